What follows belongs to an exercise in optimizing a design on an open flow for small area; a production flow would make more cautious choices.
The RTL was checked by simulation tests, not by an equivalence proof against the original design.
Runs are listed by start time; runs that overlapped did not see each other's results, and the first one shown may already differ from the original design.
Not every run is shown, and edits may drop behaviour that the tests do not exercise.
Power and IR drop assume default switching activity. The clock port is modelled as an ideal driver; clocking choices that lean on that would not hold on a real chip.

## config.mk

```make
export PLATFORM = sky130hd
export DESIGN_NAME = rpc_chan_pipe
export DESIGN_NICKNAME = rpc_chan_pipe
export VERILOG_FILES = /design/flow/design.v
export SDC_FILE = /design/flow/constraint.sdc
export NUM_CORES = 4
export LEC_CHECK = 0
export ABC_AREA = 1
export CAP_MARGIN = 20
export CORE_AREA = 5 5 445 445
export DIE_AREA = 0 0 450 450
export SLEW_MARGIN = 20
```

## design.v

```verilog
module rpc_chan_pipe #(
    parameter int unsigned NumChan    = 5,
    parameter int unsigned DataWidth  = 128,
    parameter int unsigned Depth      = 2,
    parameter int unsigned WdogCycles = 1024,
    localparam int unsigned OccW      = (Depth < 1) ? 1 : $clog2(Depth + 1)
) (
    input  logic                         clk_i,
    input  logic                         rst_i,
    input  logic                         flush_i,
    input  logic [NumChan-1:0]           in_valid_i,
    output logic [NumChan-1:0]           in_ready_o,
    input  logic [NumChan*DataWidth-1:0] in_data_i,
    output logic [NumChan-1:0]           out_valid_o,
    input  logic [NumChan-1:0]           out_ready_i,
    output logic [NumChan*DataWidth-1:0] out_data_o,
    output logic [NumChan*OccW-1:0]      occ_o,
    input  logic                         wdog_clr_i,
    output logic [NumChan-1:0]           wdog_o
);
    logic init_q;
    always_ff @(posedge clk_i or posedge rst_i) begin
        if (rst_i) begin
            init_q <= 1'b0;
        end else begin
            init_q <= 1'b1;
        end
    end
    for (genvar c = 0; c < NumChan; c++) begin : g_chan
        logic                 one_q, full_q;    
        logic                 one_d, full_d;
        logic                 valid, push, pop;
        logic                 sel_hold, sel_in, sel_tail;
        logic [DataWidth-1:0] head_q, tail_q, din;
        assign din            = in_data_i[c*DataWidth +: DataWidth];
        assign valid          = one_q | full_q;
        assign in_ready_o[c]  = init_q & ~full_q & ~flush_i;
        assign out_valid_o[c] = valid;
        assign push           = in_valid_i[c] & in_ready_o[c];
        assign pop            = valid & out_ready_i[c];
        assign out_data_o[c*DataWidth +: DataWidth] = head_q;
        assign occ_o[c*OccW +: OccW]                = {full_q, one_q};
        always_comb begin
            one_d  = 1'b0;
            full_d = 1'b0;
            if (!flush_i) begin
                if (full_q) begin
                    full_d = ~pop;
                    one_d  = pop;
                end else if (one_q) begin
                    full_d = push & ~pop;
                    one_d  = push ~^ pop;
                end else begin
                    one_d  = push;
                end
            end
        end
        always_ff @(posedge clk_i or posedge rst_i) begin
            if (rst_i) begin
                one_q  <= 1'b0;
                full_q <= 1'b0;
            end else begin
                one_q  <= one_d;
                full_q <= full_d;
            end
        end
        assign sel_hold = valid & ~out_ready_i[c];
        assign sel_tail = full_q & out_ready_i[c];
        assign sel_in   = ~full_q & ~sel_hold;
        always_ff @(posedge clk_i) begin
            head_q <= ({DataWidth{sel_hold}} & head_q)
                    | ({DataWidth{sel_tail}} & tail_q)
                    | ({DataWidth{sel_in}}   & din);
            if (!full_q) begin
                tail_q <= din;
            end
        end
    end
    localparam int unsigned    WdW     = $clog2(WdogCycles + 1);
    localparam logic [WdW-1:0] WdMax   = WdW'(WdogCycles);
    for (genvar c = 0; c < NumChan; c++) begin : g_wdog
        logic [WdW-1:0] wd_cnt_q, wd_cnt_d;
        logic           wd_flag_q, wd_flag_d;
        logic           stall;
        assign stall = out_valid_o[c] & ~out_ready_i[c] & ~flush_i;
        always_comb begin
            if (!stall) begin
                wd_cnt_d = '0;
            end else if (wd_cnt_q != WdMax) begin
                wd_cnt_d = wd_cnt_q + WdW'(1);
            end else begin
                wd_cnt_d = wd_cnt_q;
            end
            wd_flag_d = ((wd_cnt_d == WdMax) && (wd_cnt_q != WdMax))
                      || (wd_flag_q && !wdog_clr_i);
        end
        always_ff @(posedge clk_i) begin
            wd_cnt_q <= wd_cnt_d;
        end
        always_ff @(posedge clk_i or posedge rst_i) begin
            if (rst_i) begin
                wd_flag_q <= 1'b0;
            end else begin
                wd_flag_q <= wd_flag_d;
            end
        end
        assign wdog_o[c] = wd_flag_q;
    end
endmodule
```

## constraint.sdc

```tcl
create_clock -name core_clock -period 5.0 [get_ports {clk_i}]
set_input_delay 1.0000 -clock core_clock [delete_from_list [all_inputs] [get_ports {clk_i}]]
set_output_delay 1.0000 -clock core_clock [all_outputs]
set_load 0.01 [all_outputs]
```

## run.sh

```bash
#!/bin/bash
# synth_recipe.tcl (not shown) runs the flow's synth.tcl, then flattens the netlist and writes it again
# the make line also repeats each setting of config.mk as NAME=value (left out here)
make -C /OpenROAD-flow-scripts/flow DESIGN_CONFIG=/design/flow/config.mk WORK_HOME=/design/flow/orfs CLKGATE_MAP_FILE= SYNTH_SCRIPT=/design/flow/synth_recipe.tcl finish
```

==> results of run 1 <==
==> per-stage QoR <==
stage / power (mW) / setup slack [ns]
3_5_place_dp: 15.9 / 1.30
3_3_place_gp: 15.8 / 1.31
6_report: 27.6 / 0.967
4_1_cts: 27.9 / 0.888
2_1_floorplan: 13.8 / 1.52
5_1_grt: 28.6 / 0.850
==> final cells by class <==
| cell class | instances | area [µm²] | share of cell area [%] |
|---|---|---|---|
| Clock buffer | 207 | 4350 | 6.31 |
| Antenna cell | 30 | 75.1 | 0.109 |
| Sequential cell | 1351 | 33500 | 48.7 |
| Multi-Input combinational cell | 2483 | 12500 | 18.1 |
| Tap cell | 2526 | 3160 | 4.59 |
| Inverter | 134 | 537 | 0.779 |
| Timing Repair Buffer | 1373 | 13700 | 19.9 |
| Clock inverter | 76 | 1050 | 1.53 |
==> sequential cells by signal, indices dropped and copies added (netlist names) <==
name,flops
g_chan.head_q,640
g_wdog.wd_cnt_q,55
g_wdog.wd_flag_q,5
init_q,1
g_chan.full_q,5
g_chan.tail_q,640
g_chan.one_q,5
==> kinds of logic after synthesis <==
group	after synthesis	synth area share (%)
compound gates	552	8.49
flops	1351	70.2
xor+xnor	20	0.367
fa+ha+maj	15	0.393
other cells	1	0.00785
simple gates	1895	16.7
buf+inv	422	3.87
==> worst max-delay path, stage by stage, from the launching register on <==
cell	delay, ns
sky130_fd_sc_hd__dfrtp_1	0.92
sky130_fd_sc_hd__or2_4	0.66
sky130_fd_sc_hd__clkdlybuf4s50_1	0.66
==> routing by layer <==
layer	global-route usage [%]	wire length (µm)	share of wire, %
met4	6.38	6470	3.3
met2	29.4	91600	47
met1	22.2	77600	40
met5	0	86	0.044
met3	6.52	17600	9.1
==> Yosys cell counts, drive strengths merged <==
| library cell | number | share of area [%] |
|---|---|---|
| a21oi | 21 | 0.22 |
| inv | 134 | 1.1 |
| edfxtp | 640 | 40 |
| buf | 191 | 2.1 |
| dfxtp | 695 | 29 |
| o21ai | 14 | 0.15 |
| conb | 1 | 0.0078 |
| a22oi | 513 | 8.1 |
| o21bai | 4 | 0.063 |
| nand2 | 1194 | 9.4 |
| nor3b | 6 | 0.094 |
| xnor2 | 2 | 0.037 |
| nand4 | 12 | 0.16 |
| or2 | 4 | 0.052 |
| nor3 | 12 | 0.14 |
| nand3 | 575 | 6.0 |
| xor2 | 18 | 0.33 |
| dfrtp | 16 | 0.84 |
| nand3b | 7 | 0.11 |
| nor2 | 85 | 0.70 |
| ha | 15 | 0.39 |
| clkbuf | 97 | 0.76 |
==> worst min path at each step <==
stage / from / to / slack (ns) / cells after the start
after floorplan: g_chan[1].tail_q[0] / g_chan[1].head_q[0] / 0.42 / 2
after global placement: g_chan[4].tail_q[17] / g_chan[4].head_q[17] / 0.42 / 2
after detailed placement: g_chan[4].tail_q[24] / g_chan[4].head_q[24] / 0.43 / 2
after CTS: g_chan[4].tail_q[26] / g_chan[4].head_q[26] / 0.42 / 2
after global routing: g_chan[0].tail_q[72] / g_chan[0].head_q[72] / 0.44 / 2
final: g_chan[4].tail_q[26] / g_chan[4].head_q[26] / 0.42 / 2
==> report_power, final <==
| part | switching, mW | internal, mW | total (mW) | leakage [nW] |
|---|---|---|---|---|
| logic | 1.42 | 1.47 | 2.89 | 12.6 |
| clock network | 4.83 | 7.07 | 11.9 | 2.63 |
| registers | 0.412 | 12.4 | 12.8 | 12.8 |
| total | 6.66 | 20.9 | 27.6 | 28.1 |
==> cells in the final DEF, fill, tap and decap left out, types with 30 or more instances in the layout <==
| cell | instances |
|---|---|
| sky130_fd_sc_hd__diode_2 | 30 |
| sky130_fd_sc_hd__buf_4 | 44 |
| sky130_fd_sc_hd__inv_1 | 117 |
| sky130_fd_sc_hd__clkdlybuf4s50_1 | 1317 |
| sky130_fd_sc_hd__nand3_1 | 575 |
| sky130_fd_sc_hd__nor2_1 | 78 |
| sky130_fd_sc_hd__clkbuf_16 | 156 |
| sky130_fd_sc_hd__dfxtp_1 | 695 |
| sky130_fd_sc_hd__nand2_1 | 1190 |
| sky130_fd_sc_hd__a22oi_1 | 513 |
| sky130_fd_sc_hd__edfxtp_1 | 640 |
==> metrics.json, run 1 <==
{
  "grt.total_usage": {"value": 18.1, "unit": "%"},
  "criticalPathCategory": {"value": "reg2out"},
  "timing.clock.skew": {"value": 0.0484, "unit": "ns"},
  "wirelength_per_cell": {"value": 23.6, "unit": "µm"},
  "grt_setup_unrepaired": {"value": "false"},
  "cts_inserted_buffers": {"value": 153},
  "final_cell_count_no_fill": {"value": 8180},
  "finalCoreUtilization": {"value": 35.8, "unit": "%"},
  "grt_antenna_before_repair": {"value": 50},
  "min-delay-path-class": {"value": "reg2reg"},
  "cts-hold-fix-buffers": {"value": 0},
  "worstSetupEndpoint": {"value": "out_valid_o[2]"},
  "post-route-period-util": {"value": 80.7, "unit": "%"},
  "global_route_wire_length_before_repair": {"value": 273000, "unit": "µm"},
  "route.detailed.vias_per_inst": {"value": 4.67},
  "netlist-cell-type-count": {"value": 33},
  "std_cell_core_area": {"value": 193000, "unit": "µm²"},
  "post_synth.cell_area_avg": {"value": 11.2, "unit": "µm²"},
  "report.final.slew_viol_count": {"value": 0},
  "htree_levels": {"value": 4},
  "synthesis.area": {"value": 47800, "unit": "µm²"},
  "critical_path_required": {"value": 4.00, "unit": "ns"},
  "setup_viol": {"value": 0},
  "p_leak": {"value": 28.1, "unit": "nW"},
  "clkSinkCount": {"value": 1351},
  "post_cts_buffers": {"value": 0},
  "finish.net_count": {"value": 6165},
  "io_pins": {"value": 1319},
  "layout.filler_cells": {"value": 18800},
  "synth_fp_nets": {"value": 4925},
  "clock_slew_at_the_register_clock_pins_of_the_worst_setup_and_hold_paths": {"value": 0.06, "unit": "ns"},
  "ctsResizeCount": {"value": 0},
  "critical_path.startpoint": {"value": "g_chan[2].full_q"},
  "crit_arrival": {"value": 3.03, "unit": "ns"},
  "worst_setup_sp_type": {"value": "flop"},
  "drt_wl_total": {"value": 193000, "unit": "µm"},
  "yosys_warnings": {"value": 1},
  "grt_start_max_net_pins": {"value": 129},
  "post_synthesis_to_final_layout_area_growth": {"value": 44.2, "unit": "%"},
  "worst_hold_slack_across_all_endpoints": {"value": 0.423, "unit": "ns"},
  "floorplan_die_area": {"value": 203000, "unit": "µm²"},
  "finalSetupTns": {"value": 0, "unit": "ns"},
  "core.rowCount": {"value": 161},
  "die-height": {"value": 450, "unit": "µm"},
  "dpl.cell_count": {"value": 7867},
  "drv_cap": {"value": 0},
  "rr_endpoint": {"value": "g_chan[4].head_q[120]"},
  "synth.yosys.seq_area_share": {"value": 70.2, "unit": "%"},
  "synth-seq-cells": {"value": 1351},
  "via_count_of_the_first_global_routing_pass": {"value": 37100},
  "max-clock-path-buffers": {"value": 3},
  "worstReg2RegStart": {"value": "g_chan[4].full_q"},
  "detail-route-antenna-nets": {"value": 0},
  "grt_remaining_overflow": {"value": 0},
  "synth_cells": {"value": 4256},
  "timing.reg2reg.worst_path_depth": {"value": 6},
  "timing.critical_path.fanout_max": {"value": 44},
  "clk_root_buffer_cell": {"value": "sky130_fd_sc_hd__clkbuf_16"},
  "detail_route.drc_violations": {"value": 0},
  "tritoncts": {"value": "built"},
  "final_design_area_no_fill": {"value": 68900, "unit": "µm²"},
  "hold_viol": {"value": 0},
  "cellPowerDensity": {"value": 400, "unit": "nW/µm²"},
  "port_buffers": {"value": 1318},
  "layout-drive-gt1-share": {"value": 6.12, "unit": "%"},
  "worst_rel_slew_slack": {"value": 29.1, "unit": "%"},
  "timing_limited_maximum_frequency": {"value": 248, "unit": "MHz"},
  "run_status": {"value": "complete, no violations"},
  "worst_setup_path_end_kind": {"value": "primary output"},
  "peakVddDrop": {"value": 0.000267, "unit": "V"},
  "dp_hpwl": {"value": 140000, "unit": "µm"},
  "initial_core_util": {"value": 24.8, "unit": "%"},
  "clk-insertion-delay-late": {"value": 0.78, "unit": "ns"},
  "timing.final.crit_period": {"value": 4.03, "unit": "ns"},
  "post_dp_cell_area": {"value": 63400, "unit": "µm²"},
  "via_count": {"value": 38200},
  "chipWidth": {"value": 450, "unit": "µm"},
  "routabilityCongestion": {"value": 0.918},
  "worst_slew_pin_slew": {"value": 1.06, "unit": "ns"},
  "ff2ff_setup_slack": {"value": 1.90, "unit": "ns"},
  "drt_pass_1_iters": {"value": 5},
  "drt_initial_violations": {"value": 3600}
}
==> run 2, diff against run 1 <==
==> flow/run.sh (new file) <==
#!/bin/bash
# Standard layout, with two changes: ports are buffered with the smallest plain buffer
# (sky130_fd_sc_hd__buf_1) instead of the default delay buffer, and clock tree synthesis
# inserts no dummy loads. Make's full output goes to flow_make.log in the work folder.
set -euo pipefail
bash standard.sh \
  "BUFFER_PORTS_ARGS=-buffer_cell sky130_fd_sc_hd__buf_1" \
  "CTS_ARGS=-sink_clustering_enable -repair_clock_nets -dont_use_dummy_load -buf_list {sky130_fd_sc_hd__clkbuf_4 sky130_fd_sc_hd__clkbuf_8}" \
  finish > flow_make.log 2>&1
==> standard.sh (new file) <==
#!/bin/bash
# synth_recipe.tcl (not shown) runs the flow's synth.tcl, then flattens the netlist and writes it again
# the make line also repeats each setting of config.mk as NAME=value (left out here)
make -C /OpenROAD-flow-scripts/flow DESIGN_CONFIG=/design/flow/config.mk WORK_HOME=/design/flow/orfs CLKGATE_MAP_FILE= SYNTH_SCRIPT=/design/flow/synth_recipe.tcl "${@:-finish}"
--- a/config.mk
+++ b/config.mk
@@ -9,4 +9,5 @@
 export CAP_MARGIN = 20
 export CORE_AREA = 5 5 445 445
+export CTS_BUF_LIST = sky130_fd_sc_hd__clkbuf_4 sky130_fd_sc_hd__clkbuf_8
 export DIE_AREA = 0 0 450 450
 export SLEW_MARGIN = 20
removed: run.sh
==> run 2 against run 1 <==
  * Maximum frequency rose by 13%
  * Critical endpoint is now out_valid_o[0]
  * Die area did not move
  * Highest routed layer unchanged
  * Register-to-register slack improved by 0.23 ns
  * Worst setup slack improved by 0.46 ns
  * Clock power fell by 33%
  * Critical path depth did not move
  * Largest cell class unchanged
  * Sequential power barely moved
  * Sequential share of layout area rose by 8.7 points
  * Core utilization fell by 5.4 points
  * Via count rose by 0.37%
==> metrics.json, run 2 <==
{
  "run_status": {"value": "complete, no violations"},
  "cts_inserted_buffers": {"value": 227, "change": "+48%"},
  "via_count": {"value": 38400, "change": "+0.37%"},
  "netlist-cell-type-count": {"value": 33, "change": "unchanged"},
  "mostFrequentLayoutCell": {"value": "sky130_fd_sc_hd__buf_1"},
  "largest_registers": {"value": "g_chan.head_q x640, g_chan.tail_q x640, g_wdog.wd_cnt_q x55"},
  "netlist_top_cells_area": {"value": "sky130_fd_sc_hd__edfxtp_1, sky130_fd_sc_hd__dfxtp_1, sky130_fd_sc_hd__nand2_1"},
  "post_dp_cell_area": {"value": 55200, "unit": "µm²", "change": "-13%"},
  "detail-route-antenna-nets": {"value": 0, "change": "unchanged"},
  "hold_viol": {"value": 0, "change": "unchanged"},
  "clk_root_buffer_cell": {"value": "sky130_fd_sc_hd__clkbuf_8"},
  "post-route-period-util": {"value": 71.5, "unit": "%", "change": "-9.2 points"},
  "die-height": {"value": 450, "unit": "µm", "change": "unchanged"},
  "worst_setup_path_end_kind": {"value": "primary output"},
  "chipWidth": {"value": 450, "unit": "µm", "change": "unchanged"},
  "yosysMostFrequentCell": {"value": "sky130_fd_sc_hd__nand2_1"},
  "synth_edf_count": {"value": 640, "change": "unchanged"},
  "area_of_the_multi_input_gates": {"value": 12500, "unit": "µm²", "change": "unchanged"},
  "clk-insertion-delay-late": {"value": 0.96, "unit": "ns", "change": "+0.18 ns"},
  "post_synthesis_to_final_layout_area_growth": {"value": 22.4, "unit": "%"},
  "port_buffers": {"value": 1318, "change": "unchanged"},
  "worst_setup_sp_type": {"value": "flop"},
  "min-delay-path-class": {"value": "in2reg"},
  "initial_core_util": {"value": 24.8, "unit": "%", "change": "unchanged"},
  "global_route_wire_length_before_repair": {"value": 261000, "unit": "µm", "change": "-4.3%"},
  "ctsResizeCount": {"value": 0, "change": "unchanged"},
  "io_pins": {"value": 1319, "change": "unchanged"},
  "dp_hpwl": {"value": 136000, "unit": "µm", "change": "-3.2%"},
  "worst_rel_slew_slack": {"value": 25.0, "unit": "%", "change": "-4.1 points"},
  "via_count_of_the_first_global_routing_pass": {"value": 36600, "change": "-1.3%"},
  "worst_slew_pin_slew": {"value": 1.12, "unit": "ns", "change": "+0.0619 ns"},
  "drt_initial_violations": {"value": 3299, "change": "-8.4%"},
  "peakVddDrop": {"value": 0.000225, "unit": "V", "change": "-16%"},
  "crit_arrival": {"value": 2.57, "unit": "ns", "change": "-0.46 ns"},
  "grt.total_usage": {"value": 17.2, "unit": "%", "change": "-0.87 points"},
  "seq_area": {"value": 33500, "unit": "µm²", "change": "unchanged"},
  "tritoncts": {"value": "built"},
  "floorplan_die_area": {"value": 203000, "unit": "µm²", "change": "unchanged"},
  "critical_path.startpoint": {"value": "g_chan[0].full_q"},
  "netlist.top_cell.by_area": {"value": "sky130_fd_sc_hd__edfxtp_1"},
  "synth_fp_nets": {"value": 4925, "change": "unchanged"},
  "netlist_top_cells_count": {"value": "sky130_fd_sc_hd__nand2_1, sky130_fd_sc_hd__dfxtp_1, sky130_fd_sc_hd__edfxtp_1"},
  "core.rowCount": {"value": 161, "change": "unchanged"},
  "post-synth-top-area-fraction": {"value": 40.2, "unit": "%", "change": "unchanged"},
  "rr_endpoint": {"value": "g_chan[4].head_q[60]"},
  "routabilityCongestion": {"value": 0.960, "change": "+4.5%"},
  "hold-path-cell-count": {"value": 1, "change": "-1"},
  "grt_setup_unrepaired": {"value": "false"},
  "clock_slew_at_the_register_clock_pins_of_the_worst_setup_and_hold_paths": {"value": 0.06, "unit": "ns", "change": "about the same"},
  "p_leak": {"value": 23.5, "unit": "nW", "change": "-16%"},
  "report.final.slew_viol_count": {"value": 0, "change": "unchanged"},
  "finalSetupTns": {"value": 0, "unit": "ns", "change": "unchanged"},
  "synth-seq-cells": {"value": 1351, "change": "unchanged"},
  "critical_path_required": {"value": 4.00, "unit": "ns", "change": "about the same"},
  "max-clock-path-buffers": {"value": 3, "change": "unchanged"},
  "ff2ff_setup_slack": {"value": 2.13, "unit": "ns", "change": "+0.23 ns"},
  "timing_limited_maximum_frequency": {"value": 280, "unit": "MHz", "change": "+13%"},
  "detail_route.drc_violations": {"value": 0, "change": "unchanged"},
  "post_synth.cell_area_avg": {"value": 11.2, "unit": "µm²", "change": "unchanged"},
  "layout-drive-gt1-share": {"value": 5.70, "unit": "%", "change": "-0.42 points"},
  "timing.clock.skew": {"value": 0.127, "unit": "ns", "change": "+0.0786 ns"},
  "post_cts_buffers": {"value": 0, "change": "unchanged"},
  "cellPowerDensity": {"value": 388, "unit": "nW/µm²", "change": "-3.0%"},
  "yosys_warnings": {"value": 1, "change": "unchanged"},
  "criticalPathCategory": {"value": "reg2out"},
  "layout_common_cells": {"value": "sky130_fd_sc_hd__buf_1, sky130_fd_sc_hd__nand2_1, sky130_fd_sc_hd__dfxtp_1, sky130_fd_sc_hd__edfxtp_1, sky130_fd_sc_hd__nand3_1"},
  "timing.reg2reg.worst_path_depth": {"value": 7, "change": "+1"},
  "grt_remaining_overflow": {"value": 0, "change": "unchanged"},
  "htree_levels": {"value": 4, "change": "unchanged"},
  "finish.net_count": {"value": 6237, "change": "+1.2%"},
  "drt_wl_total": {"value": 185000, "unit": "µm", "change": "-4.5%"},
  "final_cell_count_no_fill": {"value": 8135, "change": "-0.55%"},
  "synth.yosys.seq_area_share": {"value": 70.2, "unit": "%", "change": "unchanged"},
  "grt_antenna_before_repair": {"value": 67, "change": "+34%"},
  "layout.filler_cells": {"value": 20000, "change": "+6.4%"},
  "timing.critical_path.fanout_max": {"value": 66, "change": "+50%"},
  "cts-hold-fix-buffers": {"value": 0, "change": "unchanged"},
  "route.detailed.vias_per_inst": {"value": 4.72, "change": "+0.93%"},
  "worstReg2RegStart": {"value": "g_chan[4].full_q"},
  "drv_cap": {"value": 0, "change": "unchanged"},
  "worstSetupEndpoint": {"value": "out_valid_o[0]"},
  "drt_pass_1_iters": {"value": 6, "change": "+1"},
  "setup_viol": {"value": 0, "change": "unchanged"},
  "final_design_area_no_fill": {"value": 58500, "unit": "µm²", "change": "-15%"},
  "clkSinkCount": {"value": 1351, "change": "unchanged"},
  "dpl.cell_count": {"value": 7864, "change": "-0.038%"},
  "worst_hold_slack_across_all_endpoints": {"value": 0.253, "unit": "ns", "change": "-0.170 ns"},
  "synthesis.area": {"value": 47800, "unit": "µm²", "change": "unchanged"},
  "grt_start_max_net_pins": {"value": 129, "change": "unchanged"},
  "asyncSetResetFlopFracSynth": {"value": 1.18, "unit": "%", "change": "unchanged"},
  "timing.final.crit_period": {"value": 3.57, "unit": "ns", "change": "-0.460 ns"},
  "wirelength_per_cell": {"value": 22.7, "unit": "µm", "change": "-4.0%"},
  "std_cell_core_area": {"value": 193000, "unit": "µm²", "change": "unchanged"},
  "synth_cells": {"value": 4256, "change": "unchanged"},
  "ys.flop_type": {"value": "sky130_fd_sc_hd__dfxtp_1"}
}
## run 2: critical path, stage by stage (launching register included)
cell                      delay [ns]
sky130_fd_sc_hd__dfrtp_1        0.65
sky130_fd_sc_hd__or2_4          0.81
sky130_fd_sc_hd__buf_1          0.27
## run 2: how the worst min path moves through the flow
stage	from	endpoint	slack [ns]
2_1_floorplan	g_chan[1].tail_q[0]	g_chan[1].head_q[0]	0.42
3_3_place_gp	g_chan[4].tail_q[38]	g_chan[4].head_q[38]	0.42
3_5_place_dp	g_chan[4].tail_q[49]	g_chan[4].head_q[49]	0.43
4_1_cts	in_data_i[520]	g_chan[4].tail_q[8]	0.09
5_1_grt	in_data_i[520]	g_chan[4].tail_q[8]	0.11
6_report	in_data_i[520]	g_chan[4].tail_q[8]	0.25
## run 2: report_power, final
part	internal (mW)	total [mW]	leakage [nW]	switching (mW)
sequential	12.4	12.7	12.8	0.379
combinational	0.586	1.99	9.06	1.40
clock	3.95	7.95	1.63	4.00
## run 2: per-stage QoR
step / utilization [%] / setup WS [ns] / total power [mW]
3_3_place_gp: 28.7 / 1.87 / 14.9
3_5_place_dp: 28.7 / 1.86 / 14.9
5_1_grt: 30.4 / 1.18 / 23.7
2_1_floorplan: - / 1.52 / 13.8
4_1_cts: 30.3 / 1.22 / 22.9
6_report: 30.4 / 1.43 / 22.7
## run 2: area by class of cell
cell class | instances | area share, %
timing repair buffer | 1371 | 9.48
sequential | 1351 | 57.3
antenna | 43 | 0.184
multi-input combinational | 2483 | 21.3
clock buffer | 227 | 5.34
tap | 2526 | 5.41
inverter | 134 | 0.927
## run 2: cell families after synthesis
group                    count (synthesis)  share of synthesized area, %
AO/OA/AOI/OAI                          552                          8.49
buffers and inverters                  422                          3.87
other                                    1                       0.00785
adder cells (fa/ha/maj)                 15                         0.393
flip-flops                            1351                          70.2
AND/OR/NAND/NOR                       1895                          16.7
XOR/XNOR                                20                         0.367
## run 2: layer usage
| layer | global-route usage [%] | vias to the layer above | wire length (µm) |
|---|---|---|---|
| met5 | 0 | - | 59 |
| met1 | 21.3 | 18700 | 73700 |
| met2 | 26.6 | 1836 | 84400 |
| li1 | - | 17500 | - |
| met3 | 6.68 | 408 | 19000 |
| met4 | 7.65 | 12 | 7530 |
==> run 3, diff against run 2 <==
==> flow/run.sh (replaced) <==
#!/bin/bash
# Standard layout with three changes:
#  1. after the standard synthesis, the combinational cells are re-mapped by ABC with an
#     area-oriented mapper (flow/remap.ys, flow/remap.abc); registers are left untouched;
#  2. ports are buffered with the smallest plain buffer (sky130_fd_sc_hd__buf_1);
#  3. clock tree synthesis uses larger sink clusters and inserts no dummy loads.
# Each tool's full output goes to a log file of its own in the work folder.
set -euo pipefail
W=$PWD
R=$W/orfs/results/$FLOW_PLATFORM/rpc_chan_pipe/base
YOSYS=$(command -v yosys || echo "$FLOW_HOME/../tools/install/yosys/bin/yosys")
LIB=$FLOW_HOME/platforms/$FLOW_PLATFORM/lib/sky130_fd_sc_hd__tt_025C_1v80.lib

bash standard.sh synth > flow_synth.log 2>&1

cp "$R/1_2_yosys.v" "$W/flow_std_1_2_yosys.v"
sed -e "s#@LIB@#$LIB#g" -e "s#@IN@#$W/flow_std_1_2_yosys.v#" -e "s#@TOP@#$FLOW_TOP#" \
    -e "s#@ABC@#$W/flow/remap.abc#" -e "s#@OUT@#$W/flow_remap.v#" flow/remap.ys > flow_remap.ys
"$YOSYS" -l flow_remap.log -q -s flow_remap.ys > /dev/null
cp "$W/flow_remap.v" "$R/1_2_yosys.v"
touch "$R/1_2_yosys.v"

bash standard.sh \
  "BUFFER_PORTS_ARGS=-buffer_cell sky130_fd_sc_hd__buf_1" \
  "CTS_ARGS=-sink_clustering_enable -repair_clock_nets -dont_use_dummy_load -sink_clustering_size 24 -sink_clustering_max_diameter 100 -buf_list {sky130_fd_sc_hd__clkbuf_8 sky130_fd_sc_hd__clkbuf_16}" \
  finish > flow_make.log 2>&1
==> flow/remap.abc (new file) <==
strash
&get -n
&nf -p -a
&put
==> flow/remap.ys (new file) <==
# Re-map the combinational cells of the standard synthesis netlist with an area-oriented ABC
# mapper. Flip-flops (and the tie cell) are kept as black boxes, so every register keeps its
# instance name and cell type.
read_liberty -ignore_miss_func @LIB@
blackbox sky130_fd_sc_hd__df* sky130_fd_sc_hd__edf* sky130_fd_sc_hd__sdf* sky130_fd_sc_hd__dl* sky130_fd_sc_hd__conb_1
read_verilog -noautowire @IN@
hierarchy -top @TOP@
flatten
opt_clean -purge
abc -script @ABC@ -liberty @LIB@ -dont_use sky130_fd_sc_hd__probe* -dont_use sky130_fd_sc_hd__lpflow*
opt_clean -purge
stat -liberty @LIB@
write_verilog -noattr -nohex -nodec @OUT@
--- a/config.mk
+++ b/config.mk
@@ -9,5 +9,4 @@
 export CAP_MARGIN = 20
 export CORE_AREA = 5 5 445 445
-export CTS_BUF_LIST = sky130_fd_sc_hd__clkbuf_4 sky130_fd_sc_hd__clkbuf_8
 export DIE_AREA = 0 0 450 450
 export SLEW_MARGIN = 20
==> run 3 against run 2 <==
  * Core utilization fell by 1.8 points
  * Sequential power barely moved
  * Critical path depth up 2
  * Cell count shrank 14%
  * Wire length grew 6.2%
  * Critical endpoint is now in_ready_o[2]
  * Register-to-register slack got worse by 0.22 ns
  * Synthesized cell count decreased by 30%
  * Clock power down 23%
  * Clock skew fell by 0.043 ns
  * Still clean
  * Die area unchanged
==> metrics.json, run 3 <==
{
  "grt_antenna_before_repair": {"value": 116, "change": "+73%"},
  "layout.filler_cells": {"value": 19800, "change": "-1.4%"},
  "timing_limited_maximum_frequency": {"value": 297, "unit": "MHz", "change": "+6.3%"},
  "setup_viol": {"value": 0, "change": "unchanged"},
  "cellPowerDensity": {"value": 374, "unit": "nW/µm²", "change": "-3.7%"},
  "grt_setup_unrepaired": {"value": "false"},
  "via_count": {"value": 34200, "change": "-11%"},
  "std_cell_core_area": {"value": 193000, "unit": "µm²", "change": "unchanged"},
  "critical_path_required": {"value": 4.00, "unit": "ns", "change": "about the same"},
  "min-delay-path-class": {"value": "reg2reg"},
  "cts_inserted_buffers": {"value": 73, "change": "-68%"},
  "grt_remaining_overflow": {"value": 0, "change": "unchanged"},
  "wirelength_per_cell": {"value": 28.1, "unit": "µm", "change": "+24%"},
  "synth_fp_nets": {"value": 3625, "change": "-26%"},
  "worst_hold_slack_across_all_endpoints": {"value": 0.372, "unit": "ns", "change": "+0.119 ns"},
  "report.final.slew_viol_count": {"value": 0, "change": "unchanged"},
  "detail_route.drc_violations": {"value": 0, "change": "unchanged"},
  "met3_usage": {"value": 8.98, "unit": "%", "change": "+2.3 points"},
  "global_route.peak_usage_layer": {"value": "met2"},
  "layout-drive-gt1-share": {"value": 3.22, "unit": "%", "change": "-2.5 points"},
  "dp_hpwl": {"value": 150000, "unit": "µm", "change": "+11%"},
  "route.detailed.vias_per_inst": {"value": 4.91, "change": "+4.1%"},
  "use_met1": {"value": 22.4, "unit": "%", "change": "+1.0 points"},
  "finish.net_count": {"value": 5067, "change": "-19%"},
  "hold_viol": {"value": 0, "change": "unchanged"},
  "post-route-period-util": {"value": 67.2, "unit": "%", "change": "-4.2 points"},
  "worst_setup_sp_type": {"value": "primary input"},
  "synth_cells": {"value": 2971, "change": "-30%"},
  "routabilityCongestion": {"value": 0.999, "change": "+4.1%"},
  "post_synth.cell_area_avg": {"value": 14.9, "unit": "µm²", "change": "+33%"},
  "post_dp_cell_area": {"value": 53100, "unit": "µm²", "change": "-3.8%"},
  "run_status": {"value": "complete, no violations"},
  "clk_root_buffer_cell": {"value": "sky130_fd_sc_hd__clkbuf_16"},
  "initial_core_util": {"value": 23.0, "unit": "%", "change": "-1.8 points"},
  "peakVddDrop": {"value": 0.000337, "unit": "V", "change": "+50%"},
  "grt.total_usage": {"value": 18.2, "unit": "%", "change": "+0.97 points"},
  "grt_start_max_net_pins": {"value": 129, "change": "unchanged"},
  "drv_cap": {"value": 0, "change": "unchanged"},
  "mostFrequentLayoutCell": {"value": "sky130_fd_sc_hd__buf_1"},
  "finalCoreUtilization": {"value": 28.6, "unit": "%", "change": "-1.8 points"},
  "worst_rel_slew_slack": {"value": 25.0, "unit": "%", "change": "about the same"},
  "p_leak": {"value": 18.6, "unit": "nW", "change": "-21%"},
  "final.setup.worst_slack": {"value": 1.64, "unit": "ns", "change": "+0.212 ns"},
  "io_pins": {"value": 1319, "change": "unchanged"},
  "max-clock-path-buffers": {"value": 3, "change": "unchanged"},
  "yosys_warnings": {"value": 1, "change": "unchanged"},
  "post_synthesis_to_final_layout_area_growth": {"value": 24.2, "unit": "%"},
  "die-height": {"value": 450, "unit": "µm", "change": "unchanged"},
  "post_cts_buffers": {"value": 0, "change": "unchanged"},
  "port_buffers": {"value": 1318, "change": "unchanged"},
  "gr_util_met2": {"value": 28.1, "unit": "%", "change": "+1.6 points"},
  "clkSinkCount": {"value": 1351, "change": "unchanged"},
  "criticalPathCategory": {"value": "in2out"},
  "core.rowCount": {"value": 161, "change": "unchanged"},
  "drt_pass_1_iters": {"value": 14, "change": "+8"},
  "drt_initial_violations": {"value": 6173, "change": "+87%"},
  "worst_slew_pin_slew": {"value": 1.13, "unit": "ns", "change": "+0.0000794 ns"},
  "chipWidth": {"value": 450, "unit": "µm", "change": "unchanged"},
  "hold-path-cell-count": {"value": 2, "change": "+1"},
  "layout_common_cells": {"value": "sky130_fd_sc_hd__buf_1, sky130_fd_sc_hd__dfxtp_1, sky130_fd_sc_hd__clkinv_1, sky130_fd_sc_hd__a222oi_1, sky130_fd_sc_hd__edfxtp_1"},
  "final_design_area_no_fill": {"value": 55000, "unit": "µm²", "change": "-5.9%"},
  "largest_registers": {"value": "g_chan.head_q x640, g_chan.tail_q x640, g_wdog.wd_cnt_q x55"},
  "ctsResizeCount": {"value": 0, "change": "unchanged"},
  "htree_levels": {"value": 3, "change": "-1"},
  "detail-route-antenna-nets": {"value": 0, "change": "unchanged"},
  "timing.clock.skew": {"value": 0.0836, "unit": "ns", "change": "-0.0434 ns"},
  "post-layout-total-power": {"value": 20.6, "unit": "mW", "change": "-9.3%"},
  "timing.reg2reg.worst_path_depth": {"value": 5, "change": "-2"},
  "drt_wl_total": {"value": 196000, "unit": "µm", "change": "+6.2%"},
  "cts-hold-fix-buffers": {"value": 0, "change": "unchanged"},
  "crit_arrival": {"value": 2.36, "unit": "ns", "change": "-0.21 ns"},
  "clk-insertion-delay-late": {"value": 0.71, "unit": "ns", "change": "-0.25 ns"},
  "floorplan_die_area": {"value": 203000, "unit": "µm²", "change": "unchanged"},
  "synthesis.area": {"value": 44300, "unit": "µm²", "change": "-7.3%"},
  "tritoncts": {"value": "built"},
  "global_route_wire_length_before_repair": {"value": 265000, "unit": "µm", "change": "+1.3%"},
  "pre_cts_slack": {"value": 1.47, "unit": "ns", "change": "-0.392 ns"},
  "clock_slew_at_the_register_clock_pins_of_the_worst_setup_and_hold_paths": {"value": 0.09, "unit": "ns", "change": "+0.03 ns"},
  "worst_setup_path_end_kind": {"value": "primary output"},
  "ff2ff_setup_slack": {"value": 1.91, "unit": "ns", "change": "-0.22 ns"},
  "timing.critical_path.fanout_max": {"value": 5, "change": "-92%"},
  "timing.final.crit_period": {"value": 3.36, "unit": "ns", "change": "-0.212 ns"},
  "via_count_of_the_first_global_routing_pass": {"value": 32000, "change": "-13%"}
}
-- run 3: area by class of cell --
cell class,instances,area (µm²),share of cell area (%)
Tap cell,2526,3160,5.74
Clock buffer,73,1830,3.32
Antenna cell,33,82.6,0.150
Sequential cell,1351,33500,60.9
Multi-Input combinational cell,963,8410,15.3
Timing Repair Buffer,1367,5530,10.1
Inverter,657,2490,4.52
-- run 3: power by group --
group	leakage [nW]	total, mW	switching, mW	internal, mW
Clock	0.900	6.15	3.54	2.61
Combinational	4.89	1.81	1.20	0.607
Sequential	12.8	12.6	0.354	12.3
Total	18.6	20.6	5.10	15.5
-- run 3: worst paths after layout --
check	to	startpoint
setup reg to reg	g_chan[2].head_q[46]	g_chan[2].full_q
setup / recovery	in_ready_o[2]	flush_i
min in group asynchronous	g_chan[2].full_q	rst_i
hold / removal	g_chan[3].head_q[96]	g_chan[3].tail_q[96]
max in group asynchronous	g_wdog[2].wd_flag_q	rst_i
hold reg to reg	g_chan[3].head_q[96]	g_chan[3].tail_q[96]
-- run 3: layer usage --
layer  wire length, µm  vias to the layer above
li1                  -                    14800
met1             76700                    17100
met2             87800                     1850
met3             24700                      331
met4              6250                      102
met5               669                        -
-- run 3: per-stage QoR --
stage,setup TNS (ns),cells
floorplan,-162.35,2971
global placement,0,6864
detailed placement,0,6864
CTS,0,6937
global route,0,6943
finish,0,6970
-- run 3: worst max-delay path: stages --
cell and delay [ns]:
sky130_fd_sc_hd__buf_1 0.08, sky130_fd_sc_hd__nand2b_1 0.38, sky130_fd_sc_hd__nor2_1 0.62, sky130_fd_sc_hd__buf_1 0.27
==> run 4, diff against run 3 <==
--- a/design.v
+++ b/design.v
@@ -31,6 +31,6 @@
         logic                 one_d, full_d;
         logic                 valid, push, pop;
-        logic                 sel_hold, sel_in, sel_tail;
-        logic [DataWidth-1:0] head_q, tail_q, din;
+        logic                 sel_hold;
+        logic [DataWidth-1:0] head_q, tail_q, tail_d, din;
         assign din            = in_data_i[c*DataWidth +: DataWidth];
         assign valid          = one_q | full_q;
@@ -66,12 +66,9 @@
         end
         assign sel_hold = valid & ~out_ready_i[c];
-        assign sel_tail = full_q & out_ready_i[c];
-        assign sel_in   = ~full_q & ~sel_hold;
+        assign tail_d   = ({DataWidth{full_q}} & tail_q) | ({DataWidth{~full_q}} & din);
         always_ff @(posedge clk_i) begin
-            head_q <= ({DataWidth{sel_hold}} & head_q)
-                    | ({DataWidth{sel_tail}} & tail_q)
-                    | ({DataWidth{sel_in}}   & din);
-            if (!full_q) begin
-                tail_q <= din;
+            tail_q <= tail_d;
+            if (!sel_hold) begin
+                head_q <= tail_d;
             end
         end
==> run 4 against run 3 <==
  * Still clean
  * Total power decreased by 2.3%
  * Area after synthesis decreased by 3.0%
  * Core utilization down 0.88 points
  * Global-route usage is 4.3 points lower
  * Count of clock-buffer cells in the layout increased by 3
  * Clock skew is 0.028 ns lower
  * Via count down 25%
  * Sequential power about the same
  * Flip-flop and latch count is the same
  * Worst setup slack better by 0.18 ns
  * Maximum frequency grew 5.7%
  * Worst hold slack got worse by 0.064 ns
  * Critical path type unchanged
==> metrics.json, run 4 <==
{
  "criticalPathCategory": {"value": "in2out"},
  "drv_cap": {"value": 0, "change": "unchanged"},
  "layout_common_cells": {"value": "sky130_fd_sc_hd__buf_1, sky130_fd_sc_hd__dfxtp_1, sky130_fd_sc_hd__mux2_1, sky130_fd_sc_hd__edfxtp_1, sky130_fd_sc_hd__clkbuf_16"},
  "tritoncts": {"value": "built"},
  "core.rowCount": {"value": 161, "change": "unchanged"},
  "peakVddDrop": {"value": 0.000252, "unit": "V", "change": "-25%"},
  "initial_core_util": {"value": 22.3, "unit": "%", "change": "-0.68 points"},
  "grt_antenna_before_repair": {"value": 56, "change": "-52%"},
  "final.setup.worst_slack": {"value": 1.82, "unit": "ns", "change": "+0.180 ns"},
  "worst_setup_sp_type": {"value": "primary input"},
  "global_route_wire_length_before_repair": {"value": 200000, "unit": "µm", "change": "-25%"},
  "synth_fp_nets": {"value": 3012, "change": "-17%"},
  "finalSetupTns": {"value": 0, "unit": "ns", "change": "unchanged"},
  "grt_start_max_net_pins": {"value": 129, "change": "unchanged"},
  "worst_setup_path_end_kind": {"value": "primary output"},
  "largest_registers": {"value": "g_chan.head_q x640, g_chan.tail_q x640, g_wdog.wd_cnt_q x55"},
  "worstReg2RegStart": {"value": "g_chan[4].full_q"},
  "seq_area": {"value": 33600, "unit": "µm²", "change": "about the same"},
  "timing.final.crit_period": {"value": 3.18, "unit": "ns", "change": "-0.180 ns"},
  "post-route-period-util": {"value": 63.6, "unit": "%", "change": "-3.6 points"},
  "grt_remaining_overflow": {"value": 0, "change": "unchanged"},
  "htree_levels": {"value": 3, "change": "unchanged"},
  "grt_setup_unrepaired": {"value": "false"},
  "layout-drive-gt1-share": {"value": 2.78, "unit": "%", "change": "-0.43 points"},
  "pre_cts_slack": {"value": 1.86, "unit": "ns", "change": "+0.389 ns"},
  "timing.clock.skew": {"value": 0.0553, "unit": "ns", "change": "-0.0283 ns"},
  "cellPowerDensity": {"value": 377, "unit": "nW/µm²", "change": "+0.80%"},
  "drt_pass_1_iters": {"value": 5, "change": "-9"},
  "area_of_the_multi_input_gates": {"value": 9360, "unit": "µm²", "change": "+11%"},
  "mostFrequentLayoutCell": {"value": "sky130_fd_sc_hd__buf_1"},
  "min-delay-path-class": {"value": "in2async"},
  "drt_initial_violations": {"value": 1452, "change": "-76%"},
  "chipWidth": {"value": 450, "unit": "µm", "change": "unchanged"},
  "detail_route.drc_violations": {"value": 0, "change": "unchanged"},
  "ctsResizeCount": {"value": 0, "change": "unchanged"},
  "run_status": {"value": "complete, no violations"},
  "post-layout-total-power": {"value": 20.1, "unit": "mW", "change": "-2.3%"},
  "worst_rel_slew_slack": {"value": 29.7, "unit": "%", "change": "+4.7 points"},
  "crit_top_cell": {"value": "sky130_fd_sc_hd__buf_1"},
  "detail-route-antenna-nets": {"value": 0, "change": "unchanged"},
  "synth_cells": {"value": 2358, "change": "-21%"},
  "crit_arrival": {"value": 2.18, "unit": "ns", "change": "-0.18 ns"},
  "die-height": {"value": 450, "unit": "µm", "change": "unchanged"},
  "cts-hold-fix-buffers": {"value": 0, "change": "unchanged"},
  "critical_path_required": {"value": 4.00, "unit": "ns", "change": "about the same"},
  "post_cts_buffers": {"value": 0, "change": "unchanged"},
  "dominant_delay_contributor_by_cell_family_on_the_critical_path": {"value": "simple AND/OR/NAND/NOR gates"},
  "drt_wl_total": {"value": 147000, "unit": "µm", "change": "-25%"},
  "p_leak": {"value": 18.4, "unit": "nW", "change": "-1.1%"},
  "synthesis.area": {"value": 43000, "unit": "µm²", "change": "-3.0%"},
  "grt.total_usage": {"value": 13.9, "unit": "%", "change": "-4.3 points"},
  "cts_inserted_buffers": {"value": 76, "change": "+4.1%"},
  "setup_viol": {"value": 0, "change": "unchanged"},
  "worst_slew_pin_slew": {"value": 1.05, "unit": "ns", "change": "-0.0708 ns"},
  "clk-insertion-delay-late": {"value": 0.67, "unit": "ns", "change": "-0.04 ns"},
  "layout.filler_cells": {"value": 19700, "change": "-0.17%"},
  "timing_limited_maximum_frequency": {"value": 314, "unit": "MHz", "change": "+5.7%"},
  "post_synthesis_to_final_layout_area_growth": {"value": 24.1, "unit": "%"},
  "yosys_warnings": {"value": 1, "change": "unchanged"},
  "std_cell_core_area": {"value": 193000, "unit": "µm²", "change": "unchanged"},
  "via_count": {"value": 25500, "change": "-25%"},
  "post_synth.cell_area_avg": {"value": 18.2, "unit": "µm²", "change": "+22%"},
  "hold_viol": {"value": 0, "change": "unchanged"},
  "dp_hpwl": {"value": 117000, "unit": "µm", "change": "-22%"},
  "floorplan_die_area": {"value": 203000, "unit": "µm²", "change": "unchanged"},
  "report.final.slew_viol_count": {"value": 0, "change": "unchanged"},
  "route.detailed.vias_per_inst": {"value": 4.04, "change": "-18%"},
  "clk_root_buffer_cell": {"value": "sky130_fd_sc_hd__clkbuf_16"},
  "crit_path_top_delay_cell": {"value": "sky130_fd_sc_hd__nand2b_1"},
  "critical_path.cell_chain": {"value": "buf_1 > buf_4 > nand2b_1 > nor2_1 > buf_1"},
  "critPathMaxStageDelay": {"value": 0.44, "unit": "ns", "change": "-0.18 ns"},
  "clkSinkCount": {"value": 1351, "change": "unchanged"},
  "max-clock-path-buffers": {"value": 3, "change": "unchanged"},
  "critPathBufInv": {"value": 3, "change": "+1"},
  "finalCoreUtilization": {"value": 27.7, "unit": "%", "change": "-0.88 points"},
  "io_pins": {"value": 1319, "change": "unchanged"},
  "wirelength_per_cell": {"value": 23.3, "unit": "µm", "change": "-17%"},
  "clock_slew_at_the_register_clock_pins_of_the_worst_setup_and_hold_paths": {"value": 0.10, "unit": "ns", "change": "about the same"},
  "critical_path.startpoint": {"value": "flush_i"},
  "timing.critical_path.fanout_max": {"value": 21, "change": "+16"},
  "port_buffers": {"value": 1318, "change": "unchanged"},
  "finish.net_count": {"value": 4427, "change": "-13%"},
  "via_count_of_the_first_global_routing_pass": {"value": 26200, "change": "-18%"},
  "routabilityCongestion": {"value": 0.889, "change": "-11%"}
}
## run 4: area by class of cell
type                            instances  share of cell area [%]
Inverter                               26                   0.183
Tap cell                             2526                    5.93
Sequential cell                      1351                    62.9
Antenna cell                           26                   0.122
Clock buffer                           76                    3.57
Timing Repair Buffer                 1337                    9.73
Multi-Input combinational cell        981                    17.5
## run 4: worst reg2reg max path, delay by kind of cell (launching register included)
kind                   cells  cell delay (ns)
DFF                        1             0.77
buffers and inverters      1             0.43
and+or+nand+nor            2             1.07
## run 4: final timing paths
| check | end | slack, ns | cells past startpoint |
|---|---|---|---|
| max in group asynchronous | g_chan[3].full_q | 4.27 | 2 |
| min | g_wdog[4].wd_flag_q | 0.31 | 2 |
| min in group core_clock | g_chan[3].tail_q[9] | 0.45 | 1 |
| min reg2reg | g_chan[3].tail_q[9] | 0.45 | 1 |
| max reg2reg | g_chan[4].head_q[98] | 2.22 | 3 |
| max | in_ready_o[3] | 1.82 | 5 |
## run 4: power breakdown
part	leakage [nW]	total, mW	internal (mW)	switching [mW]
Sequential	12.8	12.6	12.3	0.246
Clock	0.937	6.15	2.71	3.44
Combinational	4.73	1.37	0.451	0.918
## run 4: routing by layer
metal / part of all wire (%) / routed length [µm] / global-route usage, %
met5: 0.12 / 180 / 0
met4: 6.4 / 9370 / 8.64
met3: 8.8 / 13000 / 5.24
met2: 50 / 74300 / 24.3
met1: 34 / 50300 / 14.0
## run 4: metrics by stage
step                      hold WS, ns  instances  area (µm²)
after detailed placement        0.447       6221       51400
after global routing            0.266       6319       53300
after global placement          0.440       6221       51400
after floorplan                 0.435       2358       43000
final                           0.308       6323       53300
after CTS                       0.238       6297       53300
==> run 5, diff against run 4 <==
--- a/design.v
+++ b/design.v
@@ -74,24 +74,17 @@
         end
     end
-    localparam int unsigned    WdW     = $clog2(WdogCycles + 1);
-    localparam logic [WdW-1:0] WdMax   = WdW'(WdogCycles);
+    localparam int unsigned WdSeqW = 10;
     for (genvar c = 0; c < NumChan; c++) begin : g_wdog
-        logic [WdW-1:0] wd_cnt_q, wd_cnt_d;
-        logic           wd_flag_q, wd_flag_d;
-        logic           stall;
-        assign stall = out_valid_o[c] & ~out_ready_i[c] & ~flush_i;
-        always_comb begin
-            if (!stall) begin
-                wd_cnt_d = '0;
-            end else if (wd_cnt_q != WdMax) begin
-                wd_cnt_d = wd_cnt_q + WdW'(1);
-            end else begin
-                wd_cnt_d = wd_cnt_q;
-            end
-            wd_flag_d = ((wd_cnt_d == WdMax) && (wd_cnt_q != WdMax))
-                      || (wd_flag_q && !wdog_clr_i);
-        end
+        logic [WdSeqW-1:0] wd_seq_q;
+        logic              wd_sat_q;
+        logic              wd_flag_q;
+        logic              stall, low_zero, last, fb;
+        assign stall    = out_valid_o[c] & ~out_ready_i[c] & ~flush_i;
+        assign low_zero = ~|wd_seq_q[WdSeqW-2:0];
+        assign last     = wd_seq_q[WdSeqW-1] & low_zero;
+        assign fb       = wd_seq_q[9] ^ wd_seq_q[6] ^ low_zero;
         always_ff @(posedge clk_i) begin
-            wd_cnt_q <= wd_cnt_d;
+            wd_seq_q <= stall ? {wd_seq_q[WdSeqW-2:0], fb} : '0;
+            wd_sat_q <= stall & (wd_sat_q | last);
         end
         always_ff @(posedge clk_i or posedge rst_i) begin
@@ -99,5 +92,5 @@
                 wd_flag_q <= 1'b0;
             end else begin
-                wd_flag_q <= wd_flag_d;
+                wd_flag_q <= (stall & last & ~wd_sat_q) | (wd_flag_q & ~wdog_clr_i);
             end
         end
==> run 5 against run 4 <==
  * Cell area decreased by 2.1%
  * Wire length increased by 2.3%
  * Critical endpoint is now occ_o[9]
  * Synthesized cell count shrank 7.2%
  * Die area unchanged
  * Core utilization is 0.58 points lower
  * Via count decreased by 3.7%
  * Critical path type is now reg2out
  * Worst hold slack improved by 0.12 ns
  * Non-clock buffer count did not move
  * Worst setup slack got worse by 0.17 ns
  * Count of clock-buffer cells in the layout fell by 1
  * Area after synthesis shrank 2.5%
  * Flip-flop and latch count is the same
==> metrics.json, run 5 <==
{
  "critical_path.cell_chain": {"value": "buf_4 > buf_1"},
  "grt_remaining_overflow": {"value": 0, "change": "unchanged"},
  "crit_arrival": {"value": 2.36, "unit": "ns", "change": "+0.18 ns"},
  "dp_hpwl": {"value": 120000, "unit": "µm", "change": "+2.8%"},
  "drv_cap": {"value": 0, "change": "unchanged"},
  "drt_wl_total": {"value": 151000, "unit": "µm", "change": "+2.3%"},
  "critical_path_required": {"value": 4.00, "unit": "ns", "change": "about the same"},
  "layout-drive-gt1-share": {"value": 2.92, "unit": "%", "change": "+0.13 points"},
  "run_status": {"value": "complete, no violations"},
  "synthesis.area": {"value": 41900, "unit": "µm²", "change": "-2.5%"},
  "detail_route.drc_violations": {"value": 0, "change": "unchanged"},
  "core.rowCount": {"value": 161, "change": "unchanged"},
  "port_buffers": {"value": 1318, "change": "unchanged"},
  "setup_viol": {"value": 0, "change": "unchanged"},
  "grt_antenna_before_repair": {"value": 51, "change": "-8.9%"},
  "global_route_wire_length_before_repair": {"value": 202000, "unit": "µm", "change": "+1.1%"},
  "critPathMaxStageDelay": {"value": 0.82, "unit": "ns", "change": "+0.38 ns"},
  "p_leak": {"value": 18.2, "unit": "nW", "change": "-1.4%"},
  "timing_limited_maximum_frequency": {"value": 298, "unit": "MHz", "change": "-5.2%"},
  "tritoncts": {"value": "built"},
  "detail-route-antenna-nets": {"value": 0, "change": "unchanged"},
  "initial_core_util": {"value": 21.8, "unit": "%", "change": "-0.56 points"},
  "switching_share": {"value": 23.3, "unit": "%", "change": "+0.37 points"},
  "layout_common_cells": {"value": "sky130_fd_sc_hd__buf_1, sky130_fd_sc_hd__dfxtp_1, sky130_fd_sc_hd__mux2_1, sky130_fd_sc_hd__edfxtp_1, sky130_fd_sc_hd__clkbuf_16"},
  "synth_cells": {"value": 2188, "change": "-7.2%"},
  "cts_inserted_buffers": {"value": 75, "change": "-1.3%"},
  "largest_registers": {"value": "g_chan.head_q x640, g_chan.tail_q x640, g_wdog.wd_seq_q x50"},
  "floorplan_die_area": {"value": 203000, "unit": "µm²", "change": "unchanged"},
  "crit_path_top_delay_cell": {"value": "sky130_fd_sc_hd__dfrtp_4"},
  "post_synthesis_to_final_layout_area_growth": {"value": 24.6, "unit": "%"},
  "synth_fp_nets": {"value": 2842, "change": "-5.6%"},
  "post_synth.cell_area_avg": {"value": 19.1, "unit": "µm²", "change": "+5.1%"},
  "hold_viol": {"value": 0, "change": "unchanged"},
  "worst_rel_slew_slack": {"value": 24.5, "unit": "%", "change": "-5.2 points"},
  "htree_levels": {"value": 3, "change": "unchanged"},
  "clk-insertion-delay-late": {"value": 0.72, "unit": "ns", "change": "+0.05 ns"},
  "clk_root_buffer_cell": {"value": "sky130_fd_sc_hd__clkbuf_16"},
  "yosys_warnings": {"value": 1, "change": "unchanged"},
  "finalSetupTns": {"value": 0, "unit": "ns", "change": "unchanged"},
  "drt_initial_violations": {"value": 2024, "change": "+39%"},
  "switching_power": {"value": 4.70, "unit": "mW", "change": "+2.0%"},
  "wirelength_per_cell": {"value": 24.5, "unit": "µm", "change": "+5.3%"},
  "p_comb_share": {"value": 6.8, "unit": "%", "change": "about the same"},
  "cts-hold-fix-buffers": {"value": 0, "change": "unchanged"},
  "criticalPathCategory": {"value": "reg2out"},
  "finish.net_count": {"value": 4256, "change": "-3.9%"},
  "clock_power_share": {"value": 30.4, "unit": "%", "change": "-0.2 points"},
  "worst_slew_pin_slew": {"value": 1.12, "unit": "ns", "change": "+0.0627 ns"},
  "worst_hold_slack_across_all_endpoints": {"value": 0.428, "unit": "ns", "change": "+0.120 ns"},
  "dpl.cell_count": {"value": 6051, "change": "-2.7%"},
  "timing.clock.skew": {"value": 0.0967, "unit": "ns", "change": "+0.0414 ns"},
  "io_pins": {"value": 1319, "change": "unchanged"},
  "clkSinkCount": {"value": 1351, "change": "unchanged"},
  "min-delay-path-class": {"value": "reg2reg"},
  "die-height": {"value": 450, "unit": "µm", "change": "unchanged"},
  "post-route-period-util": {"value": 67.1, "unit": "%", "change": "+3.5 points"},
  "peakVddDrop": {"value": 0.000300, "unit": "V", "change": "+19%"},
  "mostFrequentLayoutCell": {"value": "sky130_fd_sc_hd__buf_1"},
  "route.detailed.vias_per_inst": {"value": 4.01, "change": "-0.85%"},
  "share_seq_of_total_power": {"value": 62.8, "unit": "%", "change": "+0.2 points"},
  "final_cell_count_no_fill": {"value": 6144, "change": "-2.8%"},
  "grt.total_usage": {"value": 14.2, "unit": "%", "change": "+0.29 points"},
  "layout.filler_cells": {"value": 19800, "change": "+0.49%"},
  "chipWidth": {"value": 450, "unit": "µm", "change": "unchanged"},
  "grt_start_max_net_pins": {"value": 117, "change": "-9.3%"},
  "routabilityCongestion": {"value": 0.934, "change": "+5.0%"},
  "timing.final.crit_period": {"value": 3.36, "unit": "ns", "change": "+0.175 ns"},
  "post_cts_buffers": {"value": 0, "change": "unchanged"},
  "worst_setup_sp_type": {"value": "flop"},
  "via_count_of_the_first_global_routing_pass": {"value": 24300, "change": "-7.3%"},
  "grt_setup_unrepaired": {"value": "false"},
  "report.final.slew_viol_count": {"value": 0, "change": "unchanged"},
  "drt_pass_1_iters": {"value": 5, "change": "unchanged"},
  "worst_setup_path_end_kind": {"value": "primary output"},
  "p_int": {"value": 15.5, "unit": "mW", "change": "-0.11%"},
  "ctsResizeCount": {"value": 0, "change": "unchanged"},
  "clock_slew_at_the_register_clock_pins_of_the_worst_setup_and_hold_paths": {"value": 0.09, "unit": "ns", "change": "about the same"},
  "max-clock-path-buffers": {"value": 3, "change": "unchanged"},
  "via_count": {"value": 24600, "change": "-3.7%"},
  "std_cell_core_area": {"value": 193000, "unit": "µm²", "change": "unchanged"},
  "cellPowerDensity": {"value": 386, "unit": "nW/µm²", "change": "+2.5%"},
  "timing.critical_path.fanout_max": {"value": 39, "change": "+86%"}
}
[run 5: cell count changes in the layout (fill, tap and decap cells not counted), moves of 8 or more]
cell / delta
sky130_fd_sc_hd__and2_0: +41
sky130_fd_sc_hd__clkinv_1: -11
sky130_fd_sc_hd__diode_2: -8
sky130_fd_sc_hd__nand2_1: -18
sky130_fd_sc_hd__nand2b_1: -9
sky130_fd_sc_hd__nand4_1: -14
sky130_fd_sc_hd__nor2_1: -31
sky130_fd_sc_hd__nor2b_1: +10
sky130_fd_sc_hd__nor3b_1: -10
sky130_fd_sc_hd__o21ai_0: -9
sky130_fd_sc_hd__or3_1: -10
sky130_fd_sc_hd__or4_1: -8
sky130_fd_sc_hd__xor2_1: -14
[run 5: final timing paths]
check	from	end	slack [ns]	cells past startpoint
max	g_chan[4].full_q	occ_o[9]	1.64	2
min	g_wdog[0].wd_seq_q[1]	g_wdog[0].wd_seq_q[2]	0.43	1
max reg2reg	g_chan[2].full_q	g_chan[2].head_q[32]	2.22	3
min reg2reg	g_wdog[0].wd_seq_q[1]	g_wdog[0].wd_seq_q[2]	0.43	1
max in group asynchronous	rst_i	g_chan[2].full_q	4.08	2
min in group asynchronous	rst_i	g_wdog[3].wd_flag_q	0.45	2
[run 5: power by group through the flow]
stage	Sequential [mW]	Combinational [mW]	Clock [mW]
6_report	12.7	1.36	6.13
2_1_floorplan	13.0	0.341	0
3_5_place_dp	12.9	1.39	0
4_1_cts	12.7	1.40	6.37
3_3_place_gp	12.9	1.37	0
5_1_grt	12.7	1.48	6.76
[run 5: layout make-up]
type / instances / area (µm²) / area share (%)
Multi-Input combinational cell: 821 / 8310 / 15.9
Inverter: 16 / 60.1 / 0.115
Clock buffer: 75 / 1880 / 3.60
Timing Repair Buffer: 1337 / 5190 / 9.94
Antenna cell: 18 / 45.0 / 0.0863
Tap cell: 2526 / 3160 / 6.05
Sequential cell: 1351 / 33600 / 64.3
[run 5: worst max-delay path: cells and delay by family (launching register included)]
family                 cells  cell delay [ns]
buffers and inverters      2             0.80
flip-flops                 1             0.82
[run 5: through the flow]
stage | worst slack, ns | power [mW] | cell area [µm²] | utilization (%)
floorplan | 0.0142 | 13.3 | 41900 | -
global placement | 1.86 | 14.3 | 50300 | 26.1
detailed placement | 1.91 | 14.3 | 50300 | 26.1
CTS | 1.45 | 20.4 | 52200 | 27.1
global route | 1.42 | 21.0 | 52200 | 27.1
finish | 1.64 | 20.2 | 52200 | 27.1
[run 5: layer usage]
layer	global-route usage (%)	share of wire, %	up-vias
met5	0	0.031	-
met4	3.34	2.1	6
met3	4.69	8.8	164
met2	22.5	46	1003
met1	18.8	43	12500
li1	-	-	10900
==> run 6, diff against run 5 <==
--- a/config.mk
+++ b/config.mk
@@ -8,5 +8,5 @@
 export ABC_AREA = 1
 export CAP_MARGIN = 20
-export CORE_AREA = 5 5 445 445
-export DIE_AREA = 0 0 450 450
+export CORE_AREA = 5 5 315 315
+export DIE_AREA = 0 0 320 320
 export SLEW_MARGIN = 20
==> run 6 against run 5 <==
  * The run now fails in I/O pin placement (3_2_place_iop)
  * Area after synthesis is the same
  * Synthesized cell count stayed put
==> metrics.json, run 6 <==
{
  "synthesis.area": {"value": 41900, "unit": "µm²", "change": "unchanged"},
  "run_status": {"value": "did not finish"},
  "initial_core_util": {"value": 44.0, "unit": "%", "change": "+22 points"},
  "core.rowCount": {"value": 113, "change": "-30%"},
  "yosys_warnings": {"value": 1, "change": "unchanged"},
  "post_synth.cell_area_avg": {"value": 19.1, "unit": "µm²", "change": "unchanged"},
  "synth_cells": {"value": 2188, "change": "unchanged"},
  "chipWidth": {"value": 320, "unit": "µm", "change": "-29%"},
  "outcome.stop_stage": {"value": "I/O pin placement (3_2_place_iop)"},
  "die-height": {"value": 320, "unit": "µm", "change": "-29%"},
  "toolErrorMsg": {"value": "[ERROR PPL-0024] Number of IO pins (1319) exceeds maximum number of available positions (1154). Increase the die perimeter from 1280.00um to 1793.84um."},
  "synth_fp_nets": {"value": 2842, "change": "unchanged"}
}
==> run 7, diff against run 6 <==
--- a/flow/run.sh
+++ b/flow/run.sh
@@ -22,4 +22,5 @@
 
 bash standard.sh \
+  "PLACE_PINS_ARGS=-min_distance 1 -min_distance_in_tracks" \
   "BUFFER_PORTS_ARGS=-buffer_cell sky130_fd_sc_hd__buf_1" \
   "CTS_ARGS=-sink_clustering_enable -repair_clock_nets -dont_use_dummy_load -sink_clustering_size 24 -sink_clustering_max_diameter 100 -buf_list {sky130_fd_sc_hd__clkbuf_8 sky130_fd_sc_hd__clkbuf_16}" \
--- a/config.mk
+++ b/config.mk
@@ -8,5 +8,5 @@
 export ABC_AREA = 1
 export CAP_MARGIN = 20
-export CORE_AREA = 5 5 315 315
-export DIE_AREA = 0 0 320 320
+export CORE_AREA = 5 5 335 335
+export DIE_AREA = 0 0 340 340
 export SLEW_MARGIN = 20
==> run 7 against run 6 <==
  * Now clean on timing, DRC and antenna
  * Area after synthesis stayed put
  * Synthesized cell count unchanged
==> metrics.json, run 7 <==
{
  "run_status": {"value": "complete, no violations"},
  "p_comb_share": {"value": 6.8, "unit": "%"},
  "p_leak": {"value": 18.1, "unit": "nW"},
  "min-delay-path-class": {"value": "in2async"},
  "finalSetupTns": {"value": 0, "unit": "ns"},
  "cts_inserted_buffers": {"value": 67},
  "clock_power_share": {"value": 29.0, "unit": "%"},
  "clock_slew_at_the_register_clock_pins_of_the_worst_setup_and_hold_paths": {"value": 0.09, "unit": "ns"},
  "worstReg2RegStart": {"value": "g_chan[3].full_q"},
  "die-height": {"value": 340, "unit": "µm", "change": "+6.3%"},
  "htree_levels": {"value": 3},
  "largest_registers": {"value": "g_chan.head_q x640, g_chan.tail_q x640, g_wdog.wd_seq_q x50"},
  "mostFrequentLayoutCell": {"value": "sky130_fd_sc_hd__buf_1"},
  "chipWidth": {"value": 340, "unit": "µm", "change": "+6.3%"},
  "worst_setup_sp_type": {"value": "flop"},
  "critPathBufInv": {"value": 2},
  "criticalPathCategory": {"value": "reg2out"},
  "via_count": {"value": 24500},
  "dominant_delay_contributor_by_cell_family_on_the_critical_path": {"value": "buffers and inverters"},
  "post_cts_buffers": {"value": 0},
  "met2_wirelength": {"value": 52100, "unit": "µm"},
  "met3WireLength": {"value": 13800, "unit": "µm"},
  "wirelength_per_cell": {"value": 23.3, "unit": "µm"},
  "p_int": {"value": 15.2, "unit": "mW"},
  "synth_fp_nets": {"value": 2842, "change": "unchanged"},
  "routabilityCongestion": {"value": 0.926},
  "report.final.slew_viol_count": {"value": 0},
  "max-clock-path-buffers": {"value": 3},
  "switching_share": {"value": 22.1, "unit": "%"},
  "timing_limited_maximum_frequency": {"value": 290, "unit": "MHz"},
  "dpl.cell_count": {"value": 4939},
  "worst_rel_slew_slack": {"value": 28.1, "unit": "%"},
  "drv_cap": {"value": 0},
  "seq_area": {"value": 33600, "unit": "µm²"},
  "cts-hold-fix-buffers": {"value": 0},
  "floorplan_die_area": {"value": 116000, "unit": "µm²"},
  "worst_setup_path_end_kind": {"value": "primary output"},
  "finish.net_count": {"value": 4248},
  "critical_path.cell_chain": {"value": "buf_4 > nor2_1 > buf_1"},
  "clk_root_buffer_cell": {"value": "sky130_fd_sc_hd__clkbuf_16"},
  "std_cell_core_area": {"value": 109000, "unit": "µm²"},
  "timing.reg2reg.worst_path_depth": {"value": 3},
  "route.layer.met1.wl": {"value": 39600, "unit": "µm"},
  "rr_endpoint": {"value": "g_chan[3].head_q[42]"},
  "post_synth.cell_area_avg": {"value": 19.1, "unit": "µm²", "change": "unchanged"},
  "drt_initial_violations": {"value": 1236},
  "grt.total_usage": {"value": 19.6, "unit": "%"},
  "tritoncts": {"value": "built"},
  "core.rowCount": {"value": 121, "change": "+7.1%"},
  "crit_arrival": {"value": 2.45, "unit": "ns"},
  "area_of_the_multi_input_gates": {"value": 8310, "unit": "µm²"},
  "worst_hold_slack_across_all_endpoints": {"value": 0.368, "unit": "ns"},
  "yosys_warnings": {"value": 1, "change": "unchanged"},
  "via_count_of_the_first_global_routing_pass": {"value": 24800},
  "route.detailed.vias_per_inst": {"value": 4.81},
  "global_route_wire_length_before_repair": {"value": 167000, "unit": "µm"},
  "detail-route-antenna-nets": {"value": 0},
  "dp_hpwl": {"value": 91900, "unit": "µm"},
  "drt_wl_total": {"value": 119000, "unit": "µm"},
  "hold_viol": {"value": 0},
  "worst_slew_pin_slew": {"value": 1.08, "unit": "ns"},
  "timing.clock.skew": {"value": 0.0363, "unit": "ns"},
  "drt_pass_1_iters": {"value": 5},
  "synth_cells": {"value": 2188, "change": "unchanged"},
  "final.setup.worst_slack": {"value": 1.55, "unit": "ns"},
  "setup_viol": {"value": 0},
  "grt_setup_unrepaired": {"value": "false"},
  "port_buffers": {"value": 1318},
  "detail_route.drc_violations": {"value": 0},
  "post-route-period-util": {"value": 69.0, "unit": "%"},
  "top_signal_layer_used": {"value": "met5"},
  "timing.critical_path.fanout_max": {"value": 47},
  "switching_power": {"value": 4.32, "unit": "mW"},
  "initial_core_util": {"value": 38.6, "unit": "%", "change": "-5.4 points"},
  "timing.final.crit_period": {"value": 3.45, "unit": "ns"},
  "clkSinkCount": {"value": 1351},
  "layout.filler_cells": {"value": 9794},
  "critPathMaxStageDelay": {"value": 0.84, "unit": "ns"},
  "layout_common_cells": {"value": "sky130_fd_sc_hd__buf_1, sky130_fd_sc_hd__dfxtp_1, sky130_fd_sc_hd__mux2_1, sky130_fd_sc_hd__edfxtp_1, sky130_fd_sc_hd__clkbuf_16"},
  "critical_path_required": {"value": 4.00, "unit": "ns"},
  "grt_antenna_before_repair": {"value": 97},
  "crit_path_top_delay_cell": {"value": "sky130_fd_sc_hd__dfrtp_4"},
  "final_cell_count_no_fill": {"value": 5091},
  "synthesis.area": {"value": 41900, "unit": "µm²", "change": "unchanged"},
  "pre_cts_slack": {"value": 2.09, "unit": "ns"},
  "cellPowerDensity": {"value": 384, "unit": "nW/µm²"},
  "finalCoreUtilization": {"value": 46.7, "unit": "%"},
  "peakVddDrop": {"value": 0.000285, "unit": "V"},
  "grt_remaining_overflow": {"value": 0},
  "grt_start_max_net_pins": {"value": 105},
  "ctsResizeCount": {"value": 0},
  "clk-insertion-delay-late": {"value": 0.62, "unit": "ns"},
  "ff2ff_setup_slack": {"value": 2.17, "unit": "ns"},
  "post_synthesis_to_final_layout_area_growth": {"value": 21.1, "unit": "%"},
  "layout-drive-gt1-share": {"value": 2.67, "unit": "%"},
  "io_pins": {"value": 1319},
  "share_seq_of_total_power": {"value": 64.2, "unit": "%"}
}
==> run 7: worst reg2reg max path, cell delays in order (launching register included) <==
cell                      delay (ns)
sky130_fd_sc_hd__dfrtp_4        0.92
sky130_fd_sc_hd__buf_4          0.64
sky130_fd_sc_hd__buf_4          0.60
sky130_fd_sc_hd__mux2_1         0.43
==> run 7: routing by layer <==
layer	track usage, %	up-vias
met5	0	-
met4	20.2	26
met3	9.45	517
met2	28.7	1311
met1	20.0	11700
li1	-	10900
==> run 7: worst max-delay path by stage <==
stage,cells after the start,endpoint,from
finish,3,in_ready_o[4],g_chan[4].full_q
detailed placement,3,g_chan[4].head_q[11],out_ready_i[4]
CTS,3,in_ready_o[4],g_chan[4].full_q
global placement,3,g_chan[4].head_q[38],out_ready_i[4]
floorplan,2,g_chan[0].head_q[0],g_chan[0].full_q
global route,3,in_ready_o[4],g_chan[4].full_q
==> run 7: final cells by class <==
| type | count | area share, % |
|---|---|---|
| Multi-Input combinational cell | 821 | 16.4 |
| Tap cell | 1414 | 3.49 |
| Clock buffer | 67 | 3.30 |
| Timing Repair Buffer | 1337 | 10.2 |
| Antenna cell | 85 | 0.419 |
| Inverter | 16 | 0.118 |
| Sequential cell | 1351 | 66.1 |
==> run 7: power groups by stage <==
stage | Sequential, mW | Combinational [mW] | Clock [mW]
floorplan | 13.0 | 0.341 | 0
global placement | 12.8 | 1.31 | 0
detailed placement | 12.8 | 1.33 | 0
CTS | 12.5 | 1.33 | 5.89
global route | 12.6 | 1.43 | 6.31
finish | 12.5 | 1.33 | 5.65
==> run 7: metrics by stage <==
stage / cell area, µm² / power (mW)
after floorplan: 41900 / 13.3
after global placement: 48800 / 14.1
after detailed placement: 48800 / 14.1
after CTS: 50500 / 19.8
after global routing: 50700 / 20.3
final: 50700 / 19.5
==> run 8, diff against run 7 <==
--- a/flow/run.sh
+++ b/flow/run.sh
@@ -24,4 +24,4 @@
   "PLACE_PINS_ARGS=-min_distance 1 -min_distance_in_tracks" \
   "BUFFER_PORTS_ARGS=-buffer_cell sky130_fd_sc_hd__buf_1" \
-  "CTS_ARGS=-sink_clustering_enable -repair_clock_nets -dont_use_dummy_load -sink_clustering_size 24 -sink_clustering_max_diameter 100 -buf_list {sky130_fd_sc_hd__clkbuf_8 sky130_fd_sc_hd__clkbuf_16}" \
+  "CTS_ARGS=-sink_clustering_enable -repair_clock_nets -dont_use_dummy_load -sink_clustering_size 32 -sink_clustering_max_diameter 100 -buf_list sky130_fd_sc_hd__clkbuf_16" \
   finish > flow_make.log 2>&1
--- a/config.mk
+++ b/config.mk
@@ -8,5 +8,5 @@
 export ABC_AREA = 1
 export CAP_MARGIN = 20
-export CORE_AREA = 5 5 335 335
-export DIE_AREA = 0 0 340 340
+export CORE_AREA = 5 5 295 295
+export DIE_AREA = 0 0 300 300
 export SLEW_MARGIN = 20
==> run 8 against run 7 <==
  * Still clean
  * Worst hold slack lost 0.0064 ns
  * Worst setup slack gained 0.18 ns
  * First-iteration DRC count grew 34%
  * Synthesized cell count is the same
  * Core utilization grew 13 points
  * Cell area shrank 1.8%
  * Clock power shrank 15%
  * Critical endpoint is now in_ready_o[3]
  * Highest routed layer unchanged
==> metrics.json, run 8 <==
{
  "synth_fp_nets": {"value": 2842, "change": "unchanged"},
  "max-clock-path-buffers": {"value": 3, "change": "unchanged"},
  "floorplan_die_area": {"value": 90000, "unit": "µm²", "change": "-22%"},
  "io_pins": {"value": 1319, "change": "unchanged"},
  "detail-route-antenna-nets": {"value": 0, "change": "unchanged"},
  "report.final.slew_viol_count": {"value": 0, "change": "unchanged"},
  "ctsResizeCount": {"value": 0, "change": "unchanged"},
  "criticalPathCategory": {"value": "reg2out"},
  "post_cts_buffers": {"value": 0, "change": "unchanged"},
  "mostFrequentLayoutCell": {"value": "sky130_fd_sc_hd__buf_1"},
  "detail_route.drc_violations": {"value": 0, "change": "unchanged"},
  "route.detailed.vias_per_inst": {"value": 5.18, "change": "+7.5%"},
  "tritoncts": {"value": "built"},
  "worstReg2RegStart": {"value": "g_chan[2].full_q"},
  "setup_viol": {"value": 0, "change": "unchanged"},
  "critical_path.startpoint": {"value": "g_chan[3].full_q"},
  "htree_levels": {"value": 2, "change": "-1"},
  "worstSetupEndpoint": {"value": "in_ready_o[3]"},
  "worst_rel_slew_slack": {"value": 28.2, "unit": "%", "change": "+0.12 points"},
  "timing.final.crit_period": {"value": 3.27, "unit": "ns", "change": "-0.180 ns"},
  "die-height": {"value": 300, "unit": "µm", "change": "-12%"},
  "peakVddDrop": {"value": 0.000340, "unit": "V", "change": "+20%"},
  "ff2ff_setup_slack": {"value": 2.26, "unit": "ns", "change": "+0.09 ns"},
  "synthesis.area": {"value": 41900, "unit": "µm²", "change": "unchanged"},
  "wirelength_per_cell": {"value": 25.1, "unit": "µm", "change": "+7.6%"},
  "grt_start_max_net_pins": {"value": 127, "change": "+21%"},
  "via_count_of_the_first_global_routing_pass": {"value": 25200, "change": "+1.8%"},
  "post_synth.cell_area_avg": {"value": 19.1, "unit": "µm²", "change": "unchanged"},
  "std_cell_core_area": {"value": 83600, "unit": "µm²", "change": "-23%"},
  "drv_cap": {"value": 0, "change": "unchanged"},
  "grt.total_usage": {"value": 25.1, "unit": "%", "change": "+5.5 points"},
  "cts_inserted_buffers": {"value": 48, "change": "-28%"},
  "cts-hold-fix-buffers": {"value": 0, "change": "unchanged"},
  "hold_viol": {"value": 0, "change": "unchanged"},
  "timing.reg2reg.worst_path_depth": {"value": 3, "change": "unchanged"},
  "core.rowCount": {"value": 106, "change": "-12%"},
  "min-delay-path-class": {"value": "in2async"},
  "clock_slew_at_the_register_clock_pins_of_the_worst_setup_and_hold_paths": {"value": 0.12, "unit": "ns", "change": "+0.03 ns"},
  "routabilityCongestion": {"value": 0.936, "change": "+1.1%"},
  "timing.clock.skew": {"value": 0.0467, "unit": "ns", "change": "+0.0104 ns"},
  "grt_antenna_before_repair": {"value": 105, "change": "+8.2%"},
  "clk_root_buffer_cell": {"value": "sky130_fd_sc_hd__clkbuf_16"},
  "worst_setup_sp_type": {"value": "flop"},
  "grt_remaining_overflow": {"value": 0, "change": "unchanged"},
  "clkSinkCount": {"value": 1351, "change": "unchanged"},
  "timing_limited_maximum_frequency": {"value": 306, "unit": "MHz", "change": "+5.5%"},
  "layout-drive-gt1-share": {"value": 2.07, "unit": "%", "change": "-0.60 points"},
  "dp_hpwl": {"value": 93000, "unit": "µm", "change": "+1.1%"},
  "run_status": {"value": "complete, no violations"},
  "pre_cts_slack": {"value": 2.16, "unit": "ns", "change": "+0.0711 ns"},
  "layout_common_cells": {"value": "sky130_fd_sc_hd__buf_1, sky130_fd_sc_hd__dfxtp_1, sky130_fd_sc_hd__mux2_1, sky130_fd_sc_hd__edfxtp_1, sky130_fd_sc_hd__clkbuf_16"},
  "post-route-period-util": {"value": 65.4, "unit": "%", "change": "-3.6 points"},
  "synth_cells": {"value": 2188, "change": "unchanged"},
  "timing.critical_path.fanout_max": {"value": 43, "change": "-8.5%"},
  "finalSetupTns": {"value": 0, "unit": "ns", "change": "unchanged"},
  "post_synthesis_to_final_layout_area_growth": {"value": 18.9, "unit": "%"},
  "crit_arrival": {"value": 2.27, "unit": "ns", "change": "-0.18 ns"},
  "worst_slew_pin_slew": {"value": 1.08, "unit": "ns", "change": "-0.00173 ns"},
  "largest_registers": {"value": "g_chan.head_q x640, g_chan.tail_q x640, g_wdog.wd_seq_q x50"},
  "final.setup.worst_slack": {"value": 1.73, "unit": "ns", "change": "+0.180 ns"},
  "worst_setup_path_end_kind": {"value": "primary output"},
  "cellPowerDensity": {"value": 375, "unit": "nW/µm²", "change": "-2.5%"},
  "rr_endpoint": {"value": "g_chan[2].head_q[75]"},
  "finish.net_count": {"value": 4226, "change": "-0.52%"},
  "chipWidth": {"value": 300, "unit": "µm", "change": "-12%"},
  "yosys_warnings": {"value": 1, "change": "unchanged"},
  "p_leak": {"value": 17.8, "unit": "nW", "change": "-1.3%"},
  "drt_wl_total": {"value": 119000, "unit": "µm", "change": "about the same"},
  "drt_initial_violations": {"value": 1656, "change": "+34%"},
  "via_count": {"value": 24500, "change": "-0.0082%"},
  "clk-insertion-delay-late": {"value": 0.64, "unit": "ns", "change": "+0.02 ns"},
  "global_route_wire_length_before_repair": {"value": 165000, "unit": "µm", "change": "-1.0%"},
  "initial_core_util": {"value": 50.1, "unit": "%", "change": "+12 points"},
  "critical_path_required": {"value": 4.00, "unit": "ns", "change": "about the same"},
  "port_buffers": {"value": 1318, "change": "unchanged"},
  "grt_setup_unrepaired": {"value": "false"},
  "drt_pass_1_iters": {"value": 5, "change": "unchanged"}
}
## run 8: how the worst min path moves through the flow
| stage | startpoint | endpoint | slack (ns) |
|---|---|---|---|
| finish | rst_i | g_chan[0].full_q | 0.36 |
| CTS | rst_i | g_chan[1].one_q | 0.34 |
| detailed placement | g_wdog[4].wd_sat_q | g_wdog[4].wd_sat_q | 0.43 |
| global placement | g_wdog[4].wd_sat_q | g_wdog[4].wd_sat_q | 0.43 |
| global route | rst_i | g_chan[0].full_q | 0.37 |
| floorplan | g_wdog[0].wd_sat_q | g_wdog[0].wd_sat_q | 0.42 |
## run 8: cell type report
class / count / area, µm²
diodes: 84 / 210
inverters: 16 / 60.1
fillers: 6738 / 33700
clock buffers: 48 / 1200
multi-input cells: 821 / 8310
well taps: 1080 / 1350
flip-flops and latches: 1351 / 33600
repair buffers: 1334 / 5130
## run 8: power by group
part	internal (mW)	switching (mW)	total, mW
Combinational	0.454	0.886	1.34
Clock	1.74	3.05	4.79
Sequential	12.3	0.207	12.5
## run 8: layer usage
| layer | track usage, % | vias to the layer above | wire length, µm |
|---|---|---|---|
| met2 | 36.0 | 1293 | 50300 |
| li1 | - | 10900 | - |
| met4 | 19.3 | 56 | 10600 |
| met1 | 27.0 | 11900 | 40200 |
| met5 | 0.216 | - | 314 |
| met3 | 14.9 | 407 | 17400 |
## run 8: worst max-delay path, cell delays in order (launching register included)
cell and delay (ns):
sky130_fd_sc_hd__dfrtp_4 0.81, sky130_fd_sc_hd__buf_4 0.57, sky130_fd_sc_hd__nor2_1 0.10, sky130_fd_sc_hd__buf_1 0.15
## run 8: stage by stage
step	instances	power, mW	hold WS (ns)	utilization, %	cell area (µm²)
floorplan	2188	13.3	0.420	-	41900
global placement	4601	14.1	0.429	57.9	48400
detailed placement	4601	14.1	0.435	57.9	48400
CTS	4649	18.8	0.337	59.4	49600
global route	4709	19.4	0.372	59.6	49800
finish	4734	18.7	0.362	59.6	49800
==> run 9, diff against run 8 <==
--- a/config.mk
+++ b/config.mk
@@ -8,5 +8,5 @@
 export ABC_AREA = 1
 export CAP_MARGIN = 20
-export CORE_AREA = 5 5 295 295
-export DIE_AREA = 0 0 300 300
+export CORE_AREA = 5 5 335 335
+export DIE_AREA = 0 0 340 340
 export SLEW_MARGIN = 20
==> run 9 against run 8 <==
  * Still clean
  * Total power is 0.62% higher
  * Global-route usage is 5.6 points lower
  * Area after synthesis stayed put
  * Clock power is 3% higher
  * Maximum frequency is 5.9% lower
  * Worst setup slack worse by 0.20 ns
  * Critical path depth stayed put
  * Core utilization is 13 points lower
  * Clock skew is 0.017 ns higher
==> metrics.json, run 9 <==
{
  "worst_setup_sp_type": {"value": "flop"},
  "timing_limited_maximum_frequency": {"value": 288, "unit": "MHz", "change": "-5.9%"},
  "post_cts_buffers": {"value": 0, "change": "unchanged"},
  "area_of_the_multi_input_gates": {"value": 8310, "unit": "µm²", "change": "unchanged"},
  "via_count_of_the_first_global_routing_pass": {"value": 24700, "change": "-2.3%"},
  "grt_setup_unrepaired": {"value": "false"},
  "criticalPathCategory": {"value": "reg2out"},
  "yosys_warnings": {"value": 1, "change": "unchanged"},
  "worst_rel_slew_slack": {"value": 29.0, "unit": "%", "change": "+0.84 points"},
  "routabilityCongestion": {"value": 0.926, "change": "-1.1%"},
  "largest_registers": {"value": "g_chan.head_q x640, g_chan.tail_q x640, g_wdog.wd_seq_q x50"},
  "clock_slew_at_the_register_clock_pins_of_the_worst_setup_and_hold_paths": {"value": 0.11, "unit": "ns", "change": "about the same"},
  "die-height": {"value": 340, "unit": "µm", "change": "+13%"},
  "finalSetupTns": {"value": 0, "unit": "ns", "change": "unchanged"},
  "layout-drive-gt1-share": {"value": 2.21, "unit": "%", "change": "+0.14 points"},
  "clkSinkCount": {"value": 1351, "change": "unchanged"},
  "post_synthesis_to_final_layout_area_growth": {"value": 20.1, "unit": "%"},
  "peakVddDrop": {"value": 0.000242, "unit": "V", "change": "-29%"},
  "htree_levels": {"value": 2, "change": "unchanged"},
  "timing.critical_path.fanout_max": {"value": 47, "change": "+9.3%"},
  "worst_hold_slack_across_all_endpoints": {"value": 0.326, "unit": "ns", "change": "-0.0358 ns"},
  "finish.net_count": {"value": 4231, "change": "+0.12%"},
  "grt_remaining_overflow": {"value": 0, "change": "unchanged"},
  "std_cell_core_area": {"value": 109000, "unit": "µm²", "change": "+30%"},
  "grt_start_max_net_pins": {"value": 105, "change": "-17%"},
  "route.detailed.vias_per_inst": {"value": 4.81, "change": "-7.1%"},
  "ctsResizeCount": {"value": 0, "change": "unchanged"},
  "crit_path_top_delay_cell": {"value": "sky130_fd_sc_hd__dfrtp_4"},
  "cellPowerDensity": {"value": 373, "unit": "nW/µm²", "change": "-0.35%"},
  "critical_path_required": {"value": 4.00, "unit": "ns", "change": "about the same"},
  "detail_route.drc_violations": {"value": 0, "change": "unchanged"},
  "cts_inserted_buffers": {"value": 50, "change": "+4.2%"},
  "grt_antenna_before_repair": {"value": 94, "change": "-10%"},
  "cts-hold-fix-buffers": {"value": 0, "change": "unchanged"},
  "detail-route-antenna-nets": {"value": 0, "change": "unchanged"},
  "chipWidth": {"value": 340, "unit": "µm", "change": "+13%"},
  "synthesis.area": {"value": 41900, "unit": "µm²", "change": "unchanged"},
  "port_buffers": {"value": 1318, "change": "unchanged"},
  "setup_viol": {"value": 0, "change": "unchanged"},
  "io_pins": {"value": 1319, "change": "unchanged"},
  "clk-insertion-delay-late": {"value": 0.67, "unit": "ns", "change": "+0.03 ns"},
  "layout_common_cells": {"value": "sky130_fd_sc_hd__buf_1, sky130_fd_sc_hd__dfxtp_1, sky130_fd_sc_hd__mux2_1, sky130_fd_sc_hd__edfxtp_1, sky130_fd_sc_hd__clkbuf_16"},
  "wirelength_per_cell": {"value": 23.3, "unit": "µm", "change": "-7.1%"},
  "post-layout-total-power": {"value": 18.8, "unit": "mW", "change": "+0.62%"},
  "critPathMaxStageDelay": {"value": 0.84, "unit": "ns", "change": "+0.03 ns"},
  "min-delay-path-class": {"value": "in2async"},
  "report.final.slew_viol_count": {"value": 0, "change": "unchanged"},
  "drt_wl_total": {"value": 118000, "unit": "µm", "change": "-0.47%"},
  "synth_cells": {"value": 2188, "change": "unchanged"},
  "worst_setup_path_end_kind": {"value": "primary output"},
  "crit_arrival": {"value": 2.48, "unit": "ns", "change": "+0.21 ns"},
  "synth_fp_nets": {"value": 2842, "change": "unchanged"},
  "mostFrequentLayoutCell": {"value": "sky130_fd_sc_hd__buf_1"},
  "dp_hpwl": {"value": 91900, "unit": "µm", "change": "-1.1%"},
  "core.rowCount": {"value": 121, "change": "+14%"},
  "post-route-period-util": {"value": 69.5, "unit": "%", "change": "+4.1 points"},
  "worst_slew_pin_slew": {"value": 1.06, "unit": "ns", "change": "-0.0126 ns"},
  "hold_viol": {"value": 0, "change": "unchanged"},
  "global_route_wire_length_before_repair": {"value": 166000, "unit": "µm", "change": "+0.50%"},
  "seq_area": {"value": 33600, "unit": "µm²", "change": "unchanged"},
  "max-clock-path-buffers": {"value": 3, "change": "unchanged"},
  "drt_initial_violations": {"value": 1213, "change": "-27%"},
  "drt_pass_1_iters": {"value": 5, "change": "unchanged"},
  "clk_root_buffer_cell": {"value": "sky130_fd_sc_hd__clkbuf_16"},
  "p_leak": {"value": 17.9, "unit": "nW", "change": "+0.18%"},
  "post_synth.cell_area_avg": {"value": 19.1, "unit": "µm²", "change": "unchanged"},
  "floorplan_die_area": {"value": 116000, "unit": "µm²", "change": "+28%"},
  "tritoncts": {"value": "built"},
  "via_count": {"value": 24400, "change": "-0.42%"},
  "initial_core_util": {"value": 38.6, "unit": "%", "change": "-12 points"},
  "critical_path.cell_chain": {"value": "buf_4 > nor2_1 > buf_1"},
  "grt.total_usage": {"value": 19.5, "unit": "%", "change": "-5.6 points"},
  "run_status": {"value": "complete, no violations"},
  "timing.final.crit_period": {"value": 3.48, "unit": "ns", "change": "+0.204 ns"},
  "timing.clock.skew": {"value": 0.0638, "unit": "ns", "change": "+0.0171 ns"},
  "drv_cap": {"value": 0, "change": "unchanged"},
  "layout.filler_cells": {"value": 9808, "change": "+46%"}
}
-- run 9: cell types whose count changed in the layout (fill, tap and decap cells not counted) --
cell	delta
sky130_fd_sc_hd__buf_6	-1
sky130_fd_sc_hd__clkbuf_4	-1
sky130_fd_sc_hd__diode_2	-1
sky130_fd_sc_hd__clkbuf_16	+2
sky130_fd_sc_hd__buf_4	+5
-- run 9: critical path: cells and delay by family (launching register included) --
family | cells | cell delay (ns)
buffers and inverters | 2 | 0.84
flip-flops | 1 | 0.84
AND/OR/NAND/NOR | 1 | 0.11
-- run 9: path summary, 6_finish.rpt --
| kind | start | to | slack [ns] | depth (start not counted) |
|---|---|---|---|---|
| min in group core_clock | g_wdog[2].wd_seq_q[7] | g_wdog[2].wd_seq_q[8] | 0.40 | 1 |
| min reg2reg | g_wdog[2].wd_seq_q[7] | g_wdog[2].wd_seq_q[8] | 0.40 | 1 |
| min | rst_i | g_chan[3].one_q | 0.33 | 2 |
| max | g_chan[4].full_q | in_ready_o[4] | 1.52 | 3 |
| max in group asynchronous | rst_i | g_chan[4].full_q | 4.26 | 2 |
| max reg2reg | g_chan[3].full_q | g_chan[3].head_q[12] | 2.13 | 3 |
-- run 9: report_power, final --
group / internal, mW / switching, mW
Clock: 1.81 / 3.12
Sequential: 12.3 / 0.197
Combinational: 0.455 / 0.879
-- run 9: metrics by stage --
stage	setup slack (ns)	cells	utilization, %	cell area, µm²
2_1_floorplan	0.0142	2188	-	41900
3_3_place_gp	2.07	4939	45.0	48800
3_5_place_dp	2.09	4939	45.0	48800
4_1_cts	1.37	4989	46.2	50100
5_1_grt	1.34	5060	46.3	50300
6_report	1.52	5072	46.3	50300
-- run 9: final cells by class --
cell class                 instances  share of cell area, %
clock buffer                      50                   2.49
timing repair buffer            1337                   10.2
inverter                          16                  0.119
multi-input combinational        821                   16.5
sequential                      1351                   66.7
antenna                           83                  0.413
tap                             1414                   3.52
-- run 9: layer usage --
layer	share of wire, %	GRT usage (%)	vias to the layer above
met3	12	9.49	527
li1	-	-	10900
met1	33	19.8	11600
met2	44	28.9	1294
met4	11	18.9	24
met5	0.13	0	-
==> run 10, diff against run 9 <==
--- a/config.mk
+++ b/config.mk
@@ -8,5 +8,5 @@
 export ABC_AREA = 1
 export CAP_MARGIN = 20
-export CORE_AREA = 5 5 335 335
-export DIE_AREA = 0 0 340 340
+export CORE_AREA = 5 5 275 275
+export DIE_AREA = 0 0 280 280
 export SLEW_MARGIN = 20
==> run 10 against run 9 <==
  * Critical path depth fell by 1
  * Still clean
  * Highest routed layer unchanged
  * Sequential share of layout area rose by 0.89 points
  * Largest cell class unchanged
  * Die area decreased by 32%
  * Combinational power about the same
==> metrics.json, run 10 <==
{
  "criticalPathCategory": {"value": "reg2out"},
  "critPathBufInv": {"value": 2, "change": "unchanged"},
  "timing.reg2reg.worst_path_depth": {"value": 3, "change": "unchanged"},
  "final.setup.worst_slack": {"value": 1.79, "unit": "ns", "change": "+0.261 ns"},
  "pre_cts_slack": {"value": 2.17, "unit": "ns", "change": "+0.0816 ns"},
  "timing_limited_maximum_frequency": {"value": 311, "unit": "MHz", "change": "+8.1%"},
  "clock_slew_at_the_register_clock_pins_of_the_worst_setup_and_hold_paths": {"value": 0.12, "unit": "ns", "change": "about the same"},
  "timing.final.crit_period": {"value": 3.21, "unit": "ns", "change": "-0.261 ns"},
  "tritoncts": {"value": "built"},
  "via_count": {"value": 24600, "change": "+0.98%"},
  "std_cell_core_area": {"value": 72600, "unit": "µm²", "change": "-33%"},
  "detail-route-antenna-nets": {"value": 0, "change": "unchanged"},
  "worst_setup_path_end_kind": {"value": "primary output"},
  "worst_setup_sp_type": {"value": "flop"},
  "ctsResizeCount": {"value": 0, "change": "unchanged"},
  "port_buffers": {"value": 1318, "change": "unchanged"},
  "grt_remaining_overflow": {"value": 0, "change": "unchanged"},
  "synth_cells": {"value": 2188, "change": "unchanged"},
  "global_route_wire_length_before_repair": {"value": 165000, "unit": "µm", "change": "-0.65%"},
  "critical_path_required": {"value": 4.00, "unit": "ns", "change": "about the same"},
  "grt_antenna_before_repair": {"value": 113, "change": "+20%"},
  "post-route-period-util": {"value": 64.3, "unit": "%", "change": "-5.2 points"},
  "layout_common_cells": {"value": "sky130_fd_sc_hd__buf_1, sky130_fd_sc_hd__dfxtp_1, sky130_fd_sc_hd__mux2_1, sky130_fd_sc_hd__edfxtp_1, sky130_fd_sc_hd__clkbuf_16"},
  "cp.depth": {"value": 2, "change": "-1"},
  "wirelength_per_cell": {"value": 25.8, "unit": "µm", "change": "+11%"},
  "critical_path.cell_chain": {"value": "buf_4 > buf_1"},
  "timing.clock.skew": {"value": 0.0612, "unit": "ns", "change": "-0.00266 ns"},
  "finish.net_count": {"value": 4229, "change": "-0.047%"},
  "critPathMaxStageDelay": {"value": 0.77, "unit": "ns", "change": "-0.07 ns"},
  "clk-insertion-delay-late": {"value": 0.63, "unit": "ns", "change": "-0.04 ns"},
  "grt.total_usage": {"value": 28.9, "unit": "%", "change": "+9.4 points"},
  "clk_root_buffer_cell": {"value": "sky130_fd_sc_hd__clkbuf_16"},
  "finalCoreUtilization": {"value": 68.4, "unit": "%", "change": "+22 points"},
  "run_status": {"value": "complete, no violations"},
  "crit_arrival": {"value": 2.21, "unit": "ns", "change": "-0.27 ns"},
  "dominant_delay_contributor_by_cell_family_on_the_critical_path": {"value": "buffers and inverters"},
  "routabilityCongestion": {"value": 0.947, "change": "+2.3%"},
  "drt_initial_violations": {"value": 1635, "change": "+35%"},
  "largest_registers": {"value": "g_chan.head_q x640, g_chan.tail_q x640, g_wdog.wd_seq_q x50"},
  "worst_rel_slew_slack": {"value": 31.6, "unit": "%", "change": "+2.6 points"},
  "cts-hold-fix-buffers": {"value": 0, "change": "unchanged"},
  "cellPowerDensity": {"value": 375, "unit": "nW/µm²", "change": "+0.55%"},
  "layout.filler_cells": {"value": 5358, "change": "-45%"},
  "clkSinkCount": {"value": 1351, "change": "unchanged"},
  "chipWidth": {"value": 280, "unit": "µm", "change": "-18%"},
  "layout-drive-gt1-share": {"value": 2.16, "unit": "%", "change": "-0.055 points"},
  "grt_setup_unrepaired": {"value": "false"},
  "min-delay-path-class": {"value": "in2async"},
  "post_dp_cell_area": {"value": 48200, "unit": "µm²", "change": "-1.2%"},
  "initial_core_util": {"value": 57.7, "unit": "%", "change": "+19 points"},
  "dp_hpwl": {"value": 92500, "unit": "µm", "change": "+0.64%"},
  "die-height": {"value": 280, "unit": "µm", "change": "-18%"},
  "post_synthesis_to_final_layout_area_growth": {"value": 18.5, "unit": "%"},
  "crit_path_top_delay_cell": {"value": "sky130_fd_sc_hd__dfrtp_4"},
  "drv_cap": {"value": 0, "change": "unchanged"},
  "io_pins": {"value": 1319, "change": "unchanged"},
  "finalSetupTns": {"value": 0, "unit": "ns", "change": "unchanged"},
  "yosys_warnings": {"value": 1, "change": "unchanged"},
  "floorplan_die_area": {"value": 78400, "unit": "µm²", "change": "-32%"},
  "cts_inserted_buffers": {"value": 48, "change": "-4.0%"},
  "max-clock-path-buffers": {"value": 3, "change": "unchanged"},
  "drt_pass_1_iters": {"value": 5, "change": "unchanged"},
  "route.detailed.vias_per_inst": {"value": 5.36, "change": "+11%"},
  "peakVddDrop": {"value": 0.000324, "unit": "V", "change": "+34%"},
  "drt_wl_total": {"value": 119000, "unit": "µm", "change": "+0.43%"},
  "mostFrequentLayoutCell": {"value": "sky130_fd_sc_hd__buf_1"},
  "dpl.cell_count": {"value": 4482, "change": "-9.3%"},
  "setup_viol": {"value": 0, "change": "unchanged"},
  "core.rowCount": {"value": 99, "change": "-18%"},
  "final_design_area_no_fill": {"value": 49600, "unit": "µm²", "change": "-1.3%"},
  "timing.critical_path.fanout_max": {"value": 37, "change": "-21%"},
  "final_cell_count_no_fill": {"value": 4601, "change": "-9.3%"},
  "grt_start_max_net_pins": {"value": 129, "change": "+23%"},
  "detail_route.drc_violations": {"value": 0, "change": "unchanged"},
  "htree_levels": {"value": 2, "change": "unchanged"},
  "post_cts_buffers": {"value": 0, "change": "unchanged"},
  "p_leak": {"value": 17.8, "unit": "nW", "change": "-0.16%"},
  "worst_slew_pin_slew": {"value": 1.03, "unit": "ns", "change": "-0.0389 ns"},
  "post_synth.cell_area_avg": {"value": 19.1, "unit": "µm²", "change": "unchanged"},
  "synth_fp_nets": {"value": 2842, "change": "unchanged"},
  "report.final.slew_viol_count": {"value": 0, "change": "unchanged"},
  "hold_viol": {"value": 0, "change": "unchanged"},
  "synthesis.area": {"value": 41900, "unit": "µm²", "change": "unchanged"},
  "via_count_of_the_first_global_routing_pass": {"value": 25300, "change": "+2.7%"}
}
run 10: worst register-to-register path, cell delays in order (launching register included):
cell and delay (ns):
sky130_fd_sc_hd__dfrtp_4 0.80, sky130_fd_sc_hd__nor2_1 0.36, sky130_fd_sc_hd__or2_4 0.69, sky130_fd_sc_hd__buf_4 0.55
run 10: through the flow:
| stage | power, mW | hold WS, ns |
|---|---|---|
| global route | 19.3 | 0.356 |
| CTS | 18.7 | 0.346 |
| floorplan | 13.3 | 0.420 |
| finish | 18.6 | 0.369 |
| detailed placement | 14.1 | 0.435 |
| global placement | 14.0 | 0.427 |
run 10: path summary, 6_finish.rpt:
check	from	to	slack [ns]
worst max-delay path	g_chan[4].full_q	occ_o[9]	1.79
worst min register to register	g_wdog[4].wd_sat_q	g_wdog[4].wd_sat_q	0.45
max in group asynchronous	rst_i	g_chan[3].full_q	4.23
min in group core_clock	g_wdog[4].wd_sat_q	g_wdog[4].wd_sat_q	0.45
worst min-delay path	rst_i	g_chan[0].one_q	0.37
worst max register to register	g_chan[1].full_q	g_chan[1].head_q[70]	2.21
run 10: final cells by class:
type                            instances  area, µm²  share of cell area [%]
Tap cell                              959       1200                    2.42
Clock buffer                           48       1200                    2.42
Timing Repair Buffer                 1337       5150                    10.4
Inverter                               16       60.1                   0.121
Sequential cell                      1351      33600                    67.6
Multi-Input combinational cell        821       8310                    16.7
Antenna cell                           69        173                   0.348
run 10: layer usage:
layer | wire [µm] | share of wire, % | global-route usage, %
met1 | 39900 | 34 | 31.0
met5 | 585 | 0.49 | 0.977
met2 | 50900 | 43 | 41.9
met3 | 17600 | 15 | 17.7
met4 | 9880 | 8.3 | 20.4
run 10: power breakdown:
| group | internal, mW | switching [mW] | total [mW] |
|---|---|---|---|
| clock network | 1.74 | 3.02 | 4.76 |
| registers | 12.3 | 0.209 | 12.5 |
| logic | 0.454 | 0.886 | 1.34 |
==> run 11, diff against run 10 <==
--- a/config.mk
+++ b/config.mk
@@ -8,5 +8,5 @@
 export ABC_AREA = 1
 export CAP_MARGIN = 20
-export CORE_AREA = 5 5 275 275
-export DIE_AREA = 0 0 280 280
+export CORE_AREA = 5 5 260 260
+export DIE_AREA = 0 0 265 265
 export SLEW_MARGIN = 20
==> run 11 against run 10 <==
  * Still clean
  * Flip-flop and latch count unchanged
  * First-iteration DRC count increased by 27%
  * Via count increased by 1.1%
  * Global-route usage increased by 4.1 points
  * Wire length increased by 2.2%
  * Worst setup slack improved by 0.081 ns
  * Synthesized cell count unchanged
  * Sequential power about the same
  * Critical path type unchanged
  * Critical endpoint is now out_valid_o[1]
  * Largest power group unchanged
  * Highest routed layer unchanged
==> metrics.json, run 11 <==
{
  "wirelength_per_cell": {"value": 26.9, "unit": "µm", "change": "+4.4%"},
  "setup_viol": {"value": 0, "change": "unchanged"},
  "via_count": {"value": 24900, "change": "+1.1%"},
  "chipWidth": {"value": 265, "unit": "µm", "change": "-5.4%"},
  "worst_rel_slew_slack": {"value": 28.8, "unit": "%", "change": "-2.9 points"},
  "drt_pass_1_iters": {"value": 23, "change": "+18"},
  "worst_hold_slack_across_all_endpoints": {"value": 0.324, "unit": "ns", "change": "-0.0449 ns"},
  "drv_cap": {"value": 0, "change": "unchanged"},
  "final.setup.worst_slack": {"value": 1.87, "unit": "ns", "change": "+0.0806 ns"},
  "hold_viol": {"value": 0, "change": "unchanged"},
  "timing_limited_maximum_frequency": {"value": 319, "unit": "MHz", "change": "+2.6%"},
  "largest_registers": {"value": "g_chan.head_q x640, g_chan.tail_q x640, g_wdog.wd_seq_q x50"},
  "post_cts_buffers": {"value": 0, "change": "unchanged"},
  "post_synthesis_to_final_layout_area_growth": {"value": 18.2, "unit": "%"},
  "timing.final.crit_period": {"value": 3.13, "unit": "ns", "change": "-0.0806 ns"},
  "cellPowerDensity": {"value": 377, "unit": "nW/µm²", "change": "+0.47%"},
  "die-height": {"value": 265, "unit": "µm", "change": "-5.4%"},
  "grt_antenna_before_repair": {"value": 112, "change": "-0.88%"},
  "crit_path_top_delay_cell": {"value": "sky130_fd_sc_hd__dfrtp_4"},
  "post-layout-total-power": {"value": 18.7, "unit": "mW", "change": "+0.21%"},
  "final_cell_count_no_fill": {"value": 4505, "change": "-2.1%"},
  "mostFrequentLayoutCell": {"value": "sky130_fd_sc_hd__buf_1"},
  "htree_levels": {"value": 2, "change": "unchanged"},
  "peakVddDrop": {"value": 0.000392, "unit": "V", "change": "+21%"},
  "global_route_wire_length_before_repair": {"value": 169000, "unit": "µm", "change": "+2.2%"},
  "std_cell_core_area": {"value": 64500, "unit": "µm²", "change": "-11%"},
  "floorplan_die_area": {"value": 70200, "unit": "µm²", "change": "-10%"},
  "clock_slew_at_the_register_clock_pins_of_the_worst_setup_and_hold_paths": {"value": 0.11, "unit": "ns", "change": "about the same"},
  "max-clock-path-buffers": {"value": 3, "change": "unchanged"},
  "cts_inserted_buffers": {"value": 48, "change": "unchanged"},
  "synth_fp_nets": {"value": 2842, "change": "unchanged"},
  "worst_setup_sp_type": {"value": "flop"},
  "grt.total_usage": {"value": 33.0, "unit": "%", "change": "+4.1 points"},
  "drt_wl_total": {"value": 121000, "unit": "µm", "change": "+2.2%"},
  "critical_path_required": {"value": 4.00, "unit": "ns", "change": "about the same"},
  "grt_remaining_overflow": {"value": 0, "change": "unchanged"},
  "dp_hpwl": {"value": 94300, "unit": "µm", "change": "+1.9%"},
  "detail-route-antenna-nets": {"value": 0, "change": "unchanged"},
  "layout_common_cells": {"value": "sky130_fd_sc_hd__buf_1, sky130_fd_sc_hd__dfxtp_1, sky130_fd_sc_hd__mux2_1, sky130_fd_sc_hd__edfxtp_1, sky130_fd_sc_hd__clkbuf_16"},
  "yosys_warnings": {"value": 1, "change": "unchanged"},
  "finalSetupTns": {"value": 0, "unit": "ns", "change": "unchanged"},
  "core.rowCount": {"value": 93, "change": "-6.1%"},
  "post-route-period-util": {"value": 62.7, "unit": "%", "change": "-1.6 points"},
  "synthesis.area": {"value": 41900, "unit": "µm²", "change": "unchanged"},
  "port_buffers": {"value": 1318, "change": "unchanged"},
  "criticalPathCategory": {"value": "reg2out"},
  "clk-insertion-delay-late": {"value": 0.64, "unit": "ns", "change": "about the same"},
  "clk_root_buffer_cell": {"value": "sky130_fd_sc_hd__clkbuf_16"},
  "post_synth.cell_area_avg": {"value": 19.1, "unit": "µm²", "change": "unchanged"},
  "clkSinkCount": {"value": 1351, "change": "unchanged"},
  "layout-drive-gt1-share": {"value": 2.13, "unit": "%", "change": "-0.027 points"},
  "ctsResizeCount": {"value": 0, "change": "unchanged"},
  "report.final.slew_viol_count": {"value": 0, "change": "unchanged"},
  "io_pins": {"value": 1319, "change": "unchanged"},
  "tritoncts": {"value": "built"},
  "finish.net_count": {"value": 4228, "change": "-0.024%"},
  "critical_path.cell_chain": {"value": "nor2_1 > clkinv_1 > buf_1"},
  "synth_cells": {"value": 2188, "change": "unchanged"},
  "grt_start_max_net_pins": {"value": 129, "change": "unchanged"},
  "dpl.cell_count": {"value": 4379, "change": "-2.3%"},
  "pre_cts_slack": {"value": 2.14, "unit": "ns", "change": "-0.0311 ns"},
  "worst_slew_pin_slew": {"value": 1.06, "unit": "ns", "change": "+0.0348 ns"},
  "route.detailed.vias_per_inst": {"value": 5.53, "change": "+3.2%"},
  "critPathMaxStageDelay": {"value": 0.95, "unit": "ns", "change": "+0.18 ns"},
  "min-delay-path-class": {"value": "in2async"},
  "p_leak": {"value": 17.8, "unit": "nW", "change": "about the same"},
  "timing.critical_path.fanout_max": {"value": 55, "change": "+49%"},
  "initial_core_util": {"value": 65.0, "unit": "%", "change": "+7.3 points"},
  "run_status": {"value": "complete, no violations"},
  "cts-hold-fix-buffers": {"value": 0, "change": "unchanged"},
  "crit_arrival": {"value": 2.13, "unit": "ns", "change": "-0.08 ns"},
  "grt_setup_unrepaired": {"value": "false"},
  "via_count_of_the_first_global_routing_pass": {"value": 25700, "change": "+1.4%"},
  "worst_setup_path_end_kind": {"value": "primary output"},
  "timing.clock.skew": {"value": 0.0627, "unit": "ns", "change": "+0.00158 ns"},
  "detail_route.drc_violations": {"value": 0, "change": "unchanged"},
  "drt_initial_violations": {"value": 2083, "change": "+27%"},
  "routabilityCongestion": {"value": 0.983, "change": "+3.8%"}
}
## run 11: cell count changes in the layout (fill, tap and decap cells not counted)
cell	delta
sky130_fd_sc_hd__buf_16	-1
sky130_fd_sc_hd__buf_6	+1
sky130_fd_sc_hd__clkbuf_4	-1
sky130_fd_sc_hd__diode_2	+9
## run 11: critical path: cells and delay by family (launching register included)
family	cells	cell delay (ns)
flip-flops	1	0.95
buffers and inverters	2	0.35
AND/OR/NAND/NOR	1	0.20
## run 11: layout make-up
class	instances	area (µm²)
Sequential cell	1351	33600
Fill cell	4046	14900
Multi-Input combinational cell	821	8310
Timing Repair Buffer	1336	5120
Clock buffer	48	1200
Tap cell	855	1070
Antenna cell	78	195
Inverter	16	60.1
## run 11: path summary, 6_finish.rpt
kind,startpoint,to,slack (ns),depth (start not counted)
setup / recovery,g_chan[1].full_q,out_valid_o[1],1.87,3
hold / removal,rst_i,g_wdog[2].wd_flag_q,0.32,2
setup reg to reg,g_chan[1].full_q,g_chan[1].head_q[123],2.11,3
hold reg to reg,g_wdog[2].wd_sat_q,g_wdog[2].wd_sat_q,0.45,2
max in group asynchronous,rst_i,g_chan[1].full_q,4.32,2
min in group core_clock,g_wdog[2].wd_sat_q,g_wdog[2].wd_sat_q,0.45,2
## run 11: report_power, final
part | total [mW] | internal, mW | switching, mW
Sequential | 12.5 | 12.3 | 0.216
Combinational | 1.36 | 0.454 | 0.902
Clock | 4.77 | 1.74 | 3.03
## run 11: through the flow
step	area, µm²	utilization, %
after global placement	48100	74.6
after detailed placement	48100	74.6
after CTS	49300	76.5
after global routing	49500	76.7
after floorplan	41900	-
final	49500	76.8
## run 11: layer usage
layer / routed length, µm / GRT usage, %
met1: 38800 / 34.7
met2: 53400 / 48.3
met3: 18500 / 20.5
met4: 10300 / 23.9
met5: 483 / 0.473
==> run 12, diff against run 11 <==
--- a/design.v
+++ b/design.v
@@ -74,16 +74,19 @@
         end
     end
-    localparam int unsigned WdSeqW = 10;
+    localparam int unsigned            WdSeqW = 10;
+    localparam logic [WdSeqW-1:0]      WdPol  = 10'b10_1010_1010;
     for (genvar c = 0; c < NumChan; c++) begin : g_wdog
-        logic [WdSeqW-1:0] wd_seq_q;
+        logic [WdSeqW-1:0] wd_seq_q, wd_seq_d, wd_pol_q;
         logic              wd_sat_q;
         logic              wd_flag_q;
         logic              stall, low_zero, last, fb;
         assign stall    = out_valid_o[c] & ~out_ready_i[c] & ~flush_i;
+        assign wd_seq_q = wd_pol_q ^ WdPol;
+        assign wd_seq_d = stall ? {wd_seq_q[WdSeqW-2:0], fb} : '0;
         assign low_zero = ~|wd_seq_q[WdSeqW-2:0];
         assign last     = wd_seq_q[WdSeqW-1] & low_zero;
         assign fb       = wd_seq_q[9] ^ wd_seq_q[6] ^ low_zero;
         always_ff @(posedge clk_i) begin
-            wd_seq_q <= stall ? {wd_seq_q[WdSeqW-2:0], fb} : '0;
+            wd_pol_q <= wd_seq_d ^ WdPol;
             wd_sat_q <= stall & (wd_sat_q | last);
         end
--- a/flow/run.sh
+++ b/flow/run.sh
@@ -1,9 +1,3 @@
 #!/bin/bash
-# Standard layout with three changes:
-#  1. after the standard synthesis, the combinational cells are re-mapped by ABC with an
-#     area-oriented mapper (flow/remap.ys, flow/remap.abc); registers are left untouched;
-#  2. ports are buffered with the smallest plain buffer (sky130_fd_sc_hd__buf_1);
-#  3. clock tree synthesis uses larger sink clusters and inserts no dummy loads.
-# Each tool's full output goes to a log file of its own in the work folder.
 set -euo pipefail
 W=$PWD
--- a/config.mk
+++ b/config.mk
@@ -8,5 +8,5 @@
 export ABC_AREA = 1
 export CAP_MARGIN = 20
-export CORE_AREA = 5 5 260 260
-export DIE_AREA = 0 0 265 265
+export CORE_AREA = 5 5 295 295
+export DIE_AREA = 0 0 300 300
 export SLEW_MARGIN = 20
==> run 12 against run 11 <==
  * Still clean
  * Combinational power about the same
  * Clock power about the same
  * Area after synthesis decreased by 0.26%
  * Critical path type unchanged
  * Highest routed layer unchanged
==> metrics.json, run 12 <==
{
  "run_status": {"value": "complete, no violations"},
  "clkSinkCount": {"value": 1351, "change": "unchanged"},
  "layout.filler_cells": {"value": 6742, "change": "+67%"},
  "wirelength_per_cell": {"value": 25.8, "unit": "µm", "change": "-4.4%"},
  "post_dp_cell_area": {"value": 48300, "unit": "µm²", "change": "+0.36%"},
  "area_of_the_multi_input_gates": {"value": 8220, "unit": "µm²", "change": "-1.2%"},
  "finalSetupTns": {"value": 0, "unit": "ns", "change": "unchanged"},
  "p_leak": {"value": 17.8, "unit": "nW", "change": "+0.13%"},
  "setup_viol": {"value": 0, "change": "unchanged"},
  "grt_setup_unrepaired": {"value": "false"},
  "drt_wl_total": {"value": 122000, "unit": "µm", "change": "+0.29%"},
  "worst_setup_sp_type": {"value": "flop"},
  "grt_remaining_overflow": {"value": 0, "change": "unchanged"},
  "via_count_of_the_first_global_routing_pass": {"value": 25600, "change": "-0.27%"},
  "report.final.slew_viol_count": {"value": 0, "change": "unchanged"},
  "worst_rel_slew_slack": {"value": 24.6, "unit": "%", "change": "-4.2 points"},
  "drv_cap": {"value": 0, "change": "unchanged"},
  "finish.net_count": {"value": 4217, "change": "-0.26%"},
  "clk-insertion-delay-late": {"value": 0.63, "unit": "ns", "change": "about the same"},
  "max-clock-path-buffers": {"value": 3, "change": "unchanged"},
  "detail_route.drc_violations": {"value": 0, "change": "unchanged"},
  "grt.total_usage": {"value": 26.0, "unit": "%", "change": "-7.0 points"},
  "dpl.cell_count": {"value": 4593, "change": "+4.9%"},
  "port_buffers": {"value": 1318, "change": "unchanged"},
  "detail-route-antenna-nets": {"value": 0, "change": "unchanged"},
  "die-height": {"value": 300, "unit": "µm", "change": "+13%"},
  "initial_core_util": {"value": 50.0, "unit": "%", "change": "-15 points"},
  "clock_slew_at_the_register_clock_pins_of_the_worst_setup_and_hold_paths": {"value": 0.12, "unit": "ns", "change": "about the same"},
  "worst_slew_pin_slew": {"value": 1.13, "unit": "ns", "change": "+0.0710 ns"},
  "min-delay-path-class": {"value": "in2async"},
  "timing.reg2reg.worst_path_depth": {"value": 3, "change": "unchanged"},
  "ctsResizeCount": {"value": 0, "change": "unchanged"},
  "worst_setup_path_end_kind": {"value": "primary output"},
  "global_route_wire_length_before_repair": {"value": 171000, "unit": "µm", "change": "+1.2%"},
  "route.detailed.vias_per_inst": {"value": 5.22, "change": "-5.6%"},
  "crit_arrival": {"value": 2.28, "unit": "ns", "change": "+0.15 ns"},
  "via_count": {"value": 24700, "change": "-0.96%"},
  "drt_pass_1_iters": {"value": 5, "change": "-78%"},
  "post_synthesis_to_final_layout_area_growth": {"value": 18.9, "unit": "%"},
  "std_cell_core_area": {"value": 83600, "unit": "µm²", "change": "+30%"},
  "htree_levels": {"value": 2, "change": "unchanged"},
  "post_synth.cell_area_avg": {"value": 19.1, "unit": "µm²", "change": "about the same"},
  "routabilityCongestion": {"value": 0.925, "change": "-5.9%"},
  "worst_hold_slack_across_all_endpoints": {"value": 0.333, "unit": "ns", "change": "+0.00917 ns"},
  "grt_start_max_net_pins": {"value": 130, "change": "+0.78%"},
  "layout_common_cells": {"value": "sky130_fd_sc_hd__buf_1, sky130_fd_sc_hd__dfxtp_1, sky130_fd_sc_hd__mux2_1, sky130_fd_sc_hd__edfxtp_1, sky130_fd_sc_hd__clkbuf_16"},
  "timing.clock.skew": {"value": 0.0460, "unit": "ns", "change": "-0.0167 ns"},
  "finalCoreUtilization": {"value": 59.5, "unit": "%", "change": "-17 points"},
  "dp_hpwl": {"value": 94700, "unit": "µm", "change": "+0.48%"},
  "hold_viol": {"value": 0, "change": "unchanged"},
  "timing.final.crit_period": {"value": 3.28, "unit": "ns", "change": "+0.147 ns"},
  "chipWidth": {"value": 300, "unit": "µm", "change": "+13%"},
  "critical_path_required": {"value": 4.00, "unit": "ns", "change": "about the same"},
  "timing.critical_path.fanout_max": {"value": 46, "change": "-16%"},
  "worstSetupEndpoint": {"value": "occ_o[7]"},
  "io_pins": {"value": 1319, "change": "unchanged"},
  "ff2ff_setup_slack": {"value": 2.11, "unit": "ns", "change": "about the same"},
  "mostFrequentLayoutCell": {"value": "sky130_fd_sc_hd__buf_1"},
  "layout-drive-gt1-share": {"value": 1.99, "unit": "%", "change": "-0.13 points"},
  "seq_area": {"value": 33600, "unit": "µm²", "change": "unchanged"},
  "cellPowerDensity": {"value": 375, "unit": "nW/µm²", "change": "-0.45%"},
  "final_cell_count_no_fill": {"value": 4724, "change": "+4.9%"},
  "synth_cells": {"value": 2182, "change": "-0.27%"},
  "post-route-period-util": {"value": 65.6, "unit": "%", "change": "+2.9 points"},
  "post_cts_buffers": {"value": 0, "change": "unchanged"},
  "cts_inserted_buffers": {"value": 48, "change": "unchanged"},
  "criticalPathCategory": {"value": "reg2out"},
  "cts-hold-fix-buffers": {"value": 0, "change": "unchanged"},
  "floorplan_die_area": {"value": 90000, "unit": "µm²", "change": "+28%"},
  "worstReg2RegStart": {"value": "g_chan[4].full_q"},
  "synthesis.area": {"value": 41800, "unit": "µm²", "change": "-0.26%"},
  "rr_endpoint": {"value": "g_chan[4].head_q[81]"},
  "synth_fp_nets": {"value": 2836, "change": "-0.21%"},
  "core.rowCount": {"value": 106, "change": "+14%"},
  "drt_initial_violations": {"value": 1629, "change": "-22%"},
  "peakVddDrop": {"value": 0.000347, "unit": "V", "change": "-11%"},
  "largest_registers": {"value": "g_chan.head_q x640, g_chan.tail_q x640, g_wdog.wd_pol_q x50"},
  "final_design_area_no_fill": {"value": 49700, "unit": "µm²", "change": "+0.37%"},
  "timing_limited_maximum_frequency": {"value": 305, "unit": "MHz", "change": "-4.5%"},
  "grt_antenna_before_repair": {"value": 103, "change": "-8.0%"},
  "tritoncts": {"value": "built"},
  "clk_root_buffer_cell": {"value": "sky130_fd_sc_hd__clkbuf_16"},
  "critical_path.startpoint": {"value": "g_chan[3].full_q"},
  "yosys_warnings": {"value": 1, "change": "unchanged"}
}
[run 12: layer usage]
metal,vias to the layer above,GRT usage [%],part of all wire [%]
met4,46,22.4,9.9
met5,-,0,0.25
met1,12000,27.5,34
li1,10900,-,-
met2,1319,37.0,42
met3,411,14.8,13
[run 12: final cells by class]
cell class / instances / share of cell area [%]
clock buffers: 48 / 2.42
well taps: 1080 / 2.72
multi-input cells: 818 / 16.5
flip-flops and latches: 1351 / 67.5
diodes: 83 / 0.418
inverters: 13 / 0.0982
repair buffers: 1331 / 10.3
[run 12: worst min-delay path by stage]
stage                                       end  slack (ns)  depth (start not counted)                  start
after global placement    g_wdog[4].wd_pol_q[9]        0.36                          1  g_wdog[4].wd_pol_q[8]
after detailed placement  g_wdog[4].wd_pol_q[3]        0.37                          1  g_wdog[4].wd_pol_q[2]
after global routing           g_chan[1].full_q        0.34                          2                  rst_i
after floorplan           g_wdog[4].wd_pol_q[9]        0.35                          1  g_wdog[4].wd_pol_q[8]
after CTS                       g_chan[1].one_q        0.31                          2                  rst_i
final                           g_chan[1].one_q        0.33                          2                  rst_i
[run 12: through the flow]
| stage | power, mW | setup slack (ns) |
|---|---|---|
| after detailed placement | 14.1 | 1.90 |
| after floorplan | 13.3 | 0.0192 |
| final | 18.7 | 1.72 |
| after global placement | 14.1 | 1.90 |
| after global routing | 19.4 | 1.56 |
| after CTS | 18.8 | 1.66 |
[run 12: worst max-delay path, cell delays in order (launching register included)]
cell and delay [ns]:
sky130_fd_sc_hd__dfrtp_4 0.76, sky130_fd_sc_hd__buf_4 0.60, sky130_fd_sc_hd__buf_1 0.21
[run 12: power breakdown]
group	leakage (nW)	switching [mW]	internal (mW)	total, mW
sequential	12.8	0.203	12.3	12.5
clock	0.592	3.04	1.74	4.78
combinational	4.49	0.901	0.452	1.35
total	17.8	4.14	14.5	18.7

## what the ideal ports hide
The flow's constraints put no driver on any port. The routed layouts listed below were extracted and timed again, unchanged, in two steps. Step 1, drivers: a clkbuf_16 drives clk_i and a buf_2 each remaining input, both assumed. Step 2, shift: input delay + t, output delay - t, t = (earliest + latest rising clock arrival at the registers) / 2. This alone moves slack from input paths to output paths. Three values: ideal, step 1, step 2; two values: the first two.
run	t, ns	slack for setup (ns)	worst setup path at the end	clock arrival spread, ns
run 1	0.846	0.967 / 0.880 / 1.300	input to register	0.050 / 0.050
run 2	0.966	1.427 / 1.351 / 1.871	input to register	0.138 / 0.138
run 3	0.746	1.638 / 1.615 / 1.427	input to register	0.097 / 0.097
run 4	0.750	1.818 / 1.749 / 1.795	input to output	0.088 / 0.089
run 5	0.752	1.643 / 1.553 / 1.941	input to output	0.117 / 0.117
run 7	0.675	1.549 / 1.484 / 1.981	input to register	0.057 / 0.058
run 8	0.686	1.729 / 1.664 / 2.093	input to register	0.052 / 0.051
run 9	0.706	1.525 / 1.457 / 2.032	input to register	0.070 / 0.070
run 10	0.666	1.786 / 1.722 / 2.132	input to register	0.065 / 0.065
run 11	0.674	1.866 / 1.801 / 2.053	input to register	0.064 / 0.065
run 12	0.674	1.720 / 1.654 / 1.829	input to output	0.053 / 0.053
After both steps every run listed still meets setup and hold. The setup slack of run 3, which loses most, moves by -0.023 ns with the drivers and by -0.211 ns with both steps.
